Background: an optimization exercise with open tools, aiming at small area, a short achievable clock period and few clock cycles per item. Do not read the settings as production practice. Function was checked by simulation only, so behaviour that the tests miss may differ from the original. The runs stand in the order in which they began. Some may have run side by side, so a run need not build on the results above it, and the first need not be the original design. Not every run is shown, and edits may drop behaviour that the tests do not exercise. No activity file was given, so power comes from the tool's default toggle rates.

--- design.v ---
module mod_inv_bin #(
    parameter int WIDTH     = 128,
    parameter int MAX_STEPS = 4*WIDTH+4,
    parameter int CNT_W     = $clog2(MAX_STEPS+1)
) (
    input  logic             clk,
    input  logic             rst,
    input  logic [WIDTH-1:0] a,
    input  logic [WIDTH-1:0] p,
    input  logic             start,
    output logic             busy,
    output logic [WIDTH-1:0] inv,
    output logic             done,
    output logic             error,
    output logic [1:0]       err_code
);
    typedef enum logic [1:0] {
        S_IDLE,
        S_CHECK,
        S_RUN,
        S_FIN
    } state_t;
    state_t           state_q, state_d;
    logic             start_q, start_d;
    logic [WIDTH-1:0] u_q, u_d;
    logic [WIDTH-1:0] v_q, v_d;
    logic [WIDTH-1:0] pr_q, pr_d;
    logic [WIDTH-1:0] x1_q, x1_d;
    logic [WIDTH-1:0] x2_q, x2_d;
    logic             busy_q, busy_d;
    logic             done_q, done_d;
    logic             error_q, error_d;
    logic [WIDTH-1:0] inv_q, inv_d;
    logic [1:0]       err_code_q, err_code_d;
    logic [CNT_W-1:0] steps_q, steps_d;
    function automatic logic [WIDTH-1:0] halve_mod(input logic [WIDTH-1:0] x,
                                                   input logic [WIDTH-1:0] m);
        logic [WIDTH:0] s;
        s = x[0] ? ({1'b0, x} + {1'b0, m}) : {1'b0, x};
        halve_mod = s[WIDTH:1];
    endfunction
    function automatic logic [WIDTH-1:0] sub_mod(input logic [WIDTH-1:0] x,
                                                 input logic [WIDTH-1:0] y,
                                                 input logic [WIDTH-1:0] m);
        logic [WIDTH:0] d;
        d = {1'b0, x} - {1'b0, y};
        if (x < y) begin
            d = d + {1'b0, m};
        end
        sub_mod = d[WIDTH-1:0];
    endfunction
    always_comb begin
        state_d    = state_q;
        start_d    = start;
        u_d        = u_q;
        v_d        = v_q;
        pr_d       = pr_q;
        x1_d       = x1_q;
        x2_d       = x2_q;
        busy_d     = busy_q;
        done_d     = 1'b0;
        error_d    = 1'b0;
        inv_d      = inv_q;
        err_code_d = err_code_q;
        steps_d    = steps_q;
        case (state_q)
            S_IDLE: begin
                if (start && !start_q) begin
                    u_d     = a;
                    v_d     = p;
                    pr_d    = p;
                    x1_d    = WIDTH'(1);
                    x2_d    = '0;
                    steps_d = '0;
                    busy_d  = 1'b1;
                    state_d = S_CHECK;
                end
            end
            S_CHECK: begin
                if (!pr_q[0] || (pr_q < WIDTH'(3))) begin
                    state_d    = S_FIN;
                    error_d    = 1'b1;
                    err_code_d = 2'd2;
                    inv_d      = '0;
                end else if ((u_q == '0) || (u_q >= pr_q)) begin
                    state_d    = S_FIN;
                    error_d    = 1'b1;
                    err_code_d = 2'd1;
                    inv_d      = '0;
                end else begin
                    state_d = S_RUN;
                end
            end
            S_RUN: begin
                if (steps_q == CNT_W'(MAX_STEPS)) begin
                    state_d    = S_FIN;
                    error_d    = 1'b1;
                    err_code_d = 2'd3;
                    inv_d      = '0;
                end else begin
                    steps_d = steps_q + CNT_W'(1);
                    if (u_q == WIDTH'(1)) begin
                        state_d    = S_FIN;
                        done_d     = 1'b1;
                        err_code_d = 2'd0;
                        inv_d      = x1_q;
                    end else if (v_q == WIDTH'(1)) begin
                        state_d    = S_FIN;
                        done_d     = 1'b1;
                        err_code_d = 2'd0;
                        inv_d      = x2_q;
                    end else if ((u_q == '0) || (v_q == '0)) begin
                        state_d    = S_FIN;
                        error_d    = 1'b1;
                        err_code_d = 2'd3;
                        inv_d      = '0;
                    end else if (!u_q[0]) begin
                        u_d  = u_q >> 1;
                        x1_d = halve_mod(x1_q, pr_q);
                    end else if (!v_q[0]) begin
                        v_d  = v_q >> 1;
                        x2_d = halve_mod(x2_q, pr_q);
                    end else if (u_q >= v_q) begin
                        u_d  = u_q - v_q;
                        x1_d = sub_mod(x1_q, x2_q, pr_q);
                    end else begin
                        v_d  = v_q - u_q;
                        x2_d = sub_mod(x2_q, x1_q, pr_q);
                    end
                end
            end
            S_FIN: begin
                busy_d  = 1'b0;
                state_d = S_IDLE;
            end
            default: begin
                busy_d  = 1'b0;
                state_d = S_IDLE;
            end
        endcase
    end
    always_ff @(posedge clk) begin
        if (rst) begin
            state_q    <= S_IDLE;
            start_q    <= 1'b0;
            u_q        <= '0;
            v_q        <= '0;
            pr_q       <= '0;
            x1_q       <= '0;
            x2_q       <= '0;
            busy_q     <= 1'b0;
            done_q     <= 1'b0;
            error_q    <= 1'b0;
            inv_q      <= '0;
            err_code_q <= 2'd0;
            steps_q    <= '0;
        end else begin
            state_q    <= state_d;
            start_q    <= start_d;
            u_q        <= u_d;
            v_q        <= v_d;
            pr_q       <= pr_d;
            x1_q       <= x1_d;
            x2_q       <= x2_d;
            busy_q     <= busy_d;
            done_q     <= done_d;
            error_q    <= error_d;
            inv_q      <= inv_d;
            err_code_q <= err_code_d;
            steps_q    <= steps_d;
        end
    end
    assign busy     = busy_q;
    assign done     = done_q;
    assign error    = error_q;
    assign inv      = inv_q;
    assign err_code = err_code_q;
endmodule
--- run.sh ---
#!/bin/bash
# synth_recipe.tcl (not shown) runs the flow's synth.tcl, then flattens the netlist and writes it again
# the make line also repeats each setting of config.mk as NAME=value (left out here)
make -C /OpenROAD-flow-scripts/flow DESIGN_CONFIG=/design/flow/config.mk WORK_HOME=/design/flow/orfs CLKGATE_MAP_FILE= SYNTH_SCRIPT=/design/flow/synth_recipe.tcl finish
--- config.mk ---
export PLATFORM = sky130hd
export DESIGN_NAME = mod_inv_bin
export DESIGN_NICKNAME = mod_inv_bin
export VERILOG_FILES = /design/flow/design.v
export SDC_FILE = /design/flow/constraint.sdc
export NUM_CORES = 4
export LEC_CHECK = 0
export CAP_MARGIN = 20
export CORE_MARGIN = 2
export CORE_UTILIZATION = 25
export PLACE_DENSITY = 0.4
export SLEW_MARGIN = 20
--- constraint.sdc ---
create_clock -name core_clock -period 10.0 [get_ports {clk}]
set_input_delay 2.0000 -clock core_clock [delete_from_list [all_inputs] [get_ports {clk}]]
set_output_delay 2.0000 -clock core_clock [all_outputs]
set_load 0.01 [all_outputs]
==> results of run 1 <==
## layout make-up
class	count	area (um^2)	share of cell area, %
multi-input cells	13750	88070	70.16
flip-flops and latches	786	15750	12.55
well taps	5928	7417	5.909
repair buffers	723	6556	5.223
inverters	948	3575	2.848
clock buffers	171	3562	2.838
clock inverters	45	576.8	0.4595
diodes	7	17.52	0.01395
## per-stage QoR
step	utilization (%)	hold slack, ns	worst slack [ns]	cell area [um^2]	cells
final	28.26	0.4470	0.8104	125500	22360
after global routing	28.26	0.4606	0.6425	125500	22350
after CTS	28.24	0.4506	1.121	125400	22350
after detailed placement	27.31	0.4430	1.217	121300	22130
after global placement	27.30	0.4372	1.175	121300	22130
after floorplan	-	0.4557	3.301	111300	16560
## cells by family after synthesis
logic type | count (synthesis) | share of synthesized area, %
compound gates | 6367 | 36.15
simple gates | 5169 | 21.02
buf+inv | 2025 | 7.088
fa+ha+maj | 1191 | 13.44
xor+xnor | 928 | 7.303
flops | 786 | 14.14
mux | 94 | 0.8522
## metal layers
metal	vias to the layer above	wire length [um]	GRT usage [%]
li1	59810	-	-
met1	64140	301100	38.13
met2	5290	321400	49.31
met3	1440	42590	4.001
met4	14	63550	22.22
met5	-	86	0
## worst register-to-register path, stage by stage, from the launching register on
cell,delay [ns]
dfxtp_1,0.54
inv_1,0.14
fa_1,0.44
a21o_1,0.21
a221oi_2,0.51
or3b_1,0.31
a2111oi_2,0.17
nor3_2,0.73
o21a_1,0.37
o21ai_2,0.17
a21boi_1,0.83
xnor2_1,0.35
ha_1,0.57
nand4_1,0.32
nor2_1,0.17
nand2_1,0.10
or2_2,0.38
nor4_1,0.95
nor3_1,0.10
buf_4,0.22
o21bai_1,0.32
a21boi_0,0.22
o21ai_0,0.33
xor2_1,0.18
o221ai_1,0.13
o31ai_1,0.30
## final timing paths
path              cells past startpoint  slack [ns]                    start                 endpoint
setup / recovery                     25        0.81     x2_q[1]$_SDFFE_PP0P_   x1_q[104]$_SDFFE_PP0P_
hold / removal                        2        0.45  inv_q[110]$_SDFFE_PP0P_  inv_q[110]$_SDFFE_PP0P_
hold reg to reg                       2        0.45  inv_q[110]$_SDFFE_PP0P_  inv_q[110]$_SDFFE_PP0P_
setup reg to reg                     25        0.81     x2_q[1]$_SDFFE_PP0P_   x1_q[104]$_SDFFE_PP0P_
## cell usage in the layout (no fill, tap or decap), drive strengths merged, types with 171 or more instances in the layout
cell type	instances
ha	1183
nand2	2185
xnor2	585
nor2	1224
o211ai	232
clkbuf	171
a21oi	2260
clkdlybuf4s50	390
nand3	283
a211oi	201
buf	333
dfxtp	786
o21ai	1264
nor4	182
o21bai	371
nor3	285
inv	947
nand4	494
xor2	343
a21o	646
## flip-flops by register name, indices dropped and copies added, names as in the netlist
signal      cells
steps_q        10
start_q         1
done_q          1
u_q           128
pr_q          128
x2_q          128
inv_q         128
busy_q          1
v_q           128
error_q         1
x1_q          128
err_code_q      2
state_q         2
==> qor.txt, run 1 <==
number of synthesized flops with an enable pin: 0
die outline width: 671.2 um
sum of negative setup slack: 0 ns
fill cell count: 50,060
Port Buf Inserts: 391
number of hold violations in the final report: 0
Unique masters post-synth: 115
Worst Path Arrival: 9.98 ns
Yosys top cell area share: 14.14%
Cell Area, Synth: 0.1113 mm^2
num rows: 245
dpl hpwl: 600,200 um
Final ANT Viol Nets: 0
initial antenna violation count: 30
setup violators final: 0
die height: 671.2 um
total gr overflow: 0
Least-Margin Pin Slew: 1.302 ns
Slowest cell on crit path: nor4_1
DR vias: 130,700
Req. time, crit path: 10.79 ns
number of global-route vias before repair: 126,400
CP delay by family, top: compound AO/OA/AOI/OAI gates
clock buffer depth: 4
CP max FO: 8
min Tclk post-route: 9.190 ns
P&R area growth vs syn: 12.79%
YS warnings: 1
flop and latch count out of synthesis: 786
CTS tree: done
CTS Buf Count: 123
DR iter-0 viols: 12,890
WL final: 728,800 um
CTS resizes: 0
TritonCTS sink count: 786
cell taking the most area after synthesis: dfxtp_1
hold buffer count at cts: 0
Top Ports: 392
worst hold path class: flip-flop to flip-flop
NumNets Final: 17,780
Final Skew: 0.1114 ns
GRT Total Usage: 30.84%
Startpoint Class: flip-flop
largest cells by area after synthesis: dfxtp_1, ha_1, a21oi_1
crit share post-route: 91.90%
ratio of cells with drive above 1 in the final layout: 4.604%
Main synth FF type: dfxtp_1
pin count of the biggest net entering global routing: 142
global-route wire length before repair: 1,004,000 um
run status: complete, no violations
H-tree levels: 3
Seq/Total Area, Yosys: 14.14%
Via density: 5.846
Max Cap Viol: 0
worst path bufs/invs: 2
count leader, synth: a21oi_1
clk root buf: clkbuf_16
CTS clk-pin slew, worst paths: 0.05 ns
Clk Latency, worst-skew pair: 0.97 ns
fin. max-slew vios: 0
Syn Area/Cell: 6.721 um^2
Relative slew margins: 13.20%
routability congestion estimate: 1.045
Async SR Flop Fraction: 0%
# Post-CTS Setup Buffers: 0
CP max stage delay: 0.95 ns
RSZ-0062 raised after global routing: false
core area: 0.4442 mm^2
Pre-antenna DRT Iters: 6
Mapped Cells: 16,560
top post-synthesis cells by count: a21oi_1, nand2_1, nor2_1, ha_1, o21ai_0
WS Path Type: flip-flop to flip-flop
fmax: 0.1088 GHz
DR DRC count: 0
Starting Density: 25.06%
syn nets: 18,010
nature of the critical path endpoint: flip-flop
WL per Instance: 32.60 um
die area: 0.4505 mm^2
Testbench counts, summed over its fixed seeds: cycles 103,208, items 384.
Power of run 1 is left out: the tool's default activity adds up to more than one toggle a clock period on the data nets, which glitch-free logic cannot reach.
==> run 2, diff against run 1 <==
==> design.v (replaced) <==
module mod_inv_bin #(
    parameter int WIDTH     = 128,
    parameter int MAX_STEPS = 4*WIDTH+4,
    parameter int CNT_W     = $clog2(MAX_STEPS+1)
) (
    input  logic             clk,
    input  logic             rst,
    input  logic [WIDTH-1:0] a,
    input  logic [WIDTH-1:0] p,
    input  logic             start,
    output logic             busy,
    output logic [WIDTH-1:0] inv,
    output logic             done,
    output logic             error,
    output logic [1:0]       err_code
);
    localparam int W  = WIDTH;
    localparam int AW = W + 5;       
    typedef enum logic [2:0] {
        S_IDLE,
        S_LOOP,
        S_PH2,
        S_FINAL,
        S_FIN
    } state_t;
    state_t           state_q;
    logic             start_q;
    logic             first_q;
    logic [W-1:0]     u_q;           
    logic [W:0]       v_q;           
    logic [W+3:0]     r_q;           
    logic [W:0]       s_q;           
    logic [W-1:0]     pr_q;
    logic [CNT_W-1:0] k_q;
    logic             busy_q, done_q, error_q;
    logic [1:0]       err_code_q;
    logic             uo, vo, sv, both;
    logic [W:0]       dsum;          
    logic             dneg;
    logic [W:0]       src, shifted;
    logic             j1, j2, j3, j4;
    logic [2:0]       jv;
    logic             eq, u_hi_zero, v_zero;
    assign uo   = u_q[0];
    assign vo   = v_q[0];
    assign sv   = v_q[W];
    assign both = uo & vo;
    assign dsum = {1'b0, u_q} + (sv ? v_q : ~v_q) + {{W{1'b0}}, ~sv};
    assign dneg = dsum[W];
    assign eq        = both & (u_q[W-1:1] == (v_q[W-1:1] ^ {(W-1){sv}}));
    assign u_hi_zero = (u_q[W-1:1] == '0);
    assign v_zero    = (v_q == '0);
    assign src = both ? dsum : (!uo ? {1'b0, u_q} : v_q);
    assign j1 = src[1];
    assign j2 = (src[2:1] == 2'b10);
    assign j3 = (src[3:1] == 3'b100);
    assign j4 = (src[3:1] == 3'b000);
    assign jv = j1 ? 3'd1 : j2 ? 3'd2 : j3 ? 3'd3 : 3'd4;
    always_comb begin
        shifted = '0;
        if (j1) shifted = {{1{src[W]}}, src[W:1]};
        if (j2) shifted = {{2{src[W]}}, src[W:2]};
        if (j3) shifted = {{3{src[W]}}, src[W:3]};
        if (j4) shifted = {{4{src[W]}}, src[W:4]};
    end
    logic [1:0]       mpad;
    logic [2:0]       jr;
    logic [W+3:0]     r_sh;
    logic [W:0]       s_sh;
    assign mpad = 2'(-k_q[1:0]);
    assign jr   = eq ? {1'b0, mpad} : jv;
    always_comb begin
        case (jr)
            3'd1:    r_sh = {r_q[W+2:0], 1'b0};
            3'd2:    r_sh = {r_q[W+1:0], 2'b0};
            3'd3:    r_sh = {r_q[W:0], 3'b0};
            default: r_sh = {r_q[W-1:0], 4'b0};
        endcase
        case (jv)
            3'd1:    s_sh = {s_q[W-1:0], 1'b0};
            3'd2:    s_sh = {s_q[W-2:0], 2'b0};
            3'd3:    s_sh = {s_q[W-3:0], 3'b0};
            default: s_sh = {s_q[W-4:0], 4'b0};
        endcase
    end
    logic [3:0]       pinv, tau;
    logic signed [2:0] t1, t2;
    logic [AW-1:0]    opx, opy, opz, csa_s, csa_c, wsum;
    logic             cy_y, cy_z;
    logic [AW-1:0]    p_ext;
    assign p_ext = {{(AW-W){1'b0}}, pr_q};
    always_comb begin
        case (pr_q[3:1])
            3'd0: pinv = 4'd1;
            3'd1: pinv = 4'd11;
            3'd2: pinv = 4'd13;
            3'd3: pinv = 4'd7;
            3'd4: pinv = 4'd9;
            3'd5: pinv = 4'd3;
            3'd6: pinv = 4'd5;
            default: pinv = 4'd15;
        endcase
    end
    assign tau = 4'(-(r_q[3:0] * pinv));
    always_comb begin
        case (tau)
            4'd0:  begin t1 = 3'sd0;  t2 = 3'sd0;  end
            4'd1:  begin t1 = 3'sd1;  t2 = 3'sd0;  end
            4'd2:  begin t1 = 3'sd2;  t2 = 3'sd0;  end
            4'd3:  begin t1 = -3'sd1; t2 = 3'sd1;  end
            4'd4:  begin t1 = 3'sd0;  t2 = 3'sd1;  end
            4'd5:  begin t1 = 3'sd1;  t2 = 3'sd1;  end
            4'd6:  begin t1 = 3'sd2;  t2 = 3'sd1;  end
            4'd7:  begin t1 = -3'sd1; t2 = 3'sd2;  end
            4'd8:  begin t1 = 3'sd0;  t2 = 3'sd2;  end
            4'd9:  begin t1 = 3'sd1;  t2 = 3'sd2;  end
            4'd10: begin t1 = 3'sd2;  t2 = 3'sd2;  end
            4'd11: begin t1 = -3'sd1; t2 = -3'sd1; end    
            4'd12: begin t1 = 3'sd0;  t2 = -3'sd1; end    
            4'd13: begin t1 = 3'sd1;  t2 = -3'sd1; end    
            4'd14: begin t1 = 3'sd2;  t2 = -3'sd1; end    
            default: begin t1 = -3'sd1; t2 = 3'sd0; end   
        endcase
    end
    always_comb begin
        opx  = {{(AW-W-4){r_q[W+3]}}, r_q};
        opy  = '0;
        opz  = '0;
        cy_y = 1'b0;
        cy_z = 1'b0;
        if (state_q == S_PH2) begin
            case (t1)
                3'sd1:   opy = p_ext;
                3'sd2:   opy = p_ext << 1;
                -3'sd1:  begin opy = ~p_ext; cy_y = 1'b1; end
                default: opy = '0;
            endcase
            case (t2)
                3'sd1:   opz = p_ext << 2;
                3'sd2:   opz = p_ext << 3;
                -3'sd1:  begin opz = ~(p_ext << 2); cy_z = 1'b1; end
                default: opz = '0;
            endcase
        end else if (state_q == S_FINAL) begin
            opy = r_q[W+3] ? p_ext : '0;
        end else begin
            opy = {{(AW-W-1){s_q[W]}}, s_q};
        end
    end
    assign csa_s = opx ^ opy ^ opz;
    assign csa_c = {((opx & opy) | (opx & opz) | (opy & opz)), cy_y};
    assign wsum  = csa_s + csa_c[AW-1:0] + {{(AW-1){1'b0}}, cy_z};
    logic accept;
    assign accept = (state_q == S_IDLE) && start && !start_q;
    always_ff @(posedge clk) begin
        if (rst) begin
            state_q    <= S_IDLE;
            start_q    <= 1'b0;
            first_q    <= 1'b0;
            busy_q     <= 1'b0;
            done_q     <= 1'b0;
            error_q    <= 1'b0;
            err_code_q <= 2'd0;
        end else begin
            start_q <= start;
            done_q  <= 1'b0;
            error_q <= 1'b0;
            first_q <= 1'b0;
            case (state_q)
                S_IDLE: begin
                    if (accept) begin
                        busy_q  <= 1'b1;
                        first_q <= 1'b1;
                        state_q <= S_LOOP;
                    end
                end
                S_LOOP: begin
                    if (first_q && (!uo || u_hi_zero)) begin
                        state_q    <= S_FIN;
                        error_q    <= 1'b1;
                        err_code_q <= 2'd2;
                    end else if (first_q && (v_zero || eq || dneg)) begin
                        state_q    <= S_FIN;
                        error_q    <= 1'b1;
                        err_code_q <= 2'd1;
                    end else if (eq) begin
                        if (u_hi_zero) begin
                            state_q <= S_PH2;
                        end else begin
                            state_q    <= S_FIN;
                            error_q    <= 1'b1;
                            err_code_q <= 2'd3;
                        end
                    end
                end
                S_PH2: begin
                    if (k_q == CNT_W'(4)) state_q <= S_FINAL;
                end
                S_FINAL: begin
                    state_q    <= S_FIN;
                    done_q     <= 1'b1;
                    err_code_q <= 2'd0;
                end
                default: begin
                    busy_q  <= 1'b0;
                    state_q <= S_IDLE;
                end
            endcase
        end
    end
    logic loop_err;
    assign loop_err = first_q ? (!uo || u_hi_zero || v_zero || eq || dneg) : (eq && !u_hi_zero);
    always_ff @(posedge clk) begin
        case (state_q)
            S_IDLE: begin
                if (accept) begin
                    u_q  <= p;
                    v_q  <= {1'b0, a};
                    pr_q <= p;
                    r_q  <= '0;
                    s_q  <= '1;
                    k_q  <= '0;
                end
            end
            S_LOOP: begin
                if (loop_err) begin
                    r_q <= '0;
                end else if (eq) begin
                    if (mpad != 2'd0) r_q <= r_sh;
                    k_q <= k_q + CNT_W'(mpad);
                end else begin
                    k_q <= k_q + CNT_W'(jv);
                    if (!uo) begin
                        u_q <= shifted[W-1:0];
                        s_q <= s_sh;
                    end else if (!vo) begin
                        v_q <= shifted;
                        r_q <= r_sh;
                    end else if (!dneg) begin
                        u_q <= shifted[W-1:0];
                        r_q <= {{3{wsum[W]}}, wsum[W:0]};
                        s_q <= s_sh;
                    end else begin
                        v_q <= shifted;
                        s_q <= wsum[W:0];
                        r_q <= r_sh;
                    end
                end
            end
            S_PH2: begin
                r_q <= {{3{wsum[AW-1]}}, wsum[AW-1:4]};
                k_q <= k_q - CNT_W'(4);
            end
            S_FINAL: begin
                r_q <= wsum[W+3:0];
            end
            default: ;
        endcase
    end
    assign busy     = busy_q;
    assign done     = done_q;
    assign error    = error_q;
    assign inv      = r_q[W-1:0];
    assign err_code = err_code_q;
endmodule
==> qor.txt, run 2 <==
Max Cap Viol: 0 (unchanged)
Design Power: 25,830 uW
Adder-Cell Fraction of Synth Area: 8.399% (was 13.44%)
number of hold violations in the final report: 0 (unchanged)
CP max FO: 50 (was 8)
CTS clk-pin slew, worst paths: 0.07 ns (was 0.05 ns)
Relative slew margins: 15.67% (was 13.20%)
CTS resizes: 0 (unchanged)
total gr overflow: 0 (unchanged)
fill cell count: 31,090 (was 50,060)
DR iter-0 viols: 10,560 (was 12,890)
cell taking the most area after synthesis: edfxtp_1 (was dfxtp_1)
XOR/XNOR Fraction of Synth Area: 6.782% (was 7.303%)
NumNets Final: 9,816 (was 17,780)
Top Ports: 392 (unchanged)
switching pwr: 14,740 uW
count leader, synth: nand2_1 (was a21oi_1)
Hold Path Origin: err_code_q[1]$_SDFFE_PP0P_ (was inv_q[110]$_SDFFE_PP0P_)
flop and latch count out of synthesis: 666 (was 786)
dpl hpwl: 361,100 um (was 600,200 um)
CP delay by family, top: compound AO/OA/AOI/OAI gates (unchanged)
fmax: 0.1082 GHz (was 0.1088 GHz)
number of synthesized flops with an enable pin: 656 (was 0)
number of global-route vias before repair: 74,940 (was 126,400)
# Post-CTS Setup Buffers: 0 (unchanged)
reg-to-reg critical path endpoint: r_q[126]$_DFFE_PP_ (was x1_q[104]$_SDFFE_PP0P_)
WS Path Type: flip-flop to flip-flop (unchanged)
DR DRC count: 0 (unchanged)
WL per Instance: 35.47 um (was 32.60 um)
CP dominant cell by count: xnor2_1
ratio of cells with drive above 1 in the final layout: 5.127% (was 4.604%)
GRT Total Usage: 30.14% (was 30.84%)
setup slack, reg-to-reg: 0.76 ns (was 0.81 ns)
Startpoint Class: flip-flop (unchanged)
largest cells by area after synthesis: edfxtp_1, nand2_1, o21ai_0 (was dfxtp_1, ha_1, a21oi_1)
routability congestion estimate: 1.012 (was 1.045)
Least-Margin Pin Slew: 1.261 ns (was 1.302 ns)
mux share of post-synthesis cell area: 2.441% (was 0.8522%)
H-tree levels: 3 (unchanged)
pin count of the biggest net entering global routing: 187 (was 142)
clk root buf: clkbuf_16 (unchanged)
Cell Area, Synth: 0.07258 mm^2 (was 0.1113 mm^2)
register share of total power: 18.7%
hold buffer count at cts: 0 (unchanged)
P per Cell Area: 312.2 mW/mm^2
CP max stage delay: 0.58 ns (was 0.95 ns)
simple-gate area share of the yosys netlist: 18.37% (was 21.02%)
Yosys top cell area share: 27.14% (was 14.14%)
P_int: 11,090 uW
worst hold path class: flip-flop to flip-flop (unchanged)
die outline width: 542.8 um (was 671.2 um)
YS warnings: 1 (unchanged)
Pre-antenna DRT Iters: 9 (was 6)
sum of negative setup slack: 0 ns (unchanged)
Clock Power Share: 13.7%
fin. max-slew vios: 0 (unchanged)
CTS tree: done (unchanged)
TritonCTS sink count: 666 (was 786)
Async SR Flop Fraction: 0% (unchanged)
worst slack at placement: 0.6855 ns (was 1.217 ns)
worst reg2reg startpoint: r_q[0]$_DFFE_PP_ (was x2_q[1]$_SDFFE_PP0P_)
Leak Pwr: 0.02909 uW
Slowest cell on crit path: edfxtp_1 (was nor4_1)
max FFs per register: 132
Reg2Reg Depth: 29 (was 25)
syn nets: 9,967 (was 18,010)
largest family of logic cells by synthesized area: compound AO/OA/AOI/OAI gates (unchanged)
Req. time, crit path: 10.52 ns (was 10.79 ns)
worst path bufs/invs: 4 (was 2)
final setup margin: 0.7568 ns (was 0.8104 ns)
die area: 0.2946 mm^2 (was 0.4505 mm^2)
Starting Density: 25.17% (was 25.06%)
most frequent cells in the layout: nand2_1, o21ai_0, nor2_1, a21oi_1, edfxtp_1 (was a21oi_1, nand2_1, nor2_1, ha_1, o21ai_0)
P&R area growth vs syn: 13.99% (was 12.79%)
sw frac: 57.07%
Main synth FF type: edfxtp_1 (was dfxtp_1)
Final ANT Viol Nets: 0 (unchanged)
die height: 542.8 um (was 671.2 um)
RSZ-0062 raised after global routing: false (unchanged)
initial antenna violation count: 28 (was 30)
Top reg by flops: r_q
Clk Latency, worst-skew pair: 0.78 ns (was 0.97 ns)
Final Skew: 0.05628 ns (was 0.1114 ns)
Seq/Total Area, Yosys: 27.42% (was 14.14%)
commonest non-fill, non-tap cell in the layout: nand2_1 (was a21oi_1)
Compound-Gate Fraction of Synth Area: 29.35% (was 36.15%)
Mapped Cells: 9,303 (was 16,560)
setup violators final: 0 (unchanged)
global-route wire length before repair: 630,900 um (was 1,004,000 um)
Seq. cell area: 0.01990 mm^2 (was 0.01575 mm^2)
CTS Buf Count: 91 (was 123)
crit share post-route: 92.43% (was 91.90%)
VDD IR max: 0.2113 mV
Port Buf Inserts: 391 (unchanged)
clock buffer depth: 3 (was 4)
Worst Path Arrival: 9.76 ns (was 9.98 ns)
combinational power share: 67.6%
biggest regs: r_q (132), s_q (129), v_q (129)
run status: complete, no violations (unchanged)
Unique masters post-synth: 88 (was 115)
WL final: 461,700 um (was 728,800 um)
Syn Area/Cell: 7.802 um^2 (was 6.721 um^2)
min Tclk post-route: 9.243 ns (was 9.190 ns)
DR vias: 79,640 (was 130,700)
nature of the critical path endpoint: flip-flop (unchanged)
num rows: 197 (was 245)
core area: 0.2884 mm^2 (was 0.4442 mm^2)
hold path cells: 2 (unchanged)
Via density: 6.118 (was 5.846)
WHS Endpoint: err_code_q[1]$_SDFFE_PP0P_ (was inv_q[110]$_SDFFE_PP0P_)
multi-input logic area: 0.04779 mm^2 (was 0.08807 mm^2)
top post-synthesis cells by count: nand2_1, o21ai_0, nor2_1, a21oi_1, edfxtp_1 (was a21oi_1, nand2_1, nor2_1, ha_1, o21ai_0)
[run 2: how the worst max path moves through the flow]
stage / cells past startpoint / slack, ns / start / end
after floorplan: 4 / -1.86 / start / v_q[100]$_DFFE_PP_
after global placement: 29 / 0.61 / r_q[0]$_DFFE_PP_ / r_q[126]$_DFFE_PP_
after detailed placement: 29 / 0.69 / r_q[0]$_DFFE_PP_ / r_q[126]$_DFFE_PP_
after CTS: 29 / 0.68 / r_q[0]$_DFFE_PP_ / r_q[126]$_DFFE_PP_
after global routing: 29 / 0.29 / r_q[0]$_DFFE_PP_ / r_q[126]$_DFFE_PP_
final: 29 / 0.76 / r_q[0]$_DFFE_PP_ / r_q[126]$_DFFE_PP_
[run 2: layout make-up]
cell class              count  share of cell area [%]
diodes                     10                 0.03025
multi-input cells        7396                   57.76
repair buffers            602                   6.942
clock buffers             106                   2.821
clock inverters            61                  0.8742
flip-flops and latches    666                   24.06
well taps                3781                   5.718
inverters                 395                   1.795
[run 2: layer usage]
layer | vias up | track usage, % | part of all wire, %
li1 | 34290 | - | -
met1 | 40170 | 41.21 | 43
met2 | 4457 | 45.77 | 43
met3 | 713 | 4.742 | 8.0
met4 | 6 | 15.02 | 5.8
met5 | - | 0 | 0.0082
[run 2: cell families after synthesis]
kind of cell,count (synthesis)
muxes,173
buffers and inverters,1241
AOI/OAI and AO/OA,3259
xor gates and xnor gates,562
adders and majority gates,405
and+or+nand+nor,2997
DFF,666
[run 2: worst min-delay path: stages, from the launching register on]
cell     delay (ns)
dfxtp_1        0.38
o21ai_0        0.11
a21oi_1        0.07
[run 2: through the flow]
stage	area, um^2	std cells	hold WS (ns)	util, %
finish	82730	13020	0.6036	28.69
global route	82710	13010	0.6437	28.68
CTS	82680	13010	0.6298	28.67
detailed placement	79620	12840	0.6175	27.61
global placement	79610	12840	0.5660	27.61
floorplan	72590	9303	0.4985	-
[run 2: power by group through the flow]
stage | registers (uW) | logic (uW) | clock network (uW)
5_1_grt | 4820 | 18600 | 3670
2_1_floorplan | 4200 | 10700 | 0
6_report | 4830 | 17500 | 3530
4_1_cts | 4760 | 17000 | 3580
3_3_place_gp | 4830 | 17000 | 0
3_5_place_dp | 4810 | 17000 | 0
Testbench counts for the RTL of run 2, summed over its fixed seeds: cycles 54,422, items 384.
==> run 3, diff against run 2 <==
==> design.v (replaced) <==
module mod_inv_bin #(
    parameter int WIDTH     = 128,
    parameter int MAX_STEPS = 4*WIDTH+4,
    parameter int CNT_W     = $clog2(MAX_STEPS+1)
) (
    input  logic             clk,
    input  logic             rst,
    input  logic [WIDTH-1:0] a,
    input  logic [WIDTH-1:0] p,
    input  logic             start,
    output logic             busy,
    output logic [WIDTH-1:0] inv,
    output logic             done,
    output logic             error,
    output logic [1:0]       err_code
);
    localparam int W  = WIDTH;
    localparam int RW = W + 4;       
    localparam int AW = W + 5;       
    logic st_idle, st_loop, st_ph2, st_final, st_fin;
    logic start_q, first_q;
    logic busy_q, done_q, error_q;
    logic [1:0] err_code_q;
    logic [W-1:0]     u_q;           
    logic [W:0]       v_q;           
    logic [RW-1:0]    r_q;           
    logic [W:0]       s_q;           
    logic [W-1:0]     pr_q;
    logic [CNT_W-1:0] k_q;
    logic [3:0]       tsel_q;        
    logic [2:0]       zsel_q;
    logic accept;
    assign accept = st_idle & start & ~start_q;
    logic uo, vo, sv, both, ue, ve;
    assign uo   = u_q[0];
    assign vo   = v_q[0];
    assign sv   = v_q[W];
    assign both = uo & vo;
    assign ue   = ~uo;
    assign ve   = uo & ~vo;
    logic [W+1:0] dfull;
    logic [W:0]   dsum;
    logic         dneg;
    assign dfull = {1'b0, u_q, 1'b1} + {v_q ^ {(W+1){~sv}}, ~sv};
    assign dsum  = dfull[W+1:1];
    assign dneg  = dsum[W];
    logic eq, u_hi_zero, v_zero;
    assign eq        = both & (u_q[W-1:1] == (v_q[W-1:1] ^ {(W-1){sv}}));
    assign u_hi_zero = ~|u_q[W-1:1];
    assign v_zero    = ~|v_q;
    logic [W:0] pre, src, shifted;
    assign pre = ue ? {1'b0, u_q} : v_q;
    assign src = both ? dsum : pre;
    logic j1, j2, j3, j4;
    assign j1 = src[1];
    assign j2 = ~src[1] & src[2];
    assign j3 = ~src[1] & ~src[2] & src[3];
    assign j4 = ~src[1] & ~src[2] & ~src[3];
    assign shifted = ({(W+1){j1}} & {{1{src[W]}}, src[W:1]})
                   | ({(W+1){j2}} & {{2{src[W]}}, src[W:2]})
                   | ({(W+1){j3}} & {{3{src[W]}}, src[W:3]})
                   | ({(W+1){j4}} & {{4{src[W]}}, src[W:4]});
    logic [2:0] jv;
    assign jv = {j4, j2 | j3, j1 | j3};
    logic [1:0] mpad;
    logic       m1, m2, m3;
    logic       r1, r2, r3, r4;
    assign mpad = 2'(-k_q[1:0]);
    assign m1 = (mpad == 2'd1);
    assign m2 = (mpad == 2'd2);
    assign m3 = (mpad == 2'd3);
    assign r1 = eq ? m1 : j1;
    assign r2 = eq ? m2 : j2;
    assign r3 = eq ? m3 : j3;
    assign r4 = ~eq & j4;
    logic [RW-1:0] r_sh;
    logic [W:0]    s_sh;
    assign r_sh = ({RW{r1}} & {r_q[RW-2:0], 1'b0})
                | ({RW{r2}} & {r_q[RW-3:0], 2'b0})
                | ({RW{r3}} & {r_q[RW-4:0], 3'b0})
                | ({RW{r4}} & {r_q[RW-5:0], 4'b0});
    assign s_sh = ({(W+1){j1}} & {s_q[W-1:0], 1'b0})
                | ({(W+1){j2}} & {s_q[W-2:0], 2'b0})
                | ({(W+1){j3}} & {s_q[W-3:0], 3'b0})
                | ({(W+1){j4}} & {s_q[W-4:0], 4'b0});
    logic [AW-1:0] p_ext, opx, opy, opz, csa_s, csa_c;
    logic [AW:0]   wfull;
    logic [AW-1:0] wsum;
    logic          ynp, yp, y2p, znp, zp, z2p, fin_add;
    assign p_ext   = {{(AW-W){1'b0}}, pr_q};
    assign ynp     = st_ph2 & tsel_q[0];
    assign yp      = st_ph2 & tsel_q[1];
    assign y2p     = st_ph2 & tsel_q[2];
    assign znp     = st_ph2 & zsel_q[0];
    assign zp      = st_ph2 & zsel_q[1];
    assign z2p     = st_ph2 & zsel_q[2];
    assign fin_add = st_final & r_q[RW-1];
    assign opx = {{(AW-RW){r_q[RW-1]}}, r_q};
    assign opy = ({AW{st_loop}} & {{(AW-W-1){s_q[W]}}, s_q})
               | ({AW{yp | fin_add}} & p_ext)
               | ({AW{y2p}} & (p_ext << 1))
               | ({AW{ynp}} & ~p_ext);
    assign opz = ({AW{zp}} & (p_ext << 2))
               | ({AW{z2p}} & (p_ext << 3))
               | ({AW{znp}} & ~(p_ext << 2));
    assign csa_s = opx ^ opy ^ opz;
    assign csa_c = {(opx[AW-2:0] & opy[AW-2:0]) | (opx[AW-2:0] & opz[AW-2:0]) | (opy[AW-2:0] & opz[AW-2:0]), ynp};
    assign wfull = {csa_s, 1'b1} + {csa_c, znp};
    assign wsum  = wfull[AW:1];
    logic [3:0] pinv, znext, tau;
    always_comb begin
        case (pr_q[3:1])
            3'd0: pinv = 4'd1;
            3'd1: pinv = 4'd11;
            3'd2: pinv = 4'd13;
            3'd3: pinv = 4'd7;
            3'd4: pinv = 4'd9;
            3'd5: pinv = 4'd3;
            3'd6: pinv = 4'd5;
            default: pinv = 4'd15;
        endcase
    end
    logic [3:0] rpad;
    assign rpad  = 4'(r_q[3:0] << mpad);
    assign znext = st_loop ? rpad : wsum[7:4];
    assign tau   = 4'(-(znext * pinv));
    logic [3:0] tsel_d;
    logic [2:0] zsel_d;
    always_comb begin
        case (tau)
            4'd0:  begin tsel_d = 4'b0000; zsel_d = 3'b000; end
            4'd1:  begin tsel_d = 4'b0010; zsel_d = 3'b000; end
            4'd2:  begin tsel_d = 4'b0100; zsel_d = 3'b000; end
            4'd3:  begin tsel_d = 4'b0001; zsel_d = 3'b010; end
            4'd4:  begin tsel_d = 4'b0000; zsel_d = 3'b010; end
            4'd5:  begin tsel_d = 4'b0010; zsel_d = 3'b010; end
            4'd6:  begin tsel_d = 4'b0100; zsel_d = 3'b010; end
            4'd7:  begin tsel_d = 4'b0001; zsel_d = 3'b100; end
            4'd8:  begin tsel_d = 4'b0000; zsel_d = 3'b100; end
            4'd9:  begin tsel_d = 4'b0010; zsel_d = 3'b100; end
            4'd10: begin tsel_d = 4'b0100; zsel_d = 3'b100; end
            4'd11: begin tsel_d = 4'b0001; zsel_d = 3'b001; end
            4'd12: begin tsel_d = 4'b0000; zsel_d = 3'b001; end
            4'd13: begin tsel_d = 4'b0010; zsel_d = 3'b001; end
            4'd14: begin tsel_d = 4'b0100; zsel_d = 3'b001; end
            default: begin tsel_d = 4'b0001; zsel_d = 3'b000; end
        endcase
    end
    always_ff @(posedge clk) begin
        tsel_q <= tsel_d;
        zsel_q <= zsel_d;
    end
    logic err2, err1, err3, stop_ok;
    assign err2    = st_loop & first_q & (ue | u_hi_zero);
    assign err1    = st_loop & first_q & ~(ue | u_hi_zero) & (v_zero | eq | dneg);
    assign err3    = st_loop & ~first_q & eq & ~u_hi_zero;
    assign stop_ok = st_loop & ~first_q & eq & u_hi_zero;
    logic any_err, ph2_last;
    assign any_err  = err1 | err2 | err3;
    assign ph2_last = st_ph2 & (k_q == CNT_W'(4));
    always_ff @(posedge clk) begin
        if (rst) begin
            st_idle    <= 1'b1;
            st_loop    <= 1'b0;
            st_ph2     <= 1'b0;
            st_final   <= 1'b0;
            st_fin     <= 1'b0;
            start_q    <= 1'b0;
            first_q    <= 1'b0;
            busy_q     <= 1'b0;
            done_q     <= 1'b0;
            error_q    <= 1'b0;
            err_code_q <= 2'd0;
        end else begin
            start_q  <= start;
            first_q  <= accept;
            st_idle  <= (st_idle & ~accept) | st_fin;
            st_loop  <= accept | (st_loop & ~any_err & ~stop_ok);
            st_ph2   <= stop_ok | (st_ph2 & ~ph2_last);
            st_final <= ph2_last;
            st_fin   <= any_err | st_final;
            busy_q   <= accept | (busy_q & ~st_fin);
            done_q   <= st_final;
            error_q  <= any_err;
            if (any_err | st_final)
                err_code_q <= err2 ? 2'd2 : err1 ? 2'd1 : err3 ? 2'd3 : 2'd0;
        end
    end
    logic loop_step;
    assign loop_step = st_loop & ~eq;
    always_ff @(posedge clk) begin
        if (accept)
            u_q <= p;
        else if (loop_step & (ue | (both & ~dneg)))
            u_q <= shifted[W-1:0];
        if (accept)
            v_q <= {1'b0, a};
        else if (loop_step & (ve | (both & dneg)))
            v_q <= shifted;
        if (accept)
            pr_q <= p;
    end
    logic r_take_sh, r_take_w, r_take_w4, r_clear, r_en;
    assign r_take_sh = st_loop & ~any_err & ((~eq & (ve | (both & dneg))) | (eq & (mpad != 2'd0)));
    assign r_take_w  = (loop_step & ~any_err & both & ~dneg) | st_final;
    assign r_take_w4 = st_ph2;
    assign r_clear   = accept | any_err;
    assign r_en      = r_take_sh | r_take_w | r_take_w4 | r_clear;
    logic [RW-1:0] r_d;
    assign r_d = ({RW{r_take_sh}} & r_sh)
               | ({RW{r_take_w}}  & wsum[RW-1:0])
               | ({RW{r_take_w4}} & {{3{wsum[AW-1]}}, wsum[AW-1:4]});
    always_ff @(posedge clk) begin
        if (r_en) r_q <= r_clear ? '0 : r_d;
    end
    logic s_take_sh, s_take_w;
    assign s_take_sh = loop_step & (ue | (both & ~dneg));
    assign s_take_w  = loop_step & both & dneg;
    always_ff @(posedge clk) begin
        if (accept)
            s_q <= '1;
        else if (s_take_sh | s_take_w)
            s_q <= s_take_w ? wsum[W:0] : s_sh;
    end
    always_ff @(posedge clk) begin
        if (accept)
            k_q <= '0;
        else if (st_loop)
            k_q <= k_q + CNT_W'(eq ? {1'b0, mpad} : jv);
        else if (st_ph2)
            k_q <= k_q - CNT_W'(4);
    end
    assign busy     = busy_q;
    assign done     = done_q;
    assign error    = error_q;
    assign inv      = r_q[W-1:0];
    assign err_code = err_code_q;
endmodule
==> qor.txt, run 3 <==
fill cell count: 29,920 (was 31,090)
Starting Density: 25.06% (was 25.17%)
ratio of cells with drive above 1 in the final layout: 4.526% (was 5.127%)
# Post-CTS Setup Buffers: 0 (unchanged)
Startpoint Class: flip-flop (unchanged)
setup violators final: 0 (unchanged)
Final ANT Viol Nets: 0 (unchanged)
Pre-antenna DRT Iters: 10 (was 9)
number of synthesized flops with an enable pin: 516 (was 656)
Yosys top cell area share: 22.42% (was 27.14%)
syn nets: 9,372 (was 9,967)
Top Ports: 392 (unchanged)
DR vias: 75,040 (was 79,640)
P&R area growth vs syn: 13.43% (was 13.99%)
Req. time, crit path: 10.42 ns (was 10.52 ns)
DR iter-0 viols: 9,738 (was 10,560)
hold buffer count at cts: 0 (unchanged)
cell taking the most area after synthesis: edfxtp_1 (unchanged)
biggest regs: r_q (132), s_q (129), v_q (129) (unchanged)
Seq/Total Area, Yosys: 26.99% (was 27.42%)
count leader, synth: nand2_1 (unchanged)
run status: complete, no violations (unchanged)
TritonCTS sink count: 674 (was 666)
CTS resizes: 0 (unchanged)
number of global-route vias before repair: 71,220 (was 74,940)
number of hold violations in the final report: 0 (unchanged)
DR DRC count: 0 (unchanged)
global-route wire length before repair: 582,100 um (was 630,900 um)
core area: 0.2758 mm^2 (was 0.2884 mm^2)
die area: 0.2807 mm^2 (was 0.2946 mm^2)
routability congestion estimate: 0.9751 (was 1.012)
WS Path Type: flip-flop to flip-flop (unchanged)
RSZ-0062 raised after global routing: false (unchanged)
flop and latch count out of synthesis: 674 (was 666)
WL per Instance: 34.23 um (was 35.47 um)
Mapped Cells: 8,705 (was 9,303)
sum of negative setup slack: 0 ns (unchanged)
largest cells by area after synthesis: edfxtp_1, o21ai_0, a21oi_1 (was edfxtp_1, nand2_1, o21ai_0)
fmax: 0.1253 GHz (was 0.1082 GHz)
fin. max-slew vios: 0 (unchanged)
dpl cell area: 0.07540 mm^2 (was 0.07962 mm^2)
die outline width: 529.8 um (was 542.8 um)
final setup margin: 2.021 ns (was 0.7568 ns)
worst slack at placement: 2.059 ns (was 0.6855 ns)
nature of the critical path endpoint: flip-flop (unchanged)
Syn Area/Cell: 7.940 um^2 (was 7.802 um^2)
Clk Latency, worst-skew pair: 0.75 ns (was 0.78 ns)
WL final: 419,800 um (was 461,700 um)
dpl hpwl: 323,400 um (was 361,100 um)
Relative slew margins: 17.10% (was 15.67%)
clock buffer depth: 3 (unchanged)
Via density: 6.119 (was 6.118)
CTS clk-pin slew, worst paths: 0.06 ns (was 0.07 ns)
initial antenna violation count: 12 (was 28)
Layout Cells excl Fill: 12,260 (was 13,020)
worst hold path class: flip-flop to flip-flop (unchanged)
Worst Path Arrival: 8.40 ns (was 9.76 ns)
fin area: 0.07840 mm^2 (was 0.08273 mm^2)
crit share post-route: 79.79% (was 92.43%)
commonest non-fill, non-tap cell in the layout: nand2_1 (unchanged)
min Tclk post-route: 7.979 ns (was 9.243 ns)
Final Skew: 0.05136 ns (was 0.05628 ns)
total gr overflow: 0 (unchanged)
Port Buf Inserts: 391 (unchanged)
Async SR Flop Fraction: 0% (unchanged)
most frequent cells in the layout: nand2_1, o21ai_0, nor2_1, a21oi_1, edfxtp_1 (unchanged)
Seq. cell area: 0.01867 mm^2 (was 0.01990 mm^2)
multi-input logic area: 0.04628 mm^2 (was 0.04779 mm^2)
num rows: 193 (was 197)
Max Cap Viol: 0 (unchanged)
clk root buf: clkbuf_16 (unchanged)
CP max FO: 99 (was 50)
Least-Margin Pin Slew: 1.226 ns (was 1.261 ns)
CTS Buf Count: 85 (was 91)
Top reg by flops: r_q (unchanged)
top post-synthesis cells by count: nand2_1, o21ai_0, nor2_1, a21oi_1, clkbuf_1 (was nand2_1, o21ai_0, nor2_1, a21oi_1, edfxtp_1)
placed insts: 12,100 (was 12,840)
Main synth FF type: edfxtp_1 (unchanged)
NumNets Final: 9,144 (was 9,816)
Cell Area, Synth: 0.06912 mm^2 (was 0.07258 mm^2)
Unique masters post-synth: 90 (was 88)
pin count of the biggest net entering global routing: 160 (was 187)
die height: 529.8 um (was 542.8 um)
YS warnings: 1 (unchanged)
CTS tree: done (unchanged)
max FFs per register: 132 (unchanged)
GRT Total Usage: 28.79% (was 30.14%)
H-tree levels: 3 (unchanged)
==> run 3: final cells by class <==
class / instances / area share [%]
tap: 3705 / 5.913
multi-input combinational: 7003 / 59.02
clock buffer: 108 / 2.967
timing repair buffer: 525 / 6.530
inverter: 188 / 0.9097
clock inverter: 52 / 0.8187
sequential: 674 / 23.81
antenna: 8 / 0.02553
==> run 3: kinds of logic after synthesis <==
logic type	Yosys count	synth area share, %
flip-flops	674	26.99
XOR/XNOR	433	5.487
multiplexers	82	1.215
adder cells (fa/ha/maj)	408	8.841
AO/OA/AOI/OAI	3533	34.52
buffers and inverters	1028	6.417
AND/OR/NAND/NOR	2547	16.52
==> run 3: critical path: stages, from the launching register on <==
cell,delay [ns]
dfxtp_4,0.62
buf_4,0.54
nand2_4,0.35
buf_4,0.50
o21ai_0,0.38
fa_1,0.48
ha_1,0.38
a21oi_1,0.23
o21ai_0,0.14
a221oi_1,0.43
o22ai_1,0.13
a221oi_1,0.65
a2111oi_1,0.18
buf_4,0.21
o21ai_0,0.57
nand3_1,0.29
a41oi_1,0.52
o31ai_1,0.21
a221oi_1,0.36
xor2_1,0.32
o22ai_1,0.14
==> run 3: routing by layer <==
metal	global-route usage, %	part of all wire, %	vias to the layer above
met2	44.36	44	3855
met4	15.75	6.4	2
met5	0.01709	0.0031	-
met3	3.453	7.3	595
met1	38.98	42	37900
li1	-	-	32680
==> run 3: metrics by stage <==
stage / util [%] / hold slack, ns
after floorplan: - / 0.4048
after global routing: 28.42 / 0.4790
final: 28.43 / 0.4652
after global placement: 27.34 / 0.4297
after CTS: 28.42 / 0.4641
after detailed placement: 27.34 / 0.4480
==> run 3: path summary, 6_finish.rpt <==
kind / cells past startpoint / slack [ns] / end / from
max: 20 / 2.02 / r_q[128]$_SDFFCE_PP0P_ / st_ph2$_SDFF_PP0_
min: 1 / 0.47 / st_idle$_SDFF_PP1_ / st_fin$_SDFF_PP0_
max reg2reg: 20 / 2.02 / r_q[128]$_SDFFCE_PP0P_ / st_ph2$_SDFF_PP0_
min reg2reg: 1 / 0.47 / st_idle$_SDFF_PP1_ / st_fin$_SDFF_PP0_
Testbench counts for the RTL of run 3, summed over its fixed seeds: cycles 54,422, items 384.
Power of run 3 is not shown: default switching activity piles up to over one toggle a cycle in this logic, so the estimate is an artifact.
==> run 4, diff against run 3 <==
==> design.v (replaced) <==
module mod_inv_bin #(
    parameter int WIDTH     = 128,
    parameter int MAX_STEPS = 4*WIDTH+4,
    parameter int CNT_W     = $clog2(MAX_STEPS+1)
) (
    input  logic             clk,
    input  logic             rst,
    input  logic [WIDTH-1:0] a,
    input  logic [WIDTH-1:0] p,
    input  logic             start,
    output logic             busy,
    output logic [WIDTH-1:0] inv,
    output logic             done,
    output logic             error,
    output logic [1:0]       err_code
);
    localparam int W  = WIDTH;
    localparam int XW = W + 1;       
    localparam int AW = W + 5;       
    function automatic logic [3:0] ntab(input logic [2:0] pl, input logic [3:0] d);
        case ({pl, d})
            7'd0: ntab = 4'd0;
            7'd1: ntab = 4'd15;
            7'd2: ntab = 4'd14;
            7'd3: ntab = 4'd13;
            7'd4: ntab = 4'd12;
            7'd5: ntab = 4'd11;
            7'd6: ntab = 4'd10;
            7'd7: ntab = 4'd9;
            7'd8: ntab = 4'd8;
            7'd9: ntab = 4'd7;
            7'd10: ntab = 4'd6;
            7'd11: ntab = 4'd5;
            7'd12: ntab = 4'd4;
            7'd13: ntab = 4'd3;
            7'd14: ntab = 4'd2;
            7'd15: ntab = 4'd1;
            7'd16: ntab = 4'd0;
            7'd17: ntab = 4'd5;
            7'd18: ntab = 4'd10;
            7'd19: ntab = 4'd15;
            7'd20: ntab = 4'd4;
            7'd21: ntab = 4'd9;
            7'd22: ntab = 4'd14;
            7'd23: ntab = 4'd3;
            7'd24: ntab = 4'd8;
            7'd25: ntab = 4'd13;
            7'd26: ntab = 4'd2;
            7'd27: ntab = 4'd7;
            7'd28: ntab = 4'd12;
            7'd29: ntab = 4'd1;
            7'd30: ntab = 4'd6;
            7'd31: ntab = 4'd11;
            7'd32: ntab = 4'd0;
            7'd33: ntab = 4'd3;
            7'd34: ntab = 4'd6;
            7'd35: ntab = 4'd9;
            7'd36: ntab = 4'd12;
            7'd37: ntab = 4'd15;
            7'd38: ntab = 4'd2;
            7'd39: ntab = 4'd5;
            7'd40: ntab = 4'd8;
            7'd41: ntab = 4'd11;
            7'd42: ntab = 4'd14;
            7'd43: ntab = 4'd1;
            7'd44: ntab = 4'd4;
            7'd45: ntab = 4'd7;
            7'd46: ntab = 4'd10;
            7'd47: ntab = 4'd13;
            7'd48: ntab = 4'd0;
            7'd49: ntab = 4'd9;
            7'd50: ntab = 4'd2;
            7'd51: ntab = 4'd11;
            7'd52: ntab = 4'd4;
            7'd53: ntab = 4'd13;
            7'd54: ntab = 4'd6;
            7'd55: ntab = 4'd15;
            7'd56: ntab = 4'd8;
            7'd57: ntab = 4'd1;
            7'd58: ntab = 4'd10;
            7'd59: ntab = 4'd3;
            7'd60: ntab = 4'd12;
            7'd61: ntab = 4'd5;
            7'd62: ntab = 4'd14;
            7'd63: ntab = 4'd7;
            7'd64: ntab = 4'd0;
            7'd65: ntab = 4'd7;
            7'd66: ntab = 4'd14;
            7'd67: ntab = 4'd5;
            7'd68: ntab = 4'd12;
            7'd69: ntab = 4'd3;
            7'd70: ntab = 4'd10;
            7'd71: ntab = 4'd1;
            7'd72: ntab = 4'd8;
            7'd73: ntab = 4'd15;
            7'd74: ntab = 4'd6;
            7'd75: ntab = 4'd13;
            7'd76: ntab = 4'd4;
            7'd77: ntab = 4'd11;
            7'd78: ntab = 4'd2;
            7'd79: ntab = 4'd9;
            7'd80: ntab = 4'd0;
            7'd81: ntab = 4'd13;
            7'd82: ntab = 4'd10;
            7'd83: ntab = 4'd7;
            7'd84: ntab = 4'd4;
            7'd85: ntab = 4'd1;
            7'd86: ntab = 4'd14;
            7'd87: ntab = 4'd11;
            7'd88: ntab = 4'd8;
            7'd89: ntab = 4'd5;
            7'd90: ntab = 4'd2;
            7'd91: ntab = 4'd15;
            7'd92: ntab = 4'd12;
            7'd93: ntab = 4'd9;
            7'd94: ntab = 4'd6;
            7'd95: ntab = 4'd3;
            7'd96: ntab = 4'd0;
            7'd97: ntab = 4'd11;
            7'd98: ntab = 4'd6;
            7'd99: ntab = 4'd1;
            7'd100: ntab = 4'd12;
            7'd101: ntab = 4'd7;
            7'd102: ntab = 4'd2;
            7'd103: ntab = 4'd13;
            7'd104: ntab = 4'd8;
            7'd105: ntab = 4'd3;
            7'd106: ntab = 4'd14;
            7'd107: ntab = 4'd9;
            7'd108: ntab = 4'd4;
            7'd109: ntab = 4'd15;
            7'd110: ntab = 4'd10;
            7'd111: ntab = 4'd5;
            7'd112: ntab = 4'd0;
            7'd113: ntab = 4'd1;
            7'd114: ntab = 4'd2;
            7'd115: ntab = 4'd3;
            7'd116: ntab = 4'd4;
            7'd117: ntab = 4'd5;
            7'd118: ntab = 4'd6;
            7'd119: ntab = 4'd7;
            7'd120: ntab = 4'd8;
            7'd121: ntab = 4'd9;
            7'd122: ntab = 4'd10;
            7'd123: ntab = 4'd11;
            7'd124: ntab = 4'd12;
            7'd125: ntab = 4'd13;
            7'd126: ntab = 4'd14;
            7'd127: ntab = 4'd15;
            default: ntab = 4'd0;
        endcase
    endfunction
    function automatic logic [3:0] m2sel(input logic [3:0] tau, input logic [1:0] jc);
        case ({tau, jc})
            6'd0: m2sel = 4'b0000;
            6'd1: m2sel = 4'b0000;
            6'd2: m2sel = 4'b0000;
            6'd3: m2sel = 4'b0000;
            6'd4: m2sel = 4'b0000;
            6'd5: m2sel = 4'b0000;
            6'd6: m2sel = 4'b0000;
            6'd7: m2sel = 4'b0000;
            6'd8: m2sel = 4'b0000;
            6'd9: m2sel = 4'b0000;
            6'd10: m2sel = 4'b0000;
            6'd11: m2sel = 4'b0000;
            6'd12: m2sel = 4'b0000;
            6'd13: m2sel = 4'b0000;
            6'd14: m2sel = 4'b1000;
            6'd15: m2sel = 4'b1000;
            6'd16: m2sel = 4'b0000;
            6'd17: m2sel = 4'b0000;
            6'd18: m2sel = 4'b1000;
            6'd19: m2sel = 4'b1000;
            6'd20: m2sel = 4'b0000;
            6'd21: m2sel = 4'b0000;
            6'd22: m2sel = 4'b0010;
            6'd23: m2sel = 4'b1000;
            6'd24: m2sel = 4'b0000;
            6'd25: m2sel = 4'b0000;
            6'd26: m2sel = 4'b0010;
            6'd27: m2sel = 4'b1000;
            6'd28: m2sel = 4'b0000;
            6'd29: m2sel = 4'b0000;
            6'd30: m2sel = 4'b0000;
            6'd31: m2sel = 4'b0100;
            6'd32: m2sel = 4'b0000;
            6'd33: m2sel = 4'b0000;
            6'd34: m2sel = 4'b0000;
            6'd35: m2sel = 4'b0100;
            6'd36: m2sel = 4'b0000;
            6'd37: m2sel = 4'b0000;
            6'd38: m2sel = 4'b0000;
            6'd39: m2sel = 4'b0001;
            6'd40: m2sel = 4'b0000;
            6'd41: m2sel = 4'b0000;
            6'd42: m2sel = 4'b0000;
            6'd43: m2sel = 4'b0001;
            6'd44: m2sel = 4'b0000;
            6'd45: m2sel = 4'b0000;
            6'd46: m2sel = 4'b1000;
            6'd47: m2sel = 4'b0010;
            6'd48: m2sel = 4'b0000;
            6'd49: m2sel = 4'b0000;
            6'd50: m2sel = 4'b1000;
            6'd51: m2sel = 4'b0010;
            6'd52: m2sel = 4'b0000;
            6'd53: m2sel = 4'b0000;
            6'd54: m2sel = 4'b0010;
            6'd55: m2sel = 4'b0010;
            6'd56: m2sel = 4'b0000;
            6'd57: m2sel = 4'b0000;
            6'd58: m2sel = 4'b0010;
            6'd59: m2sel = 4'b0010;
            6'd60: m2sel = 4'b0000;
            6'd61: m2sel = 4'b0000;
            6'd62: m2sel = 4'b0000;
            6'd63: m2sel = 4'b0000;
            default: m2sel = 4'b0000;
        endcase
    endfunction
    function automatic logic [6:0] dtab(input logic [2:0] pl, input logic [3:0] d,
                                        input logic [1:0] jc);
        logic [1:0] t4;
        t4 = 2'(-(d[1:0] * {pl[0], 1'b1}));
        if (jc == 2'd0) t4[1] = 1'b0;
        dtab = {t4 == 2'd1, t4 == 2'd2, t4 == 2'd3, ntab(pl, d)};
    endfunction
    function automatic logic [6:0] dctl(input logic [3:0] ul, input logic [3:0] vl);
        logic       ue, ve, bo, sub;
        logic [3:0] dl, src;
        ue  = ~ul[0];
        ve  = ul[0] & ~vl[0];
        bo  = ul[0] & vl[0];
        sub = (ul[1] == vl[1]);
        dl  = sub ? (ul - vl) : (ul + vl);
        src = bo ? dl : (ue ? ul : vl);
        dctl = {ve, bo, sub & bo, ~src[1] & ~src[2] & ~src[3], ~src[1] & ~src[2] & src[3],
                ~src[1] & src[2], src[1]};
    endfunction
    function automatic logic [6:0] digit(input logic [6:0] c,
                                         input logic [3:0] x1l, input logic [3:0] x2l,
                                         input logic [2:0] pl);
        logic [3:0] al, bl;
        logic [1:0] jc;
        al = c[6] ? x2l : x1l;
        bl = c[5] ? (c[4] ? 4'(-x2l) : x2l) : 4'd0;
        jc = {c[3] | c[2], c[3] | c[1]};
        digit = dtab(pl, 4'(al + bl), jc);
    endfunction
    logic st_idle, st_loop, st_final, st_fin;
    logic start_q, first_q;
    logic busy_q, done_q, error_q;
    logic [1:0] err_code_q;
    logic [W-1:0]  u_q;              
    logic [W:0]    v_q;              
    logic [XW-1:0] x1_q, x2_q;       
    logic [W-1:0]  pr_q;
    logic [6:0]    sel_q;            
    logic [6:0]    ctl_q;            
    logic accept;
    assign accept = st_idle & start & ~start_q;
    logic sv, both, ue, ve, sub;
    assign sv   = v_q[W];
    assign ve   = ctl_q[6];
    assign both = ctl_q[5];
    assign sub  = ctl_q[4];
    assign ue   = ~ve & ~both;
    logic [W+2:0] dfull;
    logic [W+1:0] dsum;
    logic ne;
    assign ne    = ve | both;
    assign dfull = {2'b0, u_q & {W{~ve}}, 1'b1}
                 + {({v_q[W], v_q} & {(W+2){ne}}) ^ {(W+2){sub}}, sub};
    assign dsum  = dfull[W+2:1];
    logic [W-1:0] vmag;
    logic eq, ge, u_hi_zero, v_zero;
    assign vmag      = {v_q[W-1:1] ^ {(W-1){sv}}, v_q[0]};
    logic eq_raw;
    assign eq_raw    = (u_q[W-1:1] == vmag[W-1:1]);
    assign eq        = both & eq_raw;
    assign ge        = (u_q >= vmag);
    assign u_hi_zero = ~|u_q[W-1:1];
    logic u_one, v_one, halt;
    assign u_one = u_hi_zero & u_q[0];
    assign v_one = ~|vmag[W-1:1] & v_q[0];
    assign halt  = eq | u_one | v_one;
    assign v_zero    = ~|v_q;
    logic [W+1:0] src, shifted;
    assign src = dsum;
    logic j1, j2, j3, j4;
    assign {j4, j3, j2, j1} = ctl_q[3:0];
    assign shifted = ({(W+2){j1}} & {{1{src[W+1]}}, src[W+1:1]})
                   | ({(W+2){j2}} & {{2{src[W+1]}}, src[W+1:2]})
                   | ({(W+2){j3}} & {{3{src[W+1]}}, src[W+1:3]})
                   | ({(W+2){j4}} & {{4{src[W+1]}}, src[W+1:4]});
    logic          x1s, x2s;
    logic          y_p, y_2p, y_np, z_4p, z_8p, z_n4p, z_n8p;
    logic          b_neg_op;
    logic [AW-1:0] p_ext, opa, opb, opy, opz, s1, c1, s2, c2;
    logic [AW:0]   wfull;
    logic [AW-1:0] w;
    assign x1s = x1_q[XW-1];
    assign x2s = x2_q[XW-1];
    assign {y_p, y_2p, y_np} = sel_q[6:4];
    assign {z_4p, z_8p, z_n4p, z_n8p} = m2sel(sel_q[3:0], {ctl_q[3] | ctl_q[2], ctl_q[3] | ctl_q[1]});
    assign b_neg_op = sub;
    assign p_ext = {{(AW-W){1'b0}}, pr_q};
    assign opa = {AW{~ve}} & {{(AW-XW){x1s}}, x1_q};
    assign opb = ({AW{ne}} & {{(AW-XW){x2s}}, x2_q}) ^ {AW{sub}};
    assign opy = ({AW{y_p}}  & p_ext)
               | ({AW{y_2p}} & (p_ext << 1))
               | ({AW{y_np}} & ~p_ext);
    assign opz = ({AW{z_4p}}  & (p_ext << 2))
               | ({AW{z_8p}}  & (p_ext << 3))
               | ({AW{z_n4p}} & ~(p_ext << 2))
               | ({AW{z_n8p}} & ~(p_ext << 3));
    assign s1 = opa ^ opb ^ opy;
    assign c1 = {(opa[AW-2:0] & opb[AW-2:0]) | (opa[AW-2:0] & opy[AW-2:0]) | (opb[AW-2:0] & opy[AW-2:0]), b_neg_op};
    assign s2 = s1 ^ c1 ^ opz;
    assign c2 = {(s1[AW-2:0] & c1[AW-2:0]) | (s1[AW-2:0] & opz[AW-2:0]) | (c1[AW-2:0] & opz[AW-2:0]), y_np};
    assign wfull = {s2, 1'b1} + {c2, z_n4p | z_n8p};
    assign w     = wfull[AW:1];
    logic [XW-1:0] xnew;
    assign xnew = ({XW{j1}} & w[XW:1])
                | ({XW{j2}} & w[XW+1:2])
                | ({XW{j3}} & w[XW+2:3])
                | ({XW{j4}} & w[XW+3:4]);
    logic [6:0] sel_u, sel_v, sel_f, sel_d;
    logic [6:0] ctl_u, ctl_v, ctl_f, ctl_d;
    logic       take_v;
    assign ctl_u   = dctl(shifted[3:0], v_q[3:0]);
    assign ctl_v   = dctl(u_q[3:0], shifted[3:0]);
    assign ctl_f   = dctl(u_q[3:0], v_q[3:0]);
    function automatic logic [7:0] sum3(input logic [7:0] a, input logic [7:0] b,
                                        input logic [7:0] c, input logic c0, input logic ci);
        logic [7:0] ss, cc;
        ss = a ^ b ^ c;
        cc = {(a[6:0] & b[6:0]) | (a[6:0] & c[6:0]) | (b[6:0] & c[6:0]), c0};
        sum3 = ss + cc + {7'd0, ci};
    endfunction
    function automatic logic [3:0] shj(input logic [7:0] x, input logic [3:0] jh);
        shj = ({4{jh[0]}} & x[4:1]) | ({4{jh[1]}} & x[5:2])
            | ({4{jh[2]}} & x[6:3]) | ({4{jh[3]}} & x[7:4]);
    endfunction
    logic [7:0] x1sh, x2sh, s_w, s_up, s_um, s_vp, s_vm;
    logic [3:0] dl_u, dl_v;
    logic       zc;
    assign zc   = z_n4p | z_n8p;
    assign x1sh = ({8{j1}} & {x1_q[6:0], 1'b0}) | ({8{j2}} & {x1_q[5:0], 2'b0})
                | ({8{j3}} & {x1_q[4:0], 3'b0}) | ({8{j4}} & {x1_q[3:0], 4'b0});
    assign x2sh = ({8{j1}} & {x2_q[6:0], 1'b0}) | ({8{j2}} & {x2_q[5:0], 2'b0})
                | ({8{j3}} & {x2_q[4:0], 3'b0}) | ({8{j4}} & {x2_q[3:0], 4'b0});
    assign s_w  = s2[7:0] + c2[7:0] + {7'd0, zc};
    assign s_up = sum3(s2[7:0], c2[7:0], x2sh, 1'b0, zc);
    assign s_um = sum3(s2[7:0], c2[7:0], ~x2sh, 1'b1, zc);
    assign s_vp = sum3(s2[7:0], c2[7:0], x1sh, 1'b0, zc);
    assign s_vm = sum3(~s2[7:0], ~c2[7:0], x1sh, 1'b1, ~zc);
    assign dl_u = ctl_u[6] ? x2_q[3:0] :
                  ctl_u[5] ? (ctl_u[4] ? shj(s_um, ctl_q[3:0]) : shj(s_up, ctl_q[3:0])) :
                  shj(s_w, ctl_q[3:0]);
    assign dl_v = ctl_v[6] ? shj(s_w, ctl_q[3:0]) :
                  ctl_v[5] ? (ctl_v[4] ? shj(s_vm, ctl_q[3:0]) : shj(s_vp, ctl_q[3:0])) :
                  x1_q[3:0];
    assign sel_u   = dtab(pr_q[3:1], dl_u, {ctl_u[3] | ctl_u[2], ctl_u[3] | ctl_u[1]});
    assign sel_v   = dtab(pr_q[3:1], dl_v, {ctl_v[3] | ctl_v[2], ctl_v[3] | ctl_v[1]});
    assign sel_f   = digit(ctl_f, 4'd0, 4'd1, pr_q[3:1]);
    assign take_v  = ve | (both & ~ge);
    logic [6:0] sel_h, ctl_h;
    assign sel_h   = u_one ? {x1s, 6'b0} : {sv ^ x2s, 6'b0};
    assign ctl_h   = u_one ? 7'b0 : {1'b1, 1'b0, sv, 4'b0};
    assign sel_d   = first_q ? sel_f : halt ? sel_h : (take_v ? sel_v : sel_u);
    assign ctl_d   = first_q ? ctl_f : halt ? ctl_h : (take_v ? ctl_v : ctl_u);
    always_ff @(posedge clk) begin
        sel_q <= sel_d;
        ctl_q <= ctl_d;
    end
    logic err2, err1, err3, stop_ok, any_err;
    assign err2    = st_loop & first_q & (~u_q[0] | u_hi_zero);
    assign err1    = st_loop & first_q & ~(~u_q[0] | u_hi_zero)
                   & (v_zero | ~ge | (eq_raw & (u_q[0] == v_q[0])));
    assign err3    = st_loop & ~first_q & eq & ~u_one;
    assign stop_ok = st_loop & ~first_q & (u_one | v_one);
    assign any_err = err1 | err2 | err3;
    always_ff @(posedge clk) begin
        if (rst) begin
            st_idle    <= 1'b1;
            st_loop    <= 1'b0;
            st_final   <= 1'b0;
            st_fin     <= 1'b0;
            start_q    <= 1'b0;
            first_q    <= 1'b0;
            busy_q     <= 1'b0;
            done_q     <= 1'b0;
            error_q    <= 1'b0;
            err_code_q <= 2'd0;
        end else begin
            start_q  <= start;
            first_q  <= accept;
            st_idle  <= (st_idle & ~accept) | st_fin;
            st_loop  <= accept | (st_loop & ~any_err & ~stop_ok);
            st_final <= stop_ok;
            st_fin   <= any_err | st_final;
            busy_q   <= accept | (busy_q & ~st_fin);
            done_q   <= st_final;
            error_q  <= any_err;
            if (any_err | st_final)
                err_code_q <= err2 ? 2'd2 : err1 ? 2'd1 : err3 ? 2'd3 : 2'd0;
        end
    end
    logic loop_step, upd_u, upd_v;
    assign loop_step = st_loop & ~first_q & ~halt;
    assign upd_u     = loop_step & (ue | (both & ge));
    assign upd_v     = loop_step & (ve | (both & ~ge));
    always_ff @(posedge clk) begin
        if (st_idle) begin
            u_q  <= p;
            v_q  <= {1'b0, a};
            pr_q <= p;
            x2_q <= XW'(1);
        end else begin
            if (upd_u) u_q <= shifted[W-1:0];
            if (upd_v) begin
                v_q  <= shifted[W:0];
                x2_q <= xnew;
            end
        end
    end
    always_ff @(posedge clk) begin
        if (st_idle | any_err)
            x1_q <= '0;
        else if (upd_u)
            x1_q <= xnew;
        else if (st_final)
            x1_q <= w[XW-1:0];
    end
    assign busy     = busy_q;
    assign done     = done_q;
    assign error    = error_q;
    assign inv      = x1_q[W-1:0];
    assign err_code = err_code_q;
endmodule
--- a/config.mk
+++ b/config.mk
@@ -9,4 +9,6 @@
 export CORE_MARGIN = 2
-export CORE_UTILIZATION = 25
-export PLACE_DENSITY = 0.4
+export CORE_UTILIZATION = 30
+export PLACE_DENSITY = 0.45
+export SETUP_SLACK_MARGIN = 5.0
 export SLEW_MARGIN = 20
+export TNS_END_PERCENT = 5
==> qor.txt, run 4 <==
Async SR Flop Fraction: 0% (unchanged)
nature of the critical path endpoint: flip-flop (unchanged)
fin. max-slew vios: 0 (unchanged)
CP max stage delay: 0.58 ns (was 0.65 ns)
total gr overflow: 0 (unchanged)
fmax: 0.1584 GHz (was 0.1253 GHz)
Startpoint Class: flip-flop (unchanged)
P&R area growth vs syn: 21.61% (was 13.43%)
Final Skew: 0.04162 ns (was 0.05136 ns)
Via density: 5.999 (was 6.119)
Clk Latency, worst-skew pair: 0.78 ns (was 0.75 ns)
global-route wire length before repair: 610,600 um (was 582,100 um)
flop and latch count out of synthesis: 668 (was 674)
commonest non-fill, non-tap cell in the layout: nand2_1 (unchanged)
Port Buf Inserts: 391 (unchanged)
GRT Total Usage: 31.06% (was 28.79%)
Seq/Total Area, Yosys: 21.71% (was 26.99%)
worst hold path class: flip-flop to flip-flop (unchanged)
Yosys top cell area share: 14.54% (was 22.42%)
CP dominant cell by count: a21oi_1
die area: 0.2685 mm^2 (was 0.2807 mm^2)
DR DRC count: 0 (unchanged)
die height: 518.1 um (was 529.8 um)
Starting Density: 30.18% (was 25.06%)
CTS Buf Count: 95 (was 85)
Relative slew margins: 23.23% (was 17.10%)
ratio of cells with drive above 1 in the final layout: 11.70% (was 4.526%)
worst path bufs/invs: 5 (was 3)
CP delay by family, top: compound AO/OA/AOI/OAI gates (unchanged)
DR vias: 83,410 (was 75,040)
TritonCTS sink count: 668 (was 674)
WL final: 433,500 um (was 419,800 um)
number of global-route vias before repair: 79,990 (was 71,220)
H-tree levels: 3 (unchanged)
WS Path Type: flip-flop to flip-flop (unchanged)
Req. time, crit path: 10.46 ns (was 10.42 ns)
number of synthesized flops with an enable pin: 384 (was 516)
cell taking the most area after synthesis: edfxtp_1 (unchanged)
biggest regs: v_q (129), x1_q (129), x2_q (129) (was r_q (132), s_q (129), v_q (129))
Worst Path Arrival: 6.78 ns (was 8.40 ns)
multi-input logic area: 0.06017 mm^2 (was 0.04628 mm^2)
Syn Area/Cell: 7.801 um^2 (was 7.940 um^2)
Pre-antenna DRT Iters: 10 (unchanged)
Cell Area, Synth: 0.07930 mm^2 (was 0.06912 mm^2)
fill cell count: 27,360 (was 29,920)
clk root buf: clkbuf_16 (unchanged)
num rows: 188 (was 193)
DR iter-0 viols: 9,610 (was 9,738)
Slowest cell on crit path: nor4_2 (was a221oi_1)
Seq. cell area: 0.01728 mm^2 (was 0.01867 mm^2)
min Tclk post-route: 6.313 ns (was 7.979 ns)
routability congestion estimate: 0.9957 (was 0.9751)
Hold Path Origin: st_fin$_SDFF_PP0_ (unchanged)
YS warnings: 1 (unchanged)
Top Ports: 392 (unchanged)
CTS clk-pin slew, worst paths: 0.07 ns (was 0.06 ns)
most frequent cells in the layout: nand2_1, a21oi_1, inv_1, nor2_1, xnor2_1 (was nand2_1, o21ai_0, nor2_1, a21oi_1, edfxtp_1)
Main synth FF type: edfxtp_1 (unchanged)
number of hold violations in the final report: 0 (unchanged)
pin count of the biggest net entering global routing: 141 (was 160)
core area: 0.2627 mm^2 (was 0.2758 mm^2)
Worst path depth: 19 (was 20)
CP cell instances: clkinv_8 -> nand2_8 -> buf_12 -> buf_6 -> nand2_1 -> xnor2_1 -> ha_1 -> nand4_1 -> or3_1 -> nor4_2 -> inv_1 -> a2111oi_2 -> buf_4 -> o21ai_0 -> a21oi_1 -> mux2i_1 -> a221o_1 -> a221oi_1 -> a21oi_1 (was buf_4 -> nand2_4 -> buf_4 -> o21ai_0 -> fa_1 -> ha_1 -> a21oi_1 -> o21ai_0 -> a221oi_1 -> o22ai_1 -> a221oi_1 -> a2111oi_1 -> buf_4 -> o21ai_0 -> nand3_1 -> a41oi_1 -> o31ai_1 -> a221oi_1 -> xor2_1 -> o22ai_1)
CP max FO: 35 (was 99)
top post-synthesis cells by count: nand2_1, a21oi_1, inv_1, nor2_1, clkbuf_1 (was nand2_1, o21ai_0, nor2_1, a21oi_1, clkbuf_1)
Unique masters post-synth: 125 (was 90)
NumNets Final: 11,290 (was 9,144)
Max Cap Viol: 0 (unchanged)
Mapped Cells: 10,170 (was 8,705)
run status: complete, no violations (unchanged)
count leader, synth: nand2_1 (unchanged)
worst reg2reg startpoint: ctl_q[6]$_DFF_P_ (was st_ph2$_SDFF_PP0_)
WL per Instance: 31.18 um (was 34.23 um)
Reg2Reg Depth: 19 (was 20)
largest cells by area after synthesis: edfxtp_1, fa_1, dfxtp_1 (was edfxtp_1, o21ai_0, a21oi_1)
Final ANT Viol Nets: 0 (unchanged)
CTS tree: done (unchanged)
RSZ-0062 raised after global routing: true (was false)
clock buffer depth: 3 (unchanged)
die outline width: 518.1 um (was 529.8 um)
syn nets: 11,160 (was 9,372)
setup violators final: 0 (unchanged)
Least-Margin Pin Slew: 1.145 ns (was 1.226 ns)
initial antenna violation count: 43 (was 12)
Setup crit start: ctl_q[6]$_DFF_P_ (was st_ph2$_SDFF_PP0_)
crit share post-route: 63.13% (was 79.79%)
sum of negative setup slack: 0 ns (unchanged)
hold path cells: 2 (was 1)
dpl hpwl: 324,700 um (was 323,400 um)
==> run 4: cell types whose count changed after synthesis, moves of 164 or more <==
cell,change
o21ai_0,-524
nand2_1,+164
nor2b_1,+274
a22oi_1,-224
inv_1,+630
ha_1,+171
xnor2_1,+279
a211oi_1,+258
a21o_1,+178
==> run 4: layer usage <==
| metal | track usage, % | up-vias | wire (um) |
|---|---|---|---|
| li1 | - | 37260 | - |
| met4 | 15.94 | 16 | 26280 |
| met2 | 47.24 | 4082 | 186800 |
| met1 | 41.48 | 41320 | 183600 |
| met3 | 6.221 | 727 | 36780 |
| met5 | 0 | - | 102 |
==> run 4: repair_timing <==
action | in CTS | in global routing
endpoints found under the setup margin | 775 | 755
resized for setup | 638 | 224
hold buffers | 0 | 0
gates cloned | 21 | 1
setup buffers | 205 | 57
pin swaps | 162 | 75
==> run 4: stage by stage <==
| step | instances | hold WS, ns | utilization, % | area (um^2) | setup slack, ns |
|---|---|---|---|---|---|
| 2_1_floorplan | 10170 | 0.4103 | - | 79550 | 4.126 |
| 3_3_place_gp | 13430 | 0.4499 | 32.74 | 86020 | 0.1599 |
| 3_5_place_dp | 13430 | 0.4386 | 32.75 | 86040 | 1.245 |
| 4_1_cts | 13830 | 0.4546 | 36.05 | 94730 | 3.842 |
| 5_1_grt | 13890 | 0.4695 | 36.69 | 96410 | 3.588 |
| 6_report | 13910 | 0.4544 | 36.71 | 96440 | 3.687 |
==> run 4: tightest hold or removal path: stages (launching register included) <==
cell	delay, ns
dfxtp_1	0.31
nor2_1	0.05
o21ai_0	0.06
==> run 4: layout make-up <==
cell class | instances | share of cell area [%]
Tap cell | 3515 | 4.560
Timing Repair Buffer | 777 | 8.494
Multi-Input combinational cell | 7936 | 62.39
Antenna cell | 14 | 0.03633
Inverter | 820 | 3.260
Clock inverter | 50 | 0.5734
Sequential cell | 668 | 17.92
Clock buffer | 123 | 2.748
Timing Repair inverter | 2 | 0.01816
==> run 4: logic make-up (layout without fill, tap and decap cells) <==
group	count (synthesis)	in the layout	share of synthesized area, %
AO/OA/AOI/OAI	3312	3313	29.48
XOR/XNOR	653	653	7.248
other	0	14	0
buffers and inverters	1567	1772	7.474
AND/OR/NAND/NOR	3174	3179	19.00
flip-flops	668	668	21.71
adder cells (fa/ha/maj)	733	733	14.28
multiplexers	58	58	0.8078
==> run 4: final timing paths <==
kind                         to  slack (ns)
max          u_q[111]$_DFFE_PP_        3.69
min          st_idle$_SDFF_PP1_        0.45
max reg2reg  u_q[111]$_DFFE_PP_        3.69
min reg2reg  st_idle$_SDFF_PP1_        0.45
Testbench counts for the RTL of run 4, summed over its fixed seeds: cycles 35,437, items 384.
Power of run 4 is left out for the same reason.
==> run 5, diff against run 4 <==
--- a/config.mk
+++ b/config.mk
@@ -13,2 +13,2 @@
 export SLEW_MARGIN = 20
-export TNS_END_PERCENT = 5
+export TNS_END_PERCENT = 1
==> qor.txt, run 5 <==
total gr overflow: 0 (unchanged)
CP max stage delay: 0.55 ns (was 0.58 ns)
CP max FO: 35 (unchanged)
reg-to-reg critical path endpoint: u_q[119]$_DFFE_PP_ (was u_q[111]$_DFFE_PP_)
Setup crit start: ctl_q[6]$_DFF_P_ (unchanged)
ratio of cells with drive above 1 in the final layout: 9.745% (was 11.70%)
WL per Instance: 31.19 um (was 31.18 um)
worst hold path class: flip-flop to flip-flop (unchanged)
NumNets Final: 11,220 (was 11,290)
Startpoint Class: flip-flop (unchanged)
crit path to: u_q[119]$_DFFE_PP_ (was u_q[111]$_DFFE_PP_)
routability congestion estimate: 0.9957 (unchanged)
crit share post-route: 63.62% (was 63.13%)
initial antenna violation count: 42 (was 43)
min Tclk post-route: 6.362 ns (was 6.313 ns)
largest cells by area after synthesis: edfxtp_1, fa_1, dfxtp_1 (unchanged)
syn nets: 11,160 (unchanged)
Clk Latency, worst-skew pair: 0.78 ns (about the same)
most frequent cells in the layout: nand2_1, a21oi_1, inv_1, nor2_1, xnor2_1 (unchanged)
Slowest cell on crit path: o21ai_0 (was nor4_2)
worst reg2reg startpoint: ctl_q[6]$_DFF_P_ (unchanged)
core area: 0.2627 mm^2 (unchanged)
GRT Total Usage: 30.94% (was 31.06%)
Worst path depth: 19 (unchanged)
Final ANT Viol Nets: 0 (unchanged)
Async SR Flop Fraction: 0% (unchanged)
flop and latch count out of synthesis: 668 (unchanged)
number of synthesized flops with an enable pin: 384 (unchanged)
number of global-route vias before repair: 79,730 (was 79,990)
Max Cap Viol: 0 (unchanged)
Pre-antenna DRT Iters: 9 (was 10)
DR iter-0 viols: 9,355 (was 9,610)
fill cell count: 27,530 (was 27,360)
die area: 0.2685 mm^2 (unchanged)
Unique masters post-synth: 125 (unchanged)
Yosys top cell area share: 14.54% (unchanged)
clk root buf: clkbuf_16 (unchanged)
nature of the critical path endpoint: flip-flop (unchanged)
CTS clk-pin slew, worst paths: 0.07 ns (about the same)
final hold slack: 0.4549 ns (was 0.4544 ns)
commonest non-fill, non-tap cell in the layout: nand2_1 (unchanged)
cell taking the most area after synthesis: edfxtp_1 (unchanged)
Port Buf Inserts: 391 (unchanged)
Cell Area, Synth: 0.07930 mm^2 (unchanged)
WS Path Type: flip-flop to flip-flop (unchanged)
setup slack, reg-to-reg: 3.64 ns (was 3.69 ns)
CTS tree: done (unchanged)
Worst Path Arrival: 6.83 ns (was 6.78 ns)
RSZ-0062 raised after global routing: true (unchanged)
hold buffer count at cts: 0 (unchanged)
fin. max-slew vios: 0 (unchanged)
count leader, synth: nand2_1 (unchanged)
Syn Area/Cell: 7.801 um^2 (unchanged)
run status: complete, no violations (unchanged)
DR DRC count: 0 (unchanged)
top post-synthesis cells by count: nand2_1, a21oi_1, inv_1, nor2_1, clkbuf_1 (unchanged)
number of hold violations in the final report: 0 (unchanged)
biggest regs: v_q (129), x1_q (129), x2_q (129) (unchanged)
Final Skew: 0.03753 ns (was 0.04162 ns)
Main synth FF type: edfxtp_1 (unchanged)
CP dominant cell by count: a21oi_1 (unchanged)
DR vias: 82,950 (was 83,410)
fmax: 0.1572 GHz (was 0.1584 GHz)
global-route wire length before repair: 608,600 um (was 610,600 um)
Mapped Cells: 10,170 (unchanged)
CP cell instances: clkinv_8 -> nand2_8 -> buf_12 -> buf_6 -> nand2_1 -> xnor2_1 -> ha_1 -> a21oi_1 -> o21ai_0 -> a221oi_1 -> o21ai_0 -> a21oi_1 -> o21a_1 -> o31a_1 -> o211a_1 -> o21ai_1 -> mux2_2 -> a221oi_1 -> a21oi_1 (was clkinv_8 -> nand2_8 -> buf_12 -> buf_6 -> nand2_1 -> xnor2_1 -> ha_1 -> nand4_1 -> or3_1 -> nor4_2 -> inv_1 -> a2111oi_2 -> buf_4 -> o21ai_0 -> a21oi_1 -> mux2i_1 -> a221o_1 -> a221oi_1 -> a21oi_1)
setup violators final: 0 (unchanged)
Least-Margin Pin Slew: 1.180 ns (was 1.145 ns)
final core utilization: 35.90% (was 36.71%)
clock buffer depth: 3 (unchanged)
Req. time, crit path: 10.46 ns (about the same)
dpl hpwl: 324,700 um (unchanged)
Reg2Reg Depth: 19 (unchanged)
P&R area growth vs syn: 18.93% (was 21.61%)
H-tree levels: 3 (unchanged)
Starting Density: 30.18% (unchanged)
sum of negative setup slack: 0 ns (unchanged)
Via density: 5.994 (was 5.999)
die height: 518.1 um (unchanged)
worst path bufs/invs: 3 (was 5)
TritonCTS sink count: 668 (unchanged)
num rows: 188 (unchanged)
die outline width: 518.1 um (unchanged)
WL final: 431,600 um (was 433,500 um)
CTS Buf Count: 95 (unchanged)
Seq/Total Area, Yosys: 21.71% (unchanged)
CP delay by family, top: compound AO/OA/AOI/OAI gates (unchanged)
Relative slew margins: 20.64% (was 23.23%)
YS warnings: 1 (unchanged)
pin count of the biggest net entering global routing: 141 (unchanged)
Top Ports: 392 (unchanged)
[run 5: timing repair]
item                                    4_1_cts  5_1_grt
gates resized for setup                     508       95
gates cloned                                 19        0
endpoints found under the setup margin      775      755
pin swaps                                   121       45
setup buffers                               167       25
[run 5: how the worst min path moves through the flow]
stage | endpoint | slack [ns] | start | cells past startpoint
after global routing | st_idle$_SDFF_PP1_ | 0.47 | st_fin$_SDFF_PP0_ | 2
after CTS | st_idle$_SDFF_PP1_ | 0.45 | st_fin$_SDFF_PP0_ | 2
after detailed placement | st_idle$_SDFF_PP1_ | 0.44 | st_fin$_SDFF_PP0_ | 2
final | st_idle$_SDFF_PP1_ | 0.45 | st_fin$_SDFF_PP0_ | 2
after global placement | st_idle$_SDFF_PP1_ | 0.45 | st_fin$_SDFF_PP0_ | 2
after floorplan | st_idle$_SDFF_PP1_ | 0.41 | st_fin$_SDFF_PP0_ | 2
[run 5: logic make-up (layout without fill, tap and decap cells)]
group	Yosys count	in the layout	share of synthesized area (%)
other cells	0	20	0
compound gates	3312	3313	29.48
fa+ha+maj	733	733	14.28
simple gates	3174	3179	19.00
flops	668	668	21.71
buf+inv	1567	1699	7.474
mux	58	58	0.8078
xor+xnor	653	653	7.248
[run 5: worst reg2reg max path: stages, from the launching register on]
cell,delay (ns)
dfxtp_4,0.41
clkinv_8,0.16
nand2_8,0.19
buf_12,0.14
buf_6,0.33
nand2_1,0.14
xnor2_1,0.14
ha_1,0.51
a21oi_1,0.11
o21ai_0,0.53
a221oi_1,0.17
o21ai_0,0.55
a21oi_1,0.20
o21a_1,0.22
o31a_1,0.26
o211a_1,0.40
o21ai_1,0.53
mux2_2,0.45
a221oi_1,0.52
a21oi_1,0.08
[run 5: routing by layer]
metal / GRT usage (%) / vias up / routed length [um]
li1: - / 37120 / -
met1: 41.50 / 41170 / 184900
met2: 46.97 / 3950 / 185800
met3: 6.016 / 703 / 35230
met4: 15.89 / 2 / 25660
met5: 0 / - / 13
[run 5: final cells by class]
class	count	area (um^2)	area share (%)
well taps	3515	4398	4.663
repair inverters	2	17.52	0.01857
clock inverters	50	553.0	0.5864
flip-flops and latches	668	17280	18.32
repair buffers	704	7362	7.806
clock buffers	123	2650	2.810
diodes	20	50.05	0.05306
inverters	820	3142	3.331
multi-input cells	7936	58860	62.41
[run 5: stage by stage]
step	setup WS [ns]	cells	cell area (um^2)
4_1_cts	3.842	13790	93650
2_1_floorplan	4.126	10170	79550
6_report	3.638	13840	94320
3_5_place_dp	1.245	13430	86040
3_3_place_gp	0.1599	13430	86020
5_1_grt	3.531	13820	94270
Power of run 5 is left out for the same reason.
==> run 6, diff against run 5 <==
--- a/design.v
+++ b/design.v
@@ -383,2 +383,4 @@
     assign stop_ok = st_loop & ~first_q & (u_one | v_one);
+    logic stop_now;
+    assign stop_now = stop_ok & u_one & ~x1s;
     assign any_err = err1 | err2 | err3;
@@ -401,8 +403,8 @@
             st_loop  <= accept | (st_loop & ~any_err & ~stop_ok);
-            st_final <= stop_ok;
-            st_fin   <= any_err | st_final;
+            st_final <= stop_ok & ~stop_now;
+            st_fin   <= any_err | st_final | stop_now;
             busy_q   <= accept | (busy_q & ~st_fin);
-            done_q   <= st_final;
+            done_q   <= st_final | stop_now;
             error_q  <= any_err;
-            if (any_err | st_final)
+            if (any_err | st_final | stop_now)
                 err_code_q <= err2 ? 2'd2 : err1 ? 2'd1 : err3 ? 2'd3 : 2'd0;
==> qor.txt, run 6 <==
run status: complete, no violations (unchanged)
CTS Buf Count: 93 (was 95)
simple-gate area share of the yosys netlist: 17.05% (was 19.00%)
Least-Margin Pin Slew: 1.127 ns (was 1.180 ns)
CP max FO: 7 (was 35)
clk root buf: clkbuf_16 (unchanged)
GRT Total Usage: 28.76% (was 30.94%)
Seq/Total Area, Yosys: 22.39% (was 21.71%)
Via density: 5.838 (was 5.994)
Worst Path Arrival: 6.90 ns (was 6.83 ns)
DR iter-0 viols: 8,421 (was 9,355)
fill cell count: 26,380 (was 27,530)
WL per Instance: 29.03 um (was 31.19 um)
Unique masters post-synth: 122 (was 125)
Syn Area/Cell: 7.812 um^2 (was 7.801 um^2)
Max Cap Viol: 0 (unchanged)
Cell Area, Synth: 0.07688 mm^2 (was 0.07930 mm^2)
flop and latch count out of synthesis: 668 (unchanged)
pin count of the biggest net entering global routing: 150 (was 141)
die height: 510.2 um (was 518.1 um)
count leader, synth: nand2_1 (unchanged)
min Tclk post-route: 6.254 ns (was 6.362 ns)
commonest non-fill, non-tap cell in the layout: nand2_1 (unchanged)
setup violators final: 0 (unchanged)
worst hold path class: flip-flop to flip-flop (unchanged)
hold buffer count at cts: 0 (unchanged)
Compound-Gate Fraction of Synth Area: 28.80% (was 29.48%)
Final Skew: 0.02689 ns (was 0.03753 ns)
mux share of post-synthesis cell area: 1.325% (was 0.8078%)
TritonCTS sink count: 668 (unchanged)
Req. time, crit path: 10.65 ns (was 10.46 ns)
sum of negative setup slack: 0 ns (unchanged)
top post-synthesis cells by count: nand2_1, a21oi_1, inv_1, clkbuf_1, xnor2_1 (was nand2_1, a21oi_1, inv_1, nor2_1, clkbuf_1)
Mapped Cells: 9,842 (was 10,170)
number of hold violations in the final report: 0 (unchanged)
P&R area growth vs syn: 20.28% (was 18.93%)
Top Ports: 392 (unchanged)
CTS tree: done (unchanged)
cell taking the most area after synthesis: edfxtp_1 (unchanged)
global-route wire length before repair: 550,100 um (was 608,600 um)
die outline width: 510.2 um (was 518.1 um)
largest cells by area after synthesis: edfxtp_1, fa_1, dfxtp_1 (unchanged)
number of global-route vias before repair: 74,860 (was 79,730)
H-tree levels: 3 (unchanged)
num rows: 185 (was 188)
largest family of logic cells by synthesized area: compound AO/OA/AOI/OAI gates (unchanged)
number of synthesized flops with an enable pin: 384 (unchanged)
fin. max-slew vios: 0 (unchanged)
NumNets Final: 10,920 (was 11,220)
Main synth FF type: edfxtp_1 (unchanged)
dpl hpwl: 296,400 um (was 324,700 um)
multi-input logic area: 0.05722 mm^2 (was 0.05886 mm^2)
Startpoint Class: flip-flop (unchanged)
initial antenna violation count: 32 (was 42)
Final ANT Viol Nets: 0 (unchanged)
most frequent cells in the layout: nand2_1, a21oi_1, inv_1, nor2_1, xnor2_1 (unchanged)
Async SR Flop Fraction: 0% (unchanged)
DR DRC count: 0 (unchanged)
total gr overflow: 0 (unchanged)
Layout Cells excl Fill: 13,380 (was 13,840)
CTS clk-pin slew, worst paths: 0.06 ns (was 0.07 ns)
clock buffer depth: 3 (unchanged)
Yosys top cell area share: 15.00% (was 14.54%)
placed insts: 12,980 (was 13,430)
Relative slew margins: 24.88% (was 20.64%)
Clk Latency, worst-skew pair: 0.76 ns (was 0.78 ns)
syn nets: 10,830 (was 11,160)
Port Buf Inserts: 391 (unchanged)
ratio of cells with drive above 1 in the final layout: 10.94% (was 9.745%)
routability congestion estimate: 0.9587 (was 0.9957)
Adder-Cell Fraction of Synth Area: 14.73% (was 14.28%)
DR vias: 78,110 (was 82,950)
WL final: 388,400 um (was 431,600 um)
RSZ-0062 raised after global routing: true (unchanged)
Starting Density: 30.22% (was 30.18%)
die area: 0.2603 mm^2 (was 0.2685 mm^2)
Pre-antenna DRT Iters: 10 (was 9)
YS warnings: 1 (unchanged)
nature of the critical path endpoint: flip-flop (unchanged)
biggest regs: v_q (129), x1_q (129), x2_q (129) (unchanged)
crit share post-route: 62.54% (was 63.62%)
WS Path Type: flip-flop to flip-flop (unchanged)
XOR/XNOR Fraction of Synth Area: 7.934% (was 7.248%)
fmax: 0.1599 GHz (was 0.1572 GHz)
final core utilization: 36.35% (was 35.90%)
core area: 0.2544 mm^2 (was 0.2627 mm^2)
Seq. cell area: 0.01727 mm^2 (was 0.01728 mm^2)
## run 6: cell count changes in the layout (fill, tap and decap cells not counted), sizes merged, moves of 33 or more
cell    previous run  this run
nand4            242       209
nor2             804       554
o21ai            344       572
a211oi           411       222
inv              820       858
mux2i             40        80
a21oi            846       883
and2              66        26
nand2           1102      1196
nor3             151       114
## run 6: critical path: stages, from the launching register on
cell and delay, ns:
dfxtp_4 0.40, or2_4 0.28, buf_12 0.16, buf_4 0.15, nand2_2 0.08, xnor2_2 0.07, fa_1 0.58, fa_2 0.50
buf_6 0.15, fa_2 0.62, ha_4 0.24, a21o_4 0.24, a221oi_4 0.30, xnor2_2 0.17, and3_4 0.22, o21ai_2 0.06
a221o_2 0.47, inv_4 0.11, ha_4 0.13, inv_2 0.03, mux4_2 0.46, mux4_2 0.51, o22ai_2 0.21
## run 6: cell families (layout without fill, tap and decap cells)
group                      count (synthesis)  in the layout
AOI/OAI and AO/OA                       3271           3271
and+or+nand+nor                         2805           2813
buffers and inverters                   1581           1736
adders and majority gates                733            733
xor gates and xnor gates                 689            689
DFF                                      668            668
muxes                                     95             95
other                                      0              9
## run 6: path summary, 6_finish.rpt
kind	startpoint	end	slack, ns	cells past startpoint
max	ctl_q[5]$_DFF_P_	sel_q[2]$_DFF_P_	3.75	22
min	x2_q[40]$_SDFFE_PP0P_	x2_q[40]$_SDFFE_PP0P_	0.50	2
max reg2reg	ctl_q[5]$_DFF_P_	sel_q[2]$_DFF_P_	3.75	22
min reg2reg	x2_q[40]$_SDFFE_PP0P_	x2_q[40]$_SDFFE_PP0P_	0.50	2
## run 6: final cells by class
type                    instances  area share (%)
diodes                          9         0.02435
clock buffers                 124           2.868
clock inverters                47          0.5601
inverters                     854           3.495
multi-input cells            7601           61.88
flip-flops and latches        668           18.68
well taps                    3366           4.554
repair buffers                711           7.942
## run 6: routing by layer
metal,GRT usage [%],vias up,share of wire [%]
met5,0,-,0.024
met4,13.31,14,5.5
met3,4.720,646,7.3
met2,45.06,3386,44
met1,38.56,38600,43
li1,-,35460,-
## run 6: metrics by stage
stage	area [um^2]	setup WS, ns	hold WS (ns)
floorplan	77210	3.996	0.4103
finish	92480	3.746	0.4989
global route	92460	3.606	0.5149
CTS	90320	3.872	0.4942
global placement	83540	1.887	0.4829
detailed placement	83540	1.931	0.4835
## run 6: timing repair
action                     CTS  global route
setup endpoints to repair  788           757
setup buffers              138            67
cloned                      13             3
gates resized for setup    413           355
pin swaps                  120           115
hold endpoints to repair     0             0
Testbench counts for the RTL of run 6, summed over its fixed seeds: cycles 35,351, items 384.
Power of run 6 is not shown: the default activity estimate is doubtful for this run.
==> run 7, diff against run 6 <==
--- a/config.mk
+++ b/config.mk
@@ -13,2 +13,2 @@
 export SLEW_MARGIN = 20
-export TNS_END_PERCENT = 1
+export TNS_END_PERCENT = 5
==> qor.txt, run 7 <==
die outline width: 510.2 um (unchanged)
WL per Instance: 29.17 um (was 29.03 um)
ratio of cells with drive above 1 in the final layout: 12.17% (was 10.94%)
syn nets: 10,830 (unchanged)
H-tree levels: 3 (unchanged)
Seq/Total Area, Yosys: 22.39% (unchanged)
CTS Buf Count: 93 (unchanged)
placed insts: 12,980 (unchanged)
fin. max-slew vios: 0 (unchanged)
hold buffer count at cts: 0 (unchanged)
met3 routed WL: 27,540 um (was 28,230 um)
CTS tree: done (unchanged)
top post-synthesis cells by count: nand2_1, a21oi_1, inv_1, clkbuf_1, xnor2_1 (unchanged)
Final ANT Viol Nets: 0 (unchanged)
setup violators final: 0 (unchanged)
Yosys top cell area share: 15.00% (unchanged)
Req. time, crit path: 10.62 ns (was 10.65 ns)
Relative slew margins: 25.15% (was 24.88%)
P&R area growth vs syn: 22.03% (was 20.28%)
most frequent cells in the layout: nand2_1, inv_1, a21oi_1, nor2_1, xnor2_1 (was nand2_1, a21oi_1, inv_1, nor2_1, xnor2_1)
Clk Latency, worst-skew pair: 0.76 ns (about the same)
TritonCTS sink count: 668 (unchanged)
dpl hpwl: 296,400 um (unchanged)
clock buffer depth: 3 (unchanged)
global-route wire length before repair: 554,100 um (was 550,100 um)
Via density: 5.852 (was 5.838)
number of synthesized flops with an enable pin: 384 (unchanged)
Starting Density: 30.22% (unchanged)
crit share post-route: 62.53% (was 62.54%)
count leader, synth: nand2_1 (unchanged)
worst hold path class: flip-flop to flip-flop (unchanged)
Cell Area, Synth: 0.07688 mm^2 (unchanged)
flop and latch count out of synthesis: 668 (unchanged)
DR WL met2: 175,000 um (was 172,800 um)
YS warnings: 1 (unchanged)
Pre-antenna DRT Iters: 10 (unchanged)
pin count of the biggest net entering global routing: 150 (unchanged)
Final Skew: 0.02872 ns (was 0.02689 ns)
Mapped Cells: 9,842 (unchanged)
CP max FO: 66 (was 7)
Syn Area/Cell: 7.812 um^2 (unchanged)
WL met1: 167,800 um (was 165,800 um)
Layout Cells excl Fill: 13,420 (was 13,380)
DR iter-0 viols: 8,181 (was 8,421)
Unique masters post-synth: 122 (unchanged)
Main synth FF type: edfxtp_1 (unchanged)
setup slack, reg-to-reg: 3.75 ns (about the same)
Max Cap Viol: 0 (unchanged)
number of hold violations in the final report: 0 (unchanged)
uppermost routed layer: met5 (unchanged)
num rows: 185 (unchanged)
nature of the critical path endpoint: flip-flop (unchanged)
sum of negative setup slack: 0 ns (unchanged)
min Tclk post-route: 6.253 ns (was 6.254 ns)
WS Path Type: flip-flop to flip-flop (unchanged)
RSZ-0062 raised after global routing: true (unchanged)
commonest non-fill, non-tap cell in the layout: nand2_1 (unchanged)
total gr overflow: 0 (unchanged)
routability congestion estimate: 0.9587 (unchanged)
Least-Margin Pin Slew: 1.123 ns (was 1.127 ns)
run status: complete, no violations (unchanged)
Slowest cell on crit path: buf_4 (was fa_2)
CTS clk-pin slew, worst paths: 0.06 ns (about the same)
clk root buf: clkbuf_16 (unchanged)
CP dominant cell by count: buf_4
NumNets Final: 10,950 (was 10,920)
Top Ports: 392 (unchanged)
GRT Total Usage: 28.99% (was 28.76%)
initial antenna violation count: 32 (unchanged)
Worst Path Arrival: 6.87 ns (was 6.90 ns)
Port Buf Inserts: 391 (unchanged)
Async SR Flop Fraction: 0% (unchanged)
number of global-route vias before repair: 75,500 (was 74,860)
largest cells by area after synthesis: edfxtp_1, fa_1, dfxtp_1 (unchanged)
die area: 0.2603 mm^2 (unchanged)
CP cell instances: buf_4 -> buf_4 -> buf_4 -> inv_1 -> or3_1 -> o2111a_1 -> nand2_1 -> o21ai_0 -> ha_1 -> a21o_1 -> a21oi_1 -> xor2_1 -> mux2i_1 -> o22ai_1 -> a21oi_1 -> nor3b_1 -> or3_1 (was or2_4 -> buf_12 -> buf_4 -> nand2_2 -> xnor2_2 -> fa_1 -> fa_2 -> buf_6 -> fa_2 -> ha_4 -> a21o_4 -> a221oi_4 -> xnor2_2 -> and3_4 -> o21ai_2 -> a221o_2 -> inv_4 -> ha_4 -> inv_2 -> mux4_2 -> mux4_2 -> o22ai_2)
core area: 0.2544 mm^2 (unchanged)
Startpoint Class: flip-flop (unchanged)
WL final: 391,500 um (was 388,400 um)
final hold slack: 0.4973 ns (was 0.4989 ns)
CP delay by family, top: buffers and inverters (was adder cells)
die height: 510.2 um (unchanged)
biggest regs: v_q (129), x1_q (129), x2_q (129) (unchanged)
cell taking the most area after synthesis: edfxtp_1 (unchanged)
CP max stage delay: 0.73 ns (was 0.62 ns)
fmax: 0.1599 GHz (about the same)
DR DRC count: 0 (unchanged)
worst path bufs/invs: 4 (was 5)
final core utilization: 36.88% (was 36.35%)
DR vias: 78,540 (was 78,110)
## run 7: cell counts after synthesis
Identical to the previous run, type by type.
## run 7: area by class of cell
class                      instances  area [um^2]
multi-input combinational       7600        58110
clock inverter                    47        518.0
inverter                         854         3234
timing repair buffer             745         7784
fill                           26240       160600
clock buffer                     124         2653
sequential                       668        17270
antenna                           16        40.04
tap                             3366         4212
## run 7: kinds of logic (layout without fill, tap and decap cells)
logic type / count (synthesis) / count (layout) / synth area share [%]
multiplexers: 95 / 95 / 1.325
AND/OR/NAND/NOR: 2805 / 2812 / 17.05
buffers and inverters: 1581 / 1770 / 7.779
flip-flops: 668 / 668 / 22.39
AO/OA/AOI/OAI: 3271 / 3271 / 28.80
XOR/XNOR: 689 / 689 / 7.934
other: 0 / 16 / 0
adder cells (fa/ha/maj): 733 / 733 / 14.73
## run 7: per-layer routing
metal  up-vias  track usage [%]
li1      35570                -
met1     38940            38.82
met2      3386            45.60
met3       633            4.596
met4        10            13.40
met5         -                0
## run 7: path summary, 6_finish.rpt
kind                               from                     to  cells past startpoint
setup / recovery       ctl_q[1]$_DFF_P_       ctl_q[3]$_DFF_P_                     17
hold / removal    x2_q[40]$_SDFFE_PP0P_  x2_q[40]$_SDFFE_PP0P_                      2
setup reg to reg       ctl_q[1]$_DFF_P_       ctl_q[3]$_DFF_P_                     17
hold reg to reg   x2_q[40]$_SDFFE_PP0P_  x2_q[40]$_SDFFE_PP0P_                      2
## run 7: worst min-delay path, cell delays in order (launching register included)
cell and delay [ns]:
dfxtp_1 0.31, nor2_1 0.09, nor3_1 0.05
## run 7: timing repair
item	CTS	global route
cloned	18	2
endpoints found under the setup margin	788	751
setup buffers	178	56
gates resized for setup	662	284
pin swaps	149	101
## run 7: stage by stage
stage	worst slack, ns	area, um^2
floorplan	3.996	77210
global placement	1.887	83540
detailed placement	1.931	83540
CTS	3.872	91930
global route	3.562	93790
finish	3.747	93820
Power of run 7 is not shown: the default activity estimate is doubtful for this run.

separate check: timing with driven ports:
The flow's constraints put no driver on any port. The routed layouts listed below were extracted and timed again, unchanged, in two steps. Step 1: set_driving_cell puts a clkbuf_16 on clk and a buf_2 on each other input, an assumption about the parent block. Step 2, shift: input delay + t, output delay - t, t = (earliest + latest rising clock arrival at the registers) / 2. This alone moves slack from input paths to output paths. Slacks: ideal / step 1 / step 2; pairs: ideal / step 1.
run	t, ns	slack for setup (ns)	latest minus earliest clock arrival (ns)	pins driven straight from the clock port
run 1	1.034	0.810 / 0.810 / 0.810	0.112 / 0.113	1
run 2	0.851	0.757 / 0.757 / 0.757	0.056 / 0.057	1
run 3	0.822	2.021 / 2.021 / 2.021	0.052 / 0.051	1
run 4	0.861	3.687 / 3.687 / 3.687	0.042 / 0.043	1
run 5	0.867	3.638 / 3.638 / 3.638	0.038 / 0.038	1
run 6	0.839	3.746 / 3.746 / 3.746	0.026 / 0.027	1
run 7	0.837	3.747 / 3.747 / 3.747	0.029 / 0.029	1
After both steps setup and hold are still met in every run listed.
